This is an optimization exercise on Yosys and OpenROAD, whose aim is small area, a short achievable clock period and few clock cycles per item, not a production implementation. Where RTL was checked, it was by simulation tests only, not by an equivalence proof against the original. The runs stand in the order in which they began. Some may have run side by side, so a run need not build on the results above it, and the first need not be the original design. Some runs may be left out. An edit can pass the tests and still lose a function that they never use. For runs 2 to 5 and 11, only the layout was checked, not whether the RTL still works. Power is estimated from default activity; no workload was simulated.

==> design.v <==
`default_nettype none
package acsd_pkg;
  localparam int unsigned ChanW       = 6;
  localparam int unsigned SmpW        = 12;
  localparam int unsigned ScaledW     = 16;
  localparam int unsigned EnableW     = 64;
  localparam int unsigned CfgDataW    = 64;
  localparam int unsigned NumW        = SmpW + ScaledW;
  localparam int unsigned QuotW       = ScaledW + 1;
  localparam int unsigned QueueDepth  = 8;
  localparam int unsigned QueuePtrW   = $clog2(QueueDepth);
  localparam int unsigned QueueCountW = $clog2(QueueDepth + 1);
  typedef enum logic {
    REG_CHANNEL_ENABLE = 1'b0,
    REG_DEADBAND       = 1'b1
  } cfg_reg_e;
  typedef enum logic {
    KIND_SAMPLE = 1'b0,
    KIND_CLEAR  = 1'b1
  } item_kind_e;
  typedef struct packed {
    item_kind_e        kind;
    logic [ChanW-1:0]  channel;
    logic [SmpW-1:0]   raw_sample;
    logic              force_refresh;
  } in_item_t;
  typedef struct packed {
    logic [ChanW-1:0]   out_channel;
    logic [ScaledW-1:0] scaled_value;
    logic [SmpW-1:0]    smoothed_value;
  } out_item_t;
  typedef struct packed {
    logic              valid;
    logic [ChanW-1:0]  channel;
    logic [SmpW-1:0]   value;
  } report_t;
endpackage
`default_nettype wire
`default_nettype none
module acsd_update #(
  parameter int unsigned CHANNELS    = 64,
  parameter int unsigned SAMPLE_BITS = 12
) (
  input  logic                          clk_i,
  input  logic                          rst_ni,
  input  logic                          accept_i,
  input  acsd_pkg::in_item_t            item_i,
  input  logic [acsd_pkg::EnableW-1:0]  enable_i,
  input  logic [acsd_pkg::SmpW-1:0]     deadband_i,
  output acsd_pkg::report_t             report_o,
  output logic [1:0]                    busy_o
);
  localparam int unsigned IdxW      = (CHANNELS > 1) ? $clog2(CHANNELS) : 1;
  localparam int unsigned FullScale = (1 << SAMPLE_BITS) - 1;
  localparam logic [acsd_pkg::SmpW-1:0] SatLimit =
    (FullScale >= 4095) ? {acsd_pkg::SmpW{1'b1}} : acsd_pkg::SmpW'(FullScale);
  localparam int unsigned EntryW = 2 * acsd_pkg::SmpW;
  logic [EntryW-1:0] state_mem [CHANNELS];
  logic [EntryW-1:0] rd_data_q;
  logic              p1_valid_q;
  acsd_pkg::in_item_t          p1_item_q;
  logic              fwd_valid_q;
  logic [IdxW-1:0]   fwd_idx_q;
  logic [EntryW-1:0] fwd_data_q;
  logic [CHANNELS-1:0] seeded_q, seeded_d;
  acsd_pkg::report_t             report_q, report_d;
  logic [IdxW-1:0]   rd_idx, ch_idx;
  logic              in_range, is_sample, is_clear, was_seeded, hit;
  logic [EntryW-1:0] old_entry, wr_data;
  logic [acsd_pkg::SmpW-1:0]   old_avg, old_last, raw_sat, new_avg, move_abs;
  logic signed [acsd_pkg::SmpW+1:0] step, rounded, delta, sum;
  assign rd_idx = item_i.channel[IdxW-1:0];
  assign ch_idx = p1_item_q.channel[IdxW-1:0];
  always_ff @(posedge clk_i) begin
    rd_data_q <= state_mem[rd_idx];
    if (is_sample) begin
      state_mem[ch_idx] <= wr_data;
    end
  end
  always_ff @(posedge clk_i or negedge rst_ni) begin
    if (!rst_ni) begin
      p1_valid_q  <= 1'b0;
      fwd_valid_q <= 1'b0;
      seeded_q    <= '0;
      report_q    <= '0;
    end else begin
      p1_valid_q  <= accept_i;
      fwd_valid_q <= is_sample;
      seeded_q    <= seeded_d;
      report_q    <= report_d;
    end
  end
  always_ff @(posedge clk_i) begin
    if (accept_i) begin
      p1_item_q <= item_i;
    end
    fwd_idx_q  <= ch_idx;
    fwd_data_q <= wr_data;
  end
  always_comb begin
    in_range   = (32'(p1_item_q.channel) < CHANNELS);
    is_clear   = p1_valid_q && (p1_item_q.kind == acsd_pkg::KIND_CLEAR);
    is_sample  = p1_valid_q && (p1_item_q.kind == acsd_pkg::KIND_SAMPLE) && in_range &&
                 enable_i[p1_item_q.channel];
    was_seeded = seeded_q[ch_idx];
    old_entry = (fwd_valid_q && (fwd_idx_q == ch_idx)) ? fwd_data_q : rd_data_q;
    old_avg   = old_entry[EntryW-1:acsd_pkg::SmpW];
    old_last  = old_entry[acsd_pkg::SmpW-1:0];
    raw_sat = (p1_item_q.raw_sample > SatLimit) ? SatLimit : p1_item_q.raw_sample;
    step    = $signed({2'b00, raw_sat}) - $signed({2'b00, old_avg});
    rounded = step[acsd_pkg::SmpW+1] ? (step - (acsd_pkg::SmpW+2)'(4)) : (step + (acsd_pkg::SmpW+2)'(4));
    delta   = rounded >>> 3;
    sum     = $signed({2'b00, old_avg}) + delta;
    if (sum[acsd_pkg::SmpW+1]) begin
      new_avg = '0;
    end else if (sum > $signed({2'b00, SatLimit})) begin
      new_avg = SatLimit;
    end else begin
      new_avg = sum[acsd_pkg::SmpW-1:0];
    end
    move_abs = (new_avg >= old_last) ? (new_avg - old_last) : (old_last - new_avg);
    hit      = p1_item_q.force_refresh || (move_abs >= deadband_i);
    if (was_seeded) begin
      wr_data = {new_avg, hit ? new_avg : old_last};
    end else begin
      wr_data = {raw_sat, raw_sat};
    end
    seeded_d = seeded_q;
    if (is_clear) begin
      seeded_d = '0;
    end else if (is_sample) begin
      seeded_d[ch_idx] = 1'b1;
    end
    report_d.valid   = is_sample && was_seeded && hit;
    report_d.channel = p1_item_q.channel;
    report_d.value   = new_avg;
  end
  assign report_o = report_q;
  assign busy_o   = 2'(p1_valid_q) + 2'(report_q.valid);
endmodule
`default_nettype wire
`default_nettype none
module acsd_scale #(
  parameter int unsigned SAMPLE_BITS = 12
) (
  input  logic                clk_i,
  input  logic                rst_ni,
  input  acsd_pkg::report_t   report_i,
  output logic                push_o,
  output acsd_pkg::out_item_t push_data_o,
  output logic [1:0]          busy_o
);
  localparam int unsigned FullScale = (1 << SAMPLE_BITS) - 1;
  localparam int unsigned RecipW    = 33 - SAMPLE_BITS;
  localparam int unsigned ProdW     = acsd_pkg::NumW + RecipW;
  localparam logic [RecipW-1:0] Recip   = RecipW'((64'd1 << 32) / FullScale);
  localparam logic [acsd_pkg::NumW-1:0]   Half    = acsd_pkg::NumW'(FullScale / 2);
  localparam logic [acsd_pkg::QuotW-1:0]  FsQuot  = acsd_pkg::QuotW'(FullScale);
  localparam logic [acsd_pkg::NumW-1:0]   FsNum   = acsd_pkg::NumW'(FullScale);
  logic               a_valid_q, b_valid_q, c_valid_q;
  logic [acsd_pkg::ChanW-1:0]   a_ch_q, b_ch_q, c_ch_q;
  logic [acsd_pkg::SmpW-1:0]    a_avg_q, b_avg_q, c_avg_q;
  logic [acsd_pkg::NumW-1:0]    a_num_q, b_num_q, c_num_q;
  logic [acsd_pkg::QuotW-1:0]   b_quot_q, c_quot_q;
  logic [2*acsd_pkg::QuotW-1:0] c_back_q;
  logic [acsd_pkg::NumW-1:0]  num_d, rem;
  logic [ProdW-1:0] prod;
  logic [acsd_pkg::QuotW-1:0] quot;
  always_ff @(posedge clk_i or negedge rst_ni) begin
    if (!rst_ni) begin
      a_valid_q <= 1'b0;
      b_valid_q <= 1'b0;
      c_valid_q <= 1'b0;
    end else begin
      a_valid_q <= report_i.valid;
      b_valid_q <= a_valid_q;
      c_valid_q <= b_valid_q;
    end
  end
  assign num_d = acsd_pkg::NumW'({report_i.value, {acsd_pkg::ScaledW{1'b0}}}) - acsd_pkg::NumW'(report_i.value) + Half;
  assign prod  = a_num_q * Recip;
  always_ff @(posedge clk_i) begin
    a_ch_q   <= report_i.channel;
    a_avg_q  <= report_i.value;
    a_num_q  <= num_d;
    b_ch_q   <= a_ch_q;
    b_avg_q  <= a_avg_q;
    b_num_q  <= a_num_q;
    b_quot_q <= acsd_pkg::QuotW'(prod >> 32);
    c_ch_q   <= b_ch_q;
    c_avg_q  <= b_avg_q;
    c_num_q  <= b_num_q;
    c_quot_q <= b_quot_q;
    c_back_q <= b_quot_q * FsQuot;
  end
  always_comb begin
    rem  = c_num_q - acsd_pkg::NumW'(c_back_q);
    quot = (rem >= FsNum) ? (c_quot_q + acsd_pkg::QuotW'(1)) : c_quot_q;
    push_data_o.out_channel    = c_ch_q;
    push_data_o.scaled_value   = quot[acsd_pkg::ScaledW-1:0];
    push_data_o.smoothed_value = c_avg_q;
  end
  assign push_o = c_valid_q;
  assign busy_o = 2'(a_valid_q) + 2'(b_valid_q) + 2'(c_valid_q);
endmodule
`default_nettype wire
`default_nettype none
module acsd_fifo (
  input  logic                              clk_i,
  input  logic                              rst_ni,
  input  logic                              push_i,
  input  acsd_pkg::out_item_t               push_data_i,
  input  logic                              pop_i,
  output logic                              valid_o,
  output acsd_pkg::out_item_t               data_o,
  output logic [acsd_pkg::QueueCountW-1:0]  count_o
);
  logic [acsd_pkg::ChanW+acsd_pkg::ScaledW+acsd_pkg::SmpW-1:0] entry_q [acsd_pkg::QueueDepth];
  logic [acsd_pkg::QueuePtrW-1:0]   wr_ptr_q, wr_ptr_d, rd_ptr_q, rd_ptr_d;
  logic [acsd_pkg::QueueCountW-1:0] count_q, count_d;
  always_comb begin
    wr_ptr_d = push_i ? (wr_ptr_q + acsd_pkg::QueuePtrW'(1)) : wr_ptr_q;
    rd_ptr_d = pop_i  ? (rd_ptr_q + acsd_pkg::QueuePtrW'(1)) : rd_ptr_q;
    count_d  = count_q + acsd_pkg::QueueCountW'(push_i) - acsd_pkg::QueueCountW'(pop_i);
  end
  always_ff @(posedge clk_i or negedge rst_ni) begin
    if (!rst_ni) begin
      wr_ptr_q <= '0;
      rd_ptr_q <= '0;
      count_q  <= '0;
    end else begin
      wr_ptr_q <= wr_ptr_d;
      rd_ptr_q <= rd_ptr_d;
      count_q  <= count_d;
    end
  end
  always_ff @(posedge clk_i) begin
    if (push_i) begin
      entry_q[wr_ptr_q] <= push_data_i;
    end
  end
  assign valid_o = (count_q != '0);
  assign data_o  = entry_q[rd_ptr_q];
  assign count_o = count_q;
endmodule
`default_nettype wire
`default_nettype none
module adc_channel_smoother_deadband #(
  parameter int unsigned CHANNELS    = 64,
  parameter int unsigned SAMPLE_BITS = 12
) (
  input  logic         clk_i,
  input  logic         rst_ni,
  input  logic         sample_valid_i,
  output logic         sample_ready_o,
  input  logic         sample_kind_i,
  input  logic [5:0]   sample_channel_i,
  input  logic [11:0]  sample_raw_i,
  input  logic         sample_force_i,
  output logic         report_valid_o,
  input  logic         report_ready_i,
  output logic [5:0]   report_channel_o,
  output logic [15:0]  report_scaled_o,
  output logic [11:0]  report_smoothed_o,
  input  logic         cfg_valid_i,
  output logic         cfg_ready_o,
  input  logic         cfg_index_i,
  input  logic [63:0]  cfg_data_i
);
  localparam int unsigned CreditW = acsd_pkg::QueueCountW + 1;
  logic [acsd_pkg::EnableW-1:0]     enable_q;
  logic [acsd_pkg::SmpW-1:0]        deadband_q;
  logic                   accept;
  acsd_pkg::in_item_t               sample_data;
  acsd_pkg::out_item_t              report_data;
  acsd_pkg::report_t                report;
  logic [1:0]             busy_upd, busy_scl;
  logic                   push;
  acsd_pkg::out_item_t              push_data;
  logic [acsd_pkg::QueueCountW-1:0] queue_count;
  logic [CreditW-1:0]     committed;
  assign cfg_ready_o = 1'b1;
  always_ff @(posedge clk_i or negedge rst_ni) begin
    if (!rst_ni) begin
      enable_q   <= '0;
      deadband_q <= acsd_pkg::SmpW'(8);
    end else if (cfg_valid_i) begin
      if (cfg_index_i == acsd_pkg::REG_CHANNEL_ENABLE) begin
        enable_q   <= cfg_data_i;
      end else begin
        deadband_q <= cfg_data_i[acsd_pkg::SmpW-1:0];
      end
    end
  end
  assign sample_data.kind          = acsd_pkg::item_kind_e'(sample_kind_i);
  assign sample_data.channel       = sample_channel_i;
  assign sample_data.raw_sample    = sample_raw_i;
  assign sample_data.force_refresh = sample_force_i;
  assign committed      = CreditW'(queue_count) + CreditW'(busy_upd) + CreditW'(busy_scl);
  assign sample_ready_o = (committed < CreditW'(acsd_pkg::QueueDepth));
  assign accept         = sample_valid_i && sample_ready_o;
  acsd_update #(
    .CHANNELS    (CHANNELS),
    .SAMPLE_BITS (SAMPLE_BITS)
  ) u_update (
    .clk_i      (clk_i),
    .rst_ni     (rst_ni),
    .accept_i   (accept),
    .item_i     (sample_data),
    .enable_i   (enable_q),
    .deadband_i (deadband_q),
    .report_o   (report),
    .busy_o     (busy_upd)
  );
  acsd_scale #(
    .SAMPLE_BITS (SAMPLE_BITS)
  ) u_scale (
    .clk_i       (clk_i),
    .rst_ni      (rst_ni),
    .report_i    (report),
    .push_o      (push),
    .push_data_o (push_data),
    .busy_o      (busy_scl)
  );
  acsd_fifo u_fifo (
    .clk_i       (clk_i),
    .rst_ni      (rst_ni),
    .push_i      (push),
    .push_data_i (push_data),
    .pop_i       (report_valid_o && report_ready_i),
    .valid_o     (report_valid_o),
    .data_o      (report_data),
    .count_o     (queue_count)
  );
  assign report_channel_o  = report_data.out_channel;
  assign report_scaled_o   = report_data.scaled_value;
  assign report_smoothed_o = report_data.smoothed_value;
endmodule
`default_nettype wire
==> run.sh <==
#!/bin/bash
# synth_recipe.tcl (not shown) runs the flow's synth.tcl, then flattens the netlist and writes it again
# the make line also repeats each setting of config.mk as NAME=value (left out here)
make -C /OpenROAD-flow-scripts/flow DESIGN_CONFIG=/design/flow/config.mk WORK_HOME=/design/flow/orfs CLKGATE_MAP_FILE= SYNTH_SCRIPT=/design/flow/synth_recipe.tcl finish
==> config.mk <==
export PLATFORM = sky130hd
export DESIGN_NAME = adc_channel_smoother_deadband
export DESIGN_NICKNAME = adc_channel_smoother_deadband
export VERILOG_FILES = /design/flow/design.v
export SDC_FILE = /design/flow/constraint.sdc
export NUM_CORES = 4
export LEC_CHECK = 0
export CAP_MARGIN = 20
export CORE_MARGIN = 2
export CORE_UTILIZATION = 40
export SLEW_MARGIN = 20
==> constraint.sdc <==
create_clock -name core_clock -period 13.0 [get_ports {clk_i}]
set_input_delay 2.6000 -clock core_clock [delete_from_list [all_inputs] [get_ports {clk_i}]]
set_output_delay 2.6000 -clock core_clock [all_outputs]
set_load 0.01 [all_outputs]
==> results.toml, run 1 <==
[die]
io_pins = 127
start_util_pct = 40.3
die_h_um = 483
coreArea_mm2 = 0.228
die_w_um = 483
rows = 175
die-area_mm2 = 0.233

[global_route]
gr-usage-met3_pct = 3.26
grt_usage_pct = 20.2
grt_use_met2_pct = 33.5
first_global_vias = 48128
grt_busiest_layer = "met2"
antenna_found_initial = 22
met1_usage_pct = 27.9
grt_max_degree = 103
grt_pass1_wl_um = 344000
gr-total-overflow = 0

[synthesis]
ys_seq_area_share_pct = 69.7
avgSynthCellArea_um2 = 18.9
synth_area_mm2 = 0.0918
yosysUniqueCellTypes = 88
ys.warnings.count = 4
synth-seq-cells = 2239
syn_inst = 4862
yosys_most_used_dff = "edfxtp_1"
synth_commonest_cells = "edfxtp_1, mux4_2, inv_1, dfxtp_1, ha_1"
synth-async-reset-ratio_pct = 7.77
synth_top_cell_by_area = "edfxtp_1"
yosysMostFrequentCell = "edfxtp_1"
synth_area_leaders = "edfxtp_1, mux4_2, dfxtp_1, dfrtp_1, ha_1"
synth-edff-count = 1828
yosys.area.top_type_share_pct = 59.8

[placement]
port_buffers = 125
place_congestion = 0.848
dpl.hpwl_um = 144000
dp_slack_ns = -0.0927
placed_area_mm2 = 0.0980

[min_path]
hold_start = "u_scale.b_num_q[0]"
min_path_type = "flop to flop"

[critical_path]
slowest_delay_ns = 0.74
cp-startpoint = "u_update.p1_item_q[13]"
crit_arrival_ns = 13.02
crit_path_start_kind = "flop"
end_kind = "flop"
critPathRequiredTime_ns = 13.52
crit_path_max_fanout = 17
reg2reg_from = "u_update.p1_item_q[13]"
crit_slowest_cell = "or4_4"
critPathKind = "flop to flop"
cpMostUsedCell = "a21o_1"

[job]
drv_cap = 0

[layout]
drive_gt1_share_pct = 25.3
syn_to_final_growth_pct = 15.0
finalInstanceArea_mm2 = 0.106
fin_nets = 5586
fillerInstances = 18983

[clocking]
cts.path.max_buffers = 3
clock-sinks = 2239
root_buffer = "clkbuf_16"
postCtsHoldBufs = 0
cts_made_buffers = 223
cts_tree = "built"
clk_pin_slew_worst_paths_ns = 0.06
h-tree-depth = 4
clkLatencyLatePin_ns = 0.89

[routing]
viasPerCell = 5.65
drc = 0
dr_total_vias = 47387
drt_iter0_drc = 5015
routed_wl_um = 239000
antenna_left = 0
wl_per_cell_um = 28.5
drtPass1Iterations = 5

[timing]
fmax_mhz = 80.0
fin_skew_ns = 0.0697
period_share_pct = 96.1
drv_slew = 0
setup_slack_ns = 0.503
grt_setup_unrepaired = "true"
period_needed_ns = 12.50
report.final.hold_viol_count = 0
setup_viol = 0
worstMarginPinSlew_ns = 1.13
max-slew-margin-rel_pct = 24.5

[status]
status = "finished clean"
## cell families (layout without fill, tap and decap cells)
| group | count (synthesis) | in the layout | share of synthesized area, % |
|---|---|---|---|
| xor gates and xnor gates | 122 | 122 | 1.16 |
| and+or+nand+nor | 536 | 539 | 2.80 |
| DFF | 2239 | 2239 | 69.7 |
| adders and majority gates | 318 | 318 | 5.25 |
| AOI/OAI and AO/OA | 451 | 451 | 3.25 |
| buffers and inverters | 472 | 978 | 1.97 |
| other | 1 | 12 | 0.00408 |
| muxes | 723 | 723 | 15.9 |
## cells in the final DEF (no fill, tap or decap), types with 19 or more instances in the layout
master | netlist | final
edfxtp_1 | 1828 | 1828
mux4_2 | 572 | 572
inv_1 | 269 | 268
dfxtp_1 | 237 | 237
clkbuf_16 | 0 | 230
ha_1 | 205 | 204
dfrtp_1 | 173 | 170
buf_4 | 4 | 146
nand2_1 | 134 | 133
mux2_2 | 129 | 127
clkdlybuf4s50_1 | 0 | 118
fa_1 | 112 | 112
nor2_1 | 166 | 95
xnor2_1 | 88 | 88
a21oi_1 | 87 | 85
o21ai_0 | 85 | 83
nor2_4 | 0 | 55
a21o_1 | 52 | 51
o22ai_1 | 44 | 44
clkinv_2 | 0 | 44
clkbuf_1 | 138 | 44
clkinv_1 | 5 | 37
nand3_1 | 40 | 35
xor2_1 | 34 | 34
nor3_1 | 41 | 32
a31oi_1 | 24 | 24
nor2b_1 | 23 | 22
a22o_1 | 21 | 20
a22oi_1 | 20 | 20
mux2i_1 | 20 | 19
## routing by layer
layer  part of all wire, %  vias up  wire length (um)
li1                      -    19932                 -
met3                   7.3      306             17400
met4                   2.4        6              5660
met1                    41    25389             99200
met5                 0.017        -                40
met2                    49     1754            117000
## registers in the layout (all words and copies together), names as in the netlist, 24 cells and up
register,cells
u_update.seeded_q,64
u_scale.a_num_q,24
u_update.rd_data_q,24
u_scale.b_num_q,24
u_update.state_mem,1536
enable_q,64
u_scale.c_back_q,27
u_fifo.entry_q,272
u_scale.c_num_q,24
u_update.fwd_data_q,24
## per-stage QoR
step                      hold WS [ns]  utilization [%]  std cells  setup TNS (ns)
final                            0.315             46.4       8391               0
after global routing             0.327             46.4       8381         -0.0243
after detailed placement         0.312             43.0       7953           -5.76
after CTS                        0.312             46.3       8370               0
after floorplan                  0.310                -       4862               0
after global placement           0.312             43.0       7953               0
## worst max-delay path: cells and delay by family, from the launching register on
kind	cells	cell delay [ns]
compound gates	28	5.27
simple gates	15	3.56
fa+ha+maj	5	1.51
mux	3	0.90
flops	1	0.40
buf+inv	2	0.31
xor+xnor	1	0.19
## path summary, 6_finish.rpt
kind | end | slack, ns | cells after the start
hold reg to reg | u_scale.c_num_q[0] | 0.32 | 0
hold / removal | u_scale.c_num_q[0] | 0.32 | 0
max in group asynchronous | u_fifo.rd_ptr_q[0] | 9.89 | 2
min in group asynchronous | enable_q[62] | 1.66 | 1
setup / recovery | u_update.state_mem[17][11] | 0.50 | 54
setup reg to reg | u_update.state_mem[17][11] | 0.50 | 54
## what timing repair did
item | CTS | global route
pin swaps | 0 | 10
gates cloned | 0 | 3
endpoints found under the setup margin | 64 | 780
gates resized for setup | 1 | 35
setup buffers | 0 | 6
## layout make-up
type                            count  area (um2)  area share (%)
Antenna cell                       11        27.5          0.0261
Clock inverter                    127        1210            1.15
Clock buffer                      290        6120            5.80
Inverter                          274        1030           0.974
Timing Repair Buffer              287        2620            2.48
Tap cell                         3009        3760            3.57
Sequential cell                  2239       64000            60.6
Multi-Input combinational cell   2154       26800            25.4
Testbench counts, summed over its fixed seeds: cycles 24,191, items 24,000.
Power of run 1 is left out: the tool's default activity adds up to more than one toggle a clock period on the data nets, which glitch-free logic cannot reach.
==> inputs of run 2 (changes only) <==
==> design.v (replaced) <==
`default_nettype none
package acsd_pkg;
  localparam int unsigned ChanW    = 6;
  localparam int unsigned SmpW     = 12;
  localparam int unsigned ScaledW  = 16;
  localparam int unsigned EnableW  = 64;
endpackage
`default_nettype wire
`default_nettype none
module acsd_add #(
  parameter int unsigned W = 8
) (
  input  logic [W-1:0] a_i,
  input  logic [W-1:0] b_i,
  input  logic         ci_i,
  output logic [W-1:0] s_o
);
  localparam int unsigned L = $clog2(W) + 1;
  logic [W-1:0] g [L];
  logic [W-1:0] p [L];
  logic [W-1:0] c;
  always_comb begin
    g[0] = a_i & b_i;
    p[0] = a_i ^ b_i;
    g[0][0] = (a_i[0] & b_i[0]) | (ci_i & (a_i[0] ^ b_i[0]));
    for (int l = 1; l < L; l++) begin
      for (int i = 0; i < W; i++) begin
        if (i >= (1 << (l - 1))) begin
          g[l][i] = g[l-1][i] | (p[l-1][i] & g[l-1][i - (1 << (l - 1))]);
          p[l][i] = p[l-1][i] & p[l-1][i - (1 << (l - 1))];
        end else begin
          g[l][i] = g[l-1][i];
          p[l][i] = p[l-1][i];
        end
      end
    end
    c[0] = ci_i;
    for (int i = 1; i < W; i++) begin
      c[i] = g[L-1][i-1];
    end
    s_o = p[0] ^ c;
  end
endmodule
module acsd_update (
  input  logic [11:0] avg_i,
  input  logic [11:0] raw_i,
  output logic [11:0] new_o
);
  logic [14:0] x, y, z, cs_s, cs_c, cs_c2;
  logic [12:0] diff;
  logic [14:0] up, dn, us, uc, um, ds, dc, dm;
  logic        raw_ge;
  acsd_add #(.W(13)) u_cmp (
    .a_i  ({1'b0, raw_i}),
    .b_i  (~{1'b0, avg_i}),
    .ci_i (1'b1),
    .s_o  (diff)
  );
  assign raw_ge = ~diff[12];
  assign x     = {avg_i, 3'b000};
  assign y     = {3'b000, raw_i};
  assign z     = ~{3'b000, avg_i};
  assign cs_s  = x ^ y ^ z;
  assign cs_c  = (x & y) | (x & z) | (y & z);
  assign cs_c2 = {cs_c[13:0], 1'b0};
  assign us = cs_s ^ cs_c2 ^ 15'd5;
  assign um = (cs_s & cs_c2) | (cs_s & 15'd5) | (cs_c2 & 15'd5);
  assign uc = {um[13:0], 1'b0};
  assign ds = cs_s ^ cs_c2 ^ 15'h7ffd;
  assign dm = (cs_s & cs_c2) | (cs_s & 15'h7ffd) | (cs_c2 & 15'h7ffd);
  assign dc = {dm[13:0], 1'b0};
  acsd_add #(.W(15)) u_up (
    .a_i  (us),
    .b_i  (uc),
    .ci_i (1'b0),
    .s_o  (up)
  );
  acsd_add #(.W(15)) u_dn (
    .a_i  (ds),
    .b_i  (dc),
    .ci_i (1'b0),
    .s_o  (dn)
  );
  assign new_o = raw_ge ? up[14:3] : dn[14:3];
endmodule
`default_nettype wire
`default_nettype none
module acsd_scale (
  input  logic [11:0] n_i,
  output logic [3:0]  q_o
);
  logic [14:0] above;
  always_comb begin
    for (int k = 1; k <= 15; k++) begin
      above[k-1] = (n_i >= 12'(273 * k - 136));
    end
    q_o = 4'(above[0]) + 4'(above[1]) + 4'(above[2]) + 4'(above[3]) +
          4'(above[4]) + 4'(above[5]) + 4'(above[6]) + 4'(above[7]) +
          4'(above[8]) + 4'(above[9]) + 4'(above[10]) + 4'(above[11]) +
          4'(above[12]) + 4'(above[13]) + 4'(above[14]);
  end
endmodule
`default_nettype wire
`default_nettype none
module acsd_fifo #(
  parameter int unsigned Depth = 3
) (
  input  logic        clk_i,
  input  logic        rst_ni,
  input  logic        push_i,
  input  logic [5:0]  push_ch_i,
  input  logic [11:0] push_n_i,
  input  logic        ready_i,
  output logic        valid_o,
  output logic [5:0]  ch_o,
  output logic [11:0] n_o,
  output logic [3:0]  q_o
);
  localparam int unsigned PtrW = (Depth > 1) ? $clog2(Depth) : 1;
  localparam int unsigned CntW = $clog2(Depth + 1);
  logic [17:0]     entry_q [Depth];
  logic [PtrW-1:0] wr_ptr_q, rd_ptr_q;
  logic [CntW-1:0] count_q;
  logic            out_free, not_empty, q_push, q_pop, load;
  logic [17:0]     next_item;
  logic [3:0]      next_q;
  assign out_free  = !valid_o || ready_i;
  assign not_empty = (count_q != '0);
  assign q_pop     = out_free && not_empty;
  assign q_push    = push_i && (not_empty || !out_free);
  assign load      = out_free && (not_empty || push_i);
  assign next_item = not_empty ? entry_q[rd_ptr_q] : {push_ch_i, push_n_i};
  acsd_scale u_scale (
    .n_i (next_item[11:0]),
    .q_o (next_q)
  );
  always_ff @(posedge clk_i or negedge rst_ni) begin
    if (!rst_ni) begin
      valid_o  <= 1'b0;
      wr_ptr_q <= '0;
      rd_ptr_q <= '0;
      count_q  <= '0;
    end else begin
      valid_o <= not_empty || push_i || !out_free;
      if (q_push) begin
        wr_ptr_q <= (wr_ptr_q == PtrW'(Depth - 1)) ? '0 : wr_ptr_q + PtrW'(1);
      end
      if (q_pop) begin
        rd_ptr_q <= (rd_ptr_q == PtrW'(Depth - 1)) ? '0 : rd_ptr_q + PtrW'(1);
      end
      count_q <= count_q + CntW'(q_push) - CntW'(q_pop);
    end
  end
  always_ff @(posedge clk_i) begin
    if (load) begin
      {ch_o, n_o} <= next_item;
      q_o         <= next_q;
    end
  end
  for (genvar i = 0; i < Depth; i++) begin : g_entry
    always_ff @(posedge clk_i) begin
      if (q_push && (wr_ptr_q == PtrW'(i))) begin
        entry_q[i] <= {push_ch_i, push_n_i};
      end
    end
  end
endmodule
`default_nettype wire
`default_nettype none
module adc_channel_smoother_deadband #(
  parameter int unsigned CHANNELS    = 64,
  parameter int unsigned SAMPLE_BITS = 12
) (
  input  logic         clk_i,
  input  logic         rst_ni,
  input  logic         sample_valid_i,
  output logic         sample_ready_o,
  input  logic         sample_kind_i,
  input  logic [5:0]   sample_channel_i,
  input  logic [11:0]  sample_raw_i,
  input  logic         sample_force_i,
  output logic         report_valid_o,
  input  logic         report_ready_i,
  output logic [5:0]   report_channel_o,
  output logic [15:0]  report_scaled_o,
  output logic [11:0]  report_smoothed_o,
  input  logic         cfg_valid_i,
  output logic         cfg_ready_o,
  input  logic         cfg_index_i,
  input  logic [63:0]  cfg_data_i
);
  localparam int unsigned QDepth = 5;             
  localparam int unsigned Cap    = QDepth + 1;    
  localparam int unsigned UsedW  = $clog2(Cap + 1) + 1;
  logic [63:0] en_q;
  logic        en_set_q;
  logic [11:0] db_q;
  assign cfg_ready_o = 1'b1;
  always_ff @(posedge clk_i) begin
    if (cfg_valid_i && !cfg_index_i) begin
      en_q <= cfg_data_i;
    end
  end
  always_ff @(posedge clk_i or negedge rst_ni) begin
    if (!rst_ni) begin
      en_set_q <= 1'b0;
      db_q     <= 12'd8;
    end else if (cfg_valid_i) begin
      if (!cfg_index_i) begin
        en_set_q <= 1'b1;
      end else begin
        db_q <= cfg_data_i[11:0];
      end
    end
  end
  logic        ready_q, v0_q, kind0_q, frc0_q;
  logic [5:0]  ch0_q;
  logic [7:0]  lo0_q, hi0_q;
  logic [11:0] raw0_q;
  logic        accept;
  assign sample_ready_o = ready_q;
  assign accept         = sample_valid_i && ready_q;
  always_ff @(posedge clk_i or negedge rst_ni) begin
    if (!rst_ni) begin
      v0_q <= 1'b0;
    end else begin
      v0_q <= accept;
    end
  end
  always_ff @(posedge clk_i) begin
    kind0_q <= sample_kind_i;
    ch0_q   <= sample_channel_i;
    raw0_q  <= sample_raw_i;
    frc0_q  <= sample_force_i;
    for (int j = 0; j < 8; j++) begin
      lo0_q[j] <= (sample_channel_i[2:0] == 3'(j));
      hi0_q[j] <= (sample_channel_i[5:3] == 3'(j));
    end
  end
  logic [63:0][11:0] avg_q, last_q;
  logic [63:0]       seeded_q;
  logic              seeds_ok_q;
  logic        r1_v_q, r1_sd_q, r1_frc_q, r2_v_q;
  logic [5:0]  r1_ch_q, r2_ch_q;
  logic [11:0] r1_avg_q, r2_last_q;
  logic [63:0] sel0;
  logic [7:0][11:0] avg_grp, last_grp;
  logic [7:0]  en_grp, sd_grp;
  logic [11:0] avg_rd, last_rd;
  logic        en_rd, sd_rd;
  always_comb begin
    for (int g = 0; g < 8; g++) begin
      for (int j = 0; j < 8; j++) begin
        sel0[8*g+j] = hi0_q[g] && lo0_q[j];
      end
    end
    avg_grp  = '0;
    last_grp = '0;
    en_grp   = '0;
    sd_grp   = '0;
    for (int g = 0; g < 8; g++) begin
      for (int j = 0; j < 8; j++) begin
        avg_grp[g]  = avg_grp[g]  | (avg_q[8*g+j]  & {12{lo0_q[j]}});
        last_grp[g] = last_grp[g] | (last_q[8*g+j] & {12{lo0_q[j]}});
        en_grp[g]   = en_grp[g]   | (en_q[8*g+j]     & lo0_q[j]);
        sd_grp[g]   = sd_grp[g]   | (seeded_q[8*g+j] & lo0_q[j]);
      end
    end
    avg_rd  = '0;
    last_rd = '0;
    en_rd   = 1'b0;
    sd_rd   = 1'b0;
    for (int g = 0; g < 8; g++) begin
      avg_rd  = avg_rd  | (avg_grp[g]  & {12{hi0_q[g]}});
      last_rd = last_rd | (last_grp[g] & {12{hi0_q[g]}});
      en_rd   = en_rd   | (en_grp[g] & hi0_q[g]);
      sd_rd   = sd_rd   | (sd_grp[g] & hi0_q[g]);
    end
  end
  logic is_smp0, ret0;
  assign is_smp0 = v0_q && !kind0_q && en_set_q && en_rd;
  assign ret0    = v0_q && !(is_smp0 && seeds_ok_q && sd_rd);
  always_ff @(posedge clk_i or negedge rst_ni) begin
    if (!rst_ni) begin
      seeds_ok_q <= 1'b0;
    end else begin
      seeds_ok_q <= 1'b1;
    end
  end
  always_ff @(posedge clk_i) begin
    seeded_q <= (((v0_q && kind0_q) || !seeds_ok_q) ? 64'd0 : seeded_q) |
                (is_smp0 ? sel0 : 64'd0);
  end
  logic        v1_q, sd1_q, frc1_q, fwd1_q;
  logic [5:0]  ch1_q;
  logic [11:0] raw1_q, avg1_q, last1_q, db1_q;
  always_ff @(posedge clk_i or negedge rst_ni) begin
    if (!rst_ni) begin
      v1_q <= 1'b0;
    end else begin
      v1_q <= is_smp0;
    end
  end
  always_ff @(posedge clk_i) begin
    sd1_q   <= seeds_ok_q && sd_rd;
    frc1_q  <= frc0_q;
    ch1_q   <= ch0_q;
    raw1_q  <= raw0_q;
    db1_q   <= db_q;
    avg1_q  <= (r1_v_q && (r1_ch_q == ch0_q)) ? r1_avg_q : avg_rd;
    last1_q <= (r2_v_q && (r2_ch_q == ch0_q)) ? r2_last_q : last_rd;
    fwd1_q  <= v1_q && (ch1_q == ch0_q);
  end
  logic [11:0] avg_s1, new_s1;
  assign avg_s1 = fwd1_q ? r1_avg_q : avg1_q;
  acsd_update u_update (
    .avg_i (avg_s1),
    .raw_i (raw1_q),
    .new_o (new_s1)
  );
  logic        fwd2_q;
  logic [11:0] last2_q, db2_q;
  always_ff @(posedge clk_i or negedge rst_ni) begin
    if (!rst_ni) begin
      r1_v_q <= 1'b0;
    end else begin
      r1_v_q <= v1_q;
    end
  end
  always_ff @(posedge clk_i) begin
    r1_sd_q  <= sd1_q;
    r1_frc_q <= frc1_q;
    r1_ch_q  <= ch1_q;
    r1_avg_q <= sd1_q ? new_s1 : raw1_q;
    db2_q    <= db1_q;
    last2_q  <= (r2_v_q && (r2_ch_q == ch1_q)) ? r2_last_q : last1_q;
    fwd2_q   <= r1_v_q && (r1_ch_q == ch1_q);
  end
  logic [11:0] last_s2;
  logic [13:0] up_d, dn_d;
  logic        hit, push, ret2;
  assign last_s2 = fwd2_q ? r2_last_q : last2_q;
  logic [13:0] nn, ll, dd, up_s, up_m, dn_s, dn_m;
  assign nn   = {2'b00, r1_avg_q};
  assign ll   = {2'b00, last_s2};
  assign dd   = ~{2'b00, db2_q};
  assign up_s = nn ^ ~ll ^ dd;
  assign up_m = (nn & ~ll) | (nn & dd) | (~ll & dd);
  assign dn_s = ll ^ ~nn ^ dd;
  assign dn_m = (ll & ~nn) | (ll & dd) | (~nn & dd);
  acsd_add #(.W(14)) u_up (
    .a_i  (up_s),
    .b_i  ({up_m[12:0], 1'b1}),
    .ci_i (1'b1),
    .s_o  (up_d)
  );
  acsd_add #(.W(14)) u_dn (
    .a_i  (dn_s),
    .b_i  ({dn_m[12:0], 1'b1}),
    .ci_i (1'b1),
    .s_o  (dn_d)
  );
  assign hit  = r1_frc_q || !up_d[13] || !dn_d[13];
  assign push = r1_v_q && r1_sd_q && hit;
  assign ret2 = r1_v_q && r1_sd_q && !hit;
  always_ff @(posedge clk_i or negedge rst_ni) begin
    if (!rst_ni) begin
      r2_v_q <= 1'b0;
    end else begin
      r2_v_q <= r1_v_q;
    end
  end
  always_ff @(posedge clk_i) begin
    r2_ch_q   <= r1_ch_q;
    r2_last_q <= (r1_sd_q && !hit) ? last_s2 : r1_avg_q;
  end
  for (genvar i = 0; i < 64; i++) begin : g_state
    always_ff @(posedge clk_i) begin
      if (r1_v_q && (r1_ch_q == 6'(i))) begin
        avg_q[i] <= r1_avg_q;
      end
      if (r2_v_q && (r2_ch_q == 6'(i))) begin
        last_q[i] <= r2_last_q;
      end
    end
  end
  logic [11:0] out_n;
  logic [3:0]  out_q;
  logic        pop;
  acsd_fifo #(
    .Depth (QDepth)
  ) u_fifo (
    .clk_i     (clk_i),
    .rst_ni    (rst_ni),
    .push_i    (push),
    .push_ch_i (r1_ch_q),
    .push_n_i  (r1_avg_q),
    .ready_i   (report_ready_i),
    .valid_o   (report_valid_o),
    .ch_o      (report_channel_o),
    .n_o       (out_n),
    .q_o       (out_q)
  );
  assign report_smoothed_o = out_n;
  assign report_scaled_o   = {out_n, out_q};
  assign pop               = report_valid_o && report_ready_i;
  logic [UsedW-1:0] used_q, used_d;
  always_comb begin
    used_d = used_q + UsedW'(accept) - UsedW'(ret0) - UsedW'(ret2) - UsedW'(pop);
  end
  always_ff @(posedge clk_i or negedge rst_ni) begin
    if (!rst_ni) begin
      used_q  <= '0;
      ready_q <= 1'b0;
    end else begin
      used_q  <= used_d;
      ready_q <= (used_d < UsedW'(Cap));
    end
  end
endmodule
`default_nettype wire
==> results.toml, run 2 <==
[status]
status = "finished clean"

[critical_path]
crit_path_start_kind = "flop"
end_kind = "flop"
crit_slowest_cell = "ha_1"
reg2regPathDepth = 17
r2r-end = "u_fifo.q_o[2]"
critPathRequiredTime_ns = 13.57
critPathKind = "flop to flop"
reg2reg_from = "u_fifo.rd_ptr_q[2]"
slowest_delay_ns = 0.65
path_cells = "inv_1 -> ha_1 -> inv_1 -> o21a_2 -> a2111oi_0 -> a21oi_1 -> o211ai_1 -> nand3_1 -> a311oi_1 -> fa_1 -> fa_1 -> fa_1 -> inv_1 -> fa_1 -> fa_1 -> fa_1 -> xor2_1"
crit_arrival_ns = 7.14
r2r_slack_ns = 6.44
cpMostUsedCell = "fa_1"
crit_path_max_fanout = 19

[synthesis]
synth-async-reset-ratio_pct = 1.68
avgSynthCellArea_um2 = 16.5
synth_area_leaders = "edfxtp_1, a22oi_1, dfxtp_1, nand4_1, ha_1"
synth_area_mm2 = 0.0741
synth-seq-cells = 1965
synth-edff-count = 1712
yosys_most_used_dff = "edfxtp_1"
ys_seq_area_share_pct = 76.5
yosysMostFrequentCell = "edfxtp_1"
yosys.area.top_type_share_pct = 69.4
synth_commonest_cells = "edfxtp_1, a22oi_1, clkbuf_1, dfxtp_1, nand4_1"
yosysUniqueCellTypes = 72
syn_inst = 4491
synth_top_cell_by_area = "edfxtp_1"
ys.warnings.count = 13

[pwr]
power.density_mw_per_mm2 = 177
ir_drop_uv = 278
leakagePower_uw = 0.0275
report.power.total_uw = 15000

[routing]
wl_per_cell_um = 27.7
antenna_left = 0
drtPass1Iterations = 6
drt_iter0_drc = 4948
dr_total_vias = 42890
viasPerCell = 5.86
drc = 0
routed_wl_um = 202000

[layout]
biggestRegsByFlops = "avg_q: 768 flops, last_q: 768 flops, u_fifo.entry_q: 90 flops"
mostFrequentLayoutCell = "edfxtp_1"
drive_gt1_share_pct = 12.1
antenna_cells = 0
final_cell_mix = "edfxtp_1, a22oi_1, nand4_1, clkbuf_16, dfxtp_1"
syn_to_final_growth_pct = 14.7
fin_nets = 4921

[timing]
max-slew-margin-rel_pct = 25.6
fin_skew_ns = 0.0398
worstMarginPinSlew_ns = 1.12
period_needed_ns = 6.56
setup_viol = 0
fmax_mhz = 152
drv_slew = 0
report.final.hold_viol_count = 0
tns_ns = 0
grt_setup_unrepaired = "false"
period_share_pct = 50.5

[min_path]
min_path_type = "flop to flop"
holdPathEnd = "raw1_q[2]"
hold_start = "raw0_q[2]"
hold_depth = 0

[clocking]
cts.path.max_buffers = 3
postCtsHoldBufs = 0
h-tree-depth = 4
cts_made_buffers = 193
clk_pin_slew_worst_paths_ns = 0.06
clkLatencyLatePin_ns = 0.83
root_buffer = "clkbuf_16"
clock-sinks = 1965
ctsResizeCount = 0
cts_tree = "built"
cts_setup_buffers = 0

[job]
drv_cap = 0

[global_route]
grt_pass1_wl_um = 293000
first_global_vias = 41717
gr-total-overflow = 0
grt_usage_pct = 21.1
grt_max_degree = 102
antenna_found_initial = 1

[die]
io_pins = 127
rows = 157
start_util_pct = 40.4
die-area_mm2 = 0.189
die_w_um = 434
coreArea_mm2 = 0.183
die_h_um = 434

[placement]
port_buffers = 125
dpl.hpwl_um = 115000
place_congestion = 0.844
run 2: worst max path at each step:
stage,start,endpoint,slack (ns),cells past startpoint
after floorplan,cfg_index_i,en_q[0],7.02,1
after global placement,u_fifo.rd_ptr_q[2],u_fifo.q_o[2],6.61,17
after detailed placement,u_fifo.rd_ptr_q[2],u_fifo.q_o[2],6.51,17
after CTS,u_fifo.rd_ptr_q[2],u_fifo.q_o[2],6.49,17
after global routing,u_fifo.rd_ptr_q[2],u_fifo.q_o[2],6.04,17
final,u_fifo.rd_ptr_q[2],u_fifo.q_o[2],6.44,17
run 2: power breakdown:
group	switching [uW]	internal (uW)
Sequential	107	7080
Clock	2390	3060
Combinational	1410	985
Total	3900	11100
run 2: cells by family (layout without fill, tap and decap cells):
kind of cell             count (synthesis)  after routing  synth area share [%]
AO/OA/AOI/OAI                         1215           1215                  12.4
XOR/XNOR                                57             57                 0.674
adder cells (fa/ha/maj)                144            144                  2.89
buffers and inverters                  441            799                  2.33
flip-flops                            1965           1965                  76.5
multiplexers                            72             72                  1.05
other                                    1              2               0.00506
AND/OR/NAND/NOR                        596            596                  4.15
run 2: critical path: cells and delay by family (launching register included):
family | cells | cell delay (ns)
buffers and inverters | 3 | 0.37
adder cells (fa/ha/maj) | 7 | 3.40
XOR/XNOR | 1 | 0.15
flip-flops | 1 | 0.48
AO/OA/AOI/OAI | 5 | 1.78
AND/OR/NAND/NOR | 1 | 0.13
run 2: final cells by class:
cell class,count,area (um2)
Inverter,139,522
Fill cell,15759,98500
Clock buffer,261,5320
Multi-Input combinational cell,2086,15900
Clock inverter,97,892
Timing Repair Buffer,302,2640
Sequential cell,1965,56700
Tap cell,2464,3080
run 2: layer usage:
metal | up-vias | routed length, um | global-route usage (%)
met2 | 1980 | 96500 | 33.9
met4 | 0 | 5300 | 6.22
met5 | - | 0 | 0
met3 | 292 | 16600 | 3.58
li1 | 18521 | - | -
met1 | 22097 | 84000 | 29.5
run 2: per-stage QoR:
| step | worst slack, ns | instances | hold WS, ns | instance area (um2) | util, % |
|---|---|---|---|---|---|
| floorplan | 7.02 | 4492 | 0.310 | 74100 | - |
| global placement | 6.61 | 6956 | 0.313 | 78800 | 43.0 |
| detailed placement | 6.51 | 6956 | 0.313 | 78800 | 43.0 |
| CTS | 6.49 | 7314 | 0.318 | 85000 | 46.3 |
| global route | 6.04 | 7314 | 0.312 | 85000 | 46.3 |
| finish | 6.44 | 7314 | 0.312 | 85000 | 46.3 |
==> inputs of run 3 (changes only) <==
--- a/design.v
+++ b/design.v
@@ -91,11 +91,13 @@
 );
-  logic [14:0] above;
+  logic [15:0] t;    
   always_comb begin
+    t[0] = 1'b1;
     for (int k = 1; k <= 15; k++) begin
-      above[k-1] = (n_i >= 12'(273 * k - 136));
+      t[k] = (n_i >= 12'(273 * k - 136));
     end
-    q_o = 4'(above[0]) + 4'(above[1]) + 4'(above[2]) + 4'(above[3]) +
-          4'(above[4]) + 4'(above[5]) + 4'(above[6]) + 4'(above[7]) +
-          4'(above[8]) + 4'(above[9]) + 4'(above[10]) + 4'(above[11]) +
-          4'(above[12]) + 4'(above[13]) + 4'(above[14]);
+    q_o[3] = t[8];
+    q_o[2] = (t[4] & ~t[8]) | t[12];
+    q_o[1] = (t[2] & ~t[4]) | (t[6] & ~t[8]) | (t[10] & ~t[12]) | t[14];
+    q_o[0] = (t[1] & ~t[2]) | (t[3] & ~t[4]) | (t[5] & ~t[6]) | (t[7] & ~t[8]) |
+             (t[9] & ~t[10]) | (t[11] & ~t[12]) | (t[13] & ~t[14]) | t[15];
   end
@@ -105,3 +107,3 @@
 module acsd_fifo #(
-  parameter int unsigned Depth = 3
+  parameter int unsigned Depth = 5
 ) (
@@ -109,3 +111,4 @@
   input  logic        rst_ni,
-  input  logic        push_i,
+  input  logic        cand_i,      
+  input  logic        push_i,      
   input  logic [5:0]  push_ch_i,
@@ -118,16 +121,23 @@
 );
-  localparam int unsigned PtrW = (Depth > 1) ? $clog2(Depth) : 1;
-  localparam int unsigned CntW = $clog2(Depth + 1);
-  logic [17:0]     entry_q [Depth];
-  logic [PtrW-1:0] wr_ptr_q, rd_ptr_q;
-  logic [CntW-1:0] count_q;
-  logic            out_free, not_empty, q_push, q_pop, load;
-  logic [17:0]     next_item;
-  logic [3:0]      next_q;
+  logic [17:0]      entry_q [Depth];
+  logic [Depth-1:0] wr_oh_q, rd_oh_q;
+  logic [Depth:1]   cnt_q, cnt_up, cnt_d;    
+  logic             out_free, not_empty, q_push, q_pop;
+  logic [17:0]      head, next_item;
+  logic [3:0]       next_q;
   assign out_free  = !valid_o || ready_i;
-  assign not_empty = (count_q != '0);
+  assign not_empty = cnt_q[1];
   assign q_pop     = out_free && not_empty;
   assign q_push    = push_i && (not_empty || !out_free);
-  assign load      = out_free && (not_empty || push_i);
-  assign next_item = not_empty ? entry_q[rd_ptr_q] : {push_ch_i, push_n_i};
+  always_comb begin
+    head = '0;
+    for (int i = 0; i < Depth; i++) begin
+      head = head | (entry_q[i] & {18{rd_oh_q[i]}});
+    end
+    next_item = not_empty ? head : {push_ch_i, push_n_i};
+  end
+  always_comb begin
+    cnt_up = q_push ? {cnt_q[Depth-1:1], 1'b1} : cnt_q;
+    cnt_d  = q_pop ? {1'b0, cnt_up[Depth:2]} : cnt_up;
+  end
   acsd_scale u_scale (
@@ -138,6 +148,6 @@
     if (!rst_ni) begin
-      valid_o  <= 1'b0;
-      wr_ptr_q <= '0;
-      rd_ptr_q <= '0;
-      count_q  <= '0;
+      valid_o <= 1'b0;
+      wr_oh_q <= Depth'(1);
+      rd_oh_q <= Depth'(1);
+      cnt_q   <= '0;
     end else begin
@@ -145,8 +155,8 @@
       if (q_push) begin
-        wr_ptr_q <= (wr_ptr_q == PtrW'(Depth - 1)) ? '0 : wr_ptr_q + PtrW'(1);
+        wr_oh_q <= {wr_oh_q[Depth-2:0], wr_oh_q[Depth-1]};
       end
       if (q_pop) begin
-        rd_ptr_q <= (rd_ptr_q == PtrW'(Depth - 1)) ? '0 : rd_ptr_q + PtrW'(1);
+        rd_oh_q <= {rd_oh_q[Depth-2:0], rd_oh_q[Depth-1]};
       end
-      count_q <= count_q + CntW'(q_push) - CntW'(q_pop);
+      cnt_q <= cnt_d;
     end
@@ -154,3 +164,3 @@
   always_ff @(posedge clk_i) begin
-    if (load) begin
+    if (out_free) begin
       {ch_o, n_o} <= next_item;
@@ -161,3 +171,3 @@
     always_ff @(posedge clk_i) begin
-      if (q_push && (wr_ptr_q == PtrW'(i))) begin
+      if (cand_i && wr_oh_q[i]) begin
         entry_q[i] <= {push_ch_i, push_n_i};
@@ -193,3 +203,2 @@
   localparam int unsigned Cap    = QDepth + 1;    
-  localparam int unsigned UsedW  = $clog2(Cap + 1) + 1;
   logic [63:0] en_q;
@@ -245,2 +254,3 @@
   logic [11:0] r1_avg_q, r2_last_q;
+  logic [11:0] r1w_avg_q, r2w_last_q;
   logic [63:0] sel0;
@@ -334,2 +344,5 @@
     r1_avg_q <= sd1_q ? new_s1 : raw1_q;
+    if (v1_q) begin
+      r1w_avg_q <= sd1_q ? new_s1 : raw1_q;
+    end
     db2_q    <= db1_q;
@@ -375,2 +388,5 @@
     r2_last_q <= (r1_sd_q && !hit) ? last_s2 : r1_avg_q;
+    if (r1_v_q) begin
+      r2w_last_q <= (r1_sd_q && !hit) ? last_s2 : r1w_avg_q;
+    end
   end
@@ -379,6 +395,6 @@
       if (r1_v_q && (r1_ch_q == 6'(i))) begin
-        avg_q[i] <= r1_avg_q;
+        avg_q[i] <= r1w_avg_q;
       end
       if (r2_v_q && (r2_ch_q == 6'(i))) begin
-        last_q[i] <= r2_last_q;
+        last_q[i] <= r2w_last_q;
       end
@@ -394,5 +410,6 @@
     .rst_ni    (rst_ni),
+    .cand_i    (r1_v_q && r1_sd_q),
     .push_i    (push),
     .push_ch_i (r1_ch_q),
-    .push_n_i  (r1_avg_q),
+    .push_n_i  (r1w_avg_q),
     .ready_i   (report_ready_i),
@@ -406,5 +423,8 @@
   assign pop               = report_valid_o && report_ready_i;
-  logic [UsedW-1:0] used_q, used_d;
+  logic [Cap:1] used_q, used_a, used_b, used_c, used_d;
   always_comb begin
-    used_d = used_q + UsedW'(accept) - UsedW'(ret0) - UsedW'(ret2) - UsedW'(pop);
+    used_a = accept ? {used_q[Cap-1:1], 1'b1} : used_q;
+    used_b = ret0   ? {1'b0, used_a[Cap:2]} : used_a;
+    used_c = pop    ? {1'b0, used_b[Cap:2]} : used_b;
+    used_d = ret2   ? {1'b0, used_c[Cap:2]} : used_c;
   end
@@ -416,3 +436,3 @@
       used_q  <= used_d;
-      ready_q <= (used_d < UsedW'(Cap));
+      ready_q <= !used_d[Cap];
     end
==> results.toml, run 3 <==
[status]
status = "finished clean"

[die]
die_h_um = 437
coreArea_mm2 = 0.187
die-area_mm2 = 0.191
rows = 159
die_w_um = 437
io_pins = 127
start_util_pct = 40.1

[global_route]
grt_usage_pct = 21.5
antenna_found_initial = 8
first_global_vias = 42632
grt_pass1_wl_um = 303000
grt_max_degree = 111
gr-total-overflow = 0

[layout]
drive_gt1_share_pct = 11.8
biggestRegsByFlops = "avg_q: 768 flops, last_q: 768 flops, u_fifo.entry_q: 90 flops"
syn_to_final_growth_pct = 14.2
fin_nets = 4937
final_cell_mix = "edfxtp_1, a22oi_1, nor2_1, dfxtp_1, buf_4"
mostFrequentLayoutCell = "edfxtp_1"

[critical_path]
critPathRequiredTime_ns = 13.65
cpMostUsedCell = "inv_1"
critPathKind = "flop to flop"
crit_slowest_cell = "dfxtp_1"
slowest_delay_ns = 0.80
crit_arrival_ns = 5.54
path_delay_family = "compound AO/OA/AOI/OAI gates"
crit_path_max_fanout = 12
path_cells = "mux2i_1 -> inv_1 -> fa_1 -> inv_1 -> ha_1 -> inv_1 -> ha_1 -> a21oi_1 -> a21oi_1 -> o31ai_1 -> o21ai_0 -> o41ai_1 -> xnor2_1 -> mux2_2 -> mux2i_1"
crit_buf_inv = 3
end_kind = "flop"
crit_path_start_kind = "flop"

[synthesis]
synth_compound_area_share_pct = 13.8
synth_commonest_cells = "edfxtp_1, a22oi_1, clkbuf_1, nor2_1, dfxtp_1"
synth-edff-count = 1736
synth_comb_area_leader = "compound AO/OA/AOI/OAI gates"
synth-seq-cells = 1997
synth_top_cell_by_area = "edfxtp_1"
yosysUniqueCellTypes = 84
yosysMostFrequentCell = "edfxtp_1"
syn_inst = 4522
synth_area_mm2 = 0.0751
avgSynthCellArea_um2 = 16.6
synth-async-reset-ratio_pct = 2.05
yosys_most_used_dff = "edfxtp_1"
yosys.area_share.simple_pct = 3.04
yosys.area.top_type_share_pct = 69.4
ys_seq_area_share_pct = 76.7
synthAdderAreaFrac_pct = 2.21
synth_area_leaders = "edfxtp_1, a22oi_1, dfxtp_1, a41oi_1, ha_1"
ys.warnings.count = 13
synth_xor_area_share_pct = 0.630
muxShareOfSynthArea_pct = 1.20

[timing]
report.final.hold_viol_count = 0
worstMarginPinSlew_ns = 1.19
fmax_mhz = 205
setup_slack_ns = 8.11
drv_slew = 0
period_share_pct = 37.6
setup_viol = 0
grt_setup_unrepaired = "false"
period_needed_ns = 4.89
max-slew-margin-rel_pct = 20.0
tns_ns = 0
fin_skew_ns = 0.0409

[clocking]
h-tree-depth = 4
root_buffer = "clkbuf_16"
cts.path.max_buffers = 3
ctsResizeCount = 0
clkLatencyLatePin_ns = 0.84
clock-sinks = 1997
cts_made_buffers = 187
cts_tree = "built"
postCtsHoldBufs = 0
clk_pin_slew_worst_paths_ns = 0.06
cts_setup_buffers = 0

[routing]
antenna_left = 0
wl_per_cell_um = 28.3
viasPerCell = 5.92
drc = 0
drtPass1Iterations = 6
dr_total_vias = 43731
routed_wl_um = 209000
drt_iter0_drc = 5039

[pwr]
leakagePower_uw = 0.0269
ir_drop_uv = 111
power.density_mw_per_mm2 = 157

[placement]
dp_slack_ns = 7.89
port_buffers = 125
dpl.hpwl_um = 120000
place_congestion = 0.881

[job]
drv_cap = 0

[min_path]
min_path_type = "flop to flop"
==> run 3: cell types whose count changed after synthesis, moves of 28 or more <==
cell	previous run	this run
a22o_1	116	1
nor2_1	201	237
a41oi_1	10	182
nand4_1	216	60
a32o_1	0	65
clkbuf_1	230	258
a221oi_1	52	1
a21oi_1	35	112
==> run 3: final timing paths <==
kind                       cells after the start  slack [ns]     start                end
min in group asynchronous                      2        1.89    rst_ni  u_fifo.wr_oh_q[3]
max                                           15        8.11    fwd1_q      r1w_avg_q[11]
min                                            0        0.33  db1_q[1]           db2_q[1]
max in group asynchronous                      2       10.68    rst_ni            db_q[1]
max reg2reg                                   15        8.11    fwd1_q      r1w_avg_q[11]
min reg2reg                                    0        0.33  db1_q[1]           db2_q[1]
==> run 3: final cells by class <==
cell class                 instances  area [um2]
multi-input combinational       2077       15700
sequential                      1997       57600
antenna                            3        7.51
timing repair buffer             328        2850
inverter                         143         542
clock inverter                    84         658
fill                           16006      102000
tap                             2495        3120
clock buffer                     260        5190
==> run 3: power by group <==
part           internal [uW]  switching [uW]
registers               7030            83.5
logic                    421             681
clock network           2960            2320
==> run 3: stage by stage <==
step                      hold slack, ns  total power, uW  utilization [%]  area, um2  instances
after floorplan                    0.310             7950                -      75100       4523
after global placement             0.312             8320             42.6      79800       7040
after detailed placement           0.312             8340             42.6      79800       7040
after CTS                          0.323            13600             45.8      85700       7384
after global routing               0.329            13900             45.8      85700       7385
final                              0.326            13500             45.8      85700       7387
==> run 3: kinds of logic after synthesis <==
| kind of cell | count (synthesis) |
|---|---|
| mux | 82 |
| compound gates | 1349 |
| other cells | 1 |
| fa+ha+maj | 114 |
| xor+xnor | 54 |
| flops | 1997 |
| buf+inv | 449 |
| simple gates | 476 |
==> run 3: metal layers <==
layer / vias to the layer above / wire, um / global-route usage, %
li1: 18818 / - / -
met5: - / 0 / 0
met4: 0 / 5400 / 5.97
met3: 288 / 17400 / 3.77
met2: 2015 / 98100 / 34.0
met1: 22610 / 88500 / 30.5
==> inputs of run 4 (changes only) <==
--- a/config.mk
+++ b/config.mk
@@ -10,2 +10,4 @@
 export CORE_UTILIZATION = 40
+export CTS_BUF_LIST = sky130_fd_sc_hd__clkbuf_8
+export CTS_CLUSTER_SIZE = 30
 export SLEW_MARGIN = 20
==> results.toml, run 4 <==
[global_route]
gr-total-overflow = 0
antenna_found_initial = 9
grt_usage_pct = 21.6
grt_pass1_wl_um = 304000
first_global_vias = 43672
grt_max_degree = 111

[die]
coreArea_mm2 = 0.187
die-area_mm2 = 0.191
die_h_um = 437
start_util_pct = 40.1
rows = 159
die_w_um = 437
io_pins = 127

[synthesis]
synth-async-reset-ratio_pct = 2.05
synth-seq-cells = 1997
yosysMostFrequentCell = "edfxtp_1"
synth_commonest_cells = "edfxtp_1, a22oi_1, clkbuf_1, nor2_1, dfxtp_1"
ys_seq_area_share_pct = 76.7
synth-edff-count = 1736
ys.warnings.count = 13
synth_area_leaders = "edfxtp_1, a22oi_1, dfxtp_1, a41oi_1, ha_1"
synth_top_cell_by_area = "edfxtp_1"
syn_inst = 4522
avgSynthCellArea_um2 = 16.6
yosys.area.top_type_share_pct = 69.4
synth_area_mm2 = 0.0751
yosysUniqueCellTypes = 84
yosys_most_used_dff = "edfxtp_1"

[clocking]
postCtsHoldBufs = 0
cts_made_buffers = 315
cts_setup_buffers = 0
ctsResizeCount = 0
h-tree-depth = 5
cts.path.max_buffers = 4
clkLatencyLatePin_ns = 1.02
cts_tree = "built"
clk_pin_slew_worst_paths_ns = 0.06
root_buffer = "clkbuf_8"
clock-sinks = 1997

[layout]
drive_gt1_share_pct = 13.4
fillerInstances = 16135
biggestRegsByFlops = "avg_q: 768 flops, last_q: 768 flops, u_fifo.entry_q: 90 flops"
mostFrequentLayoutCell = "edfxtp_1"
syn_to_final_growth_pct = 13.8
fin_nets = 5066
finalInstanceArea_mm2 = 0.0854
final_cell_mix = "edfxtp_1, a22oi_1, clkbuf_8, inv_1, nor2_1"

[pwr]
ir_drop_uv = 110
p_int_uw = 9900
pwr-share-seq_pct = 54.7
power_switching_uw = 3130
leakagePower_uw = 0.0273
pwr-share-clk_pct = 36.9
switching_share_pct = 24.0
power_frac_comb_pct = 8.4
power.density_mw_per_mm2 = 152

[placement]
dpl.hpwl_um = 120000
place_congestion = 0.881
port_buffers = 125
placed_area_mm2 = 0.0798

[timing]
fin_hold_ws_ns = 0.319
max-slew-margin-rel_pct = 18.4
setup_viol = 0
worstMarginPinSlew_ns = 1.21
drv_slew = 0
fmax_mhz = 204
period_share_pct = 37.8
period_needed_ns = 4.91
tns_ns = 0
grt_setup_unrepaired = "false"
fin_skew_ns = 0.0458
report.final.hold_viol_count = 0

[min_path]
min_path_type = "flop to flop"

[critical_path]
crit_path_max_fanout = 12
crit_path_start_kind = "flop"
crit_arrival_ns = 5.73
critPathKind = "flop to flop"
end_kind = "flop"
critPathRequiredTime_ns = 13.82

[routing]
drtPass1Iterations = 6
drt_iter0_drc = 4777
dr_total_vias = 44525
antenna_left = 0
viasPerCell = 5.87
wl_per_cell_um = 27.8
drc = 0
routed_wl_um = 211000

[status]
status = "finished clean"

[job]
drv_cap = 0
run 4: cell type report:
type | instances | area (um2) | area share [%]
antenna | 4 | 10.0 | 0.0117
clock buffer | 324 | 4460 | 5.22
clock inverter | 219 | 1070 | 1.25
inverter | 143 | 542 | 0.634
multi-input combinational | 2077 | 15700 | 18.4
sequential | 1997 | 57600 | 67.4
tap | 2495 | 3120 | 3.66
timing repair buffer | 329 | 2850 | 3.34
run 4: worst max-delay path: stages, from the launching register on:
cell and delay [ns]:
dfxtp_1 0.80, mux2i_1 0.45, inv_1 0.10, fa_1 0.52, inv_1 0.05, ha_1 0.30
inv_1 0.04, ha_1 0.33, a21oi_1 0.20, a21oi_1 0.14, o31ai_1 0.61, o21ai_0 0.25
o41ai_1 0.35, xnor2_1 0.13, mux2_2 0.27, mux2i_1 0.18
run 4: worst paths after layout:
path | startpoint | to | slack (ns) | cells past startpoint
worst max-delay path | fwd1_q | r1w_avg_q[11] | 8.09 | 15
worst min-delay path | raw0_q[6] | raw1_q[6] | 0.32 | 0
worst max register to register | fwd1_q | r1w_avg_q[11] | 8.09 | 15
worst min register to register | raw0_q[6] | raw1_q[6] | 0.32 | 0
max in group asynchronous | rst_ni | db_q[6] | 10.84 | 2
min in group asynchronous | rst_ni | db_q[10] | 1.71 | 2
run 4: cells by family (layout without fill, tap and decap cells):
logic type / after synthesis / count (layout) / synth area share (%)
mux: 82 / 82 / 1.20
xor+xnor: 54 / 54 / 0.630
other cells: 1 / 6 / 0.00500
buf+inv: 449 / 1015 / 2.47
flops: 1997 / 1997 / 76.7
fa+ha+maj: 114 / 114 / 2.21
simple gates: 476 / 476 / 3.04
compound gates: 1349 / 1349 / 13.8
run 4: routing by layer:
layer | part of all wire (%) | vias to the layer above | global-route usage [%]
li1 | - | 19117 | -
met1 | 43 | 22898 | 30.4
met2 | 47 | 2174 | 34.1
met3 | 8.1 | 334 | 3.80
met4 | 2.6 | 2 | 6.66
met5 | 0.0057 | - | 0
run 4: through the flow:
stage	util (%)	setup WS, ns	cells	power (uW)
after global placement	42.6	7.92	7040	8320
after detailed placement	42.6	7.89	7040	8340
after floorplan	-	7.02	4523	7950
after CTS	45.6	8.06	7583	13100
after global routing	45.6	7.80	7586	13500
final	45.6	8.09	7588	13000
run 4: power by group through the flow:
| stage | Combinational, uW | Sequential (uW) | Clock, uW |
|---|---|---|---|
| 2_1_floorplan | 718 | 7240 | 0 |
| 3_3_place_gp | 1070 | 7250 | 0 |
| 3_5_place_dp | 1080 | 7250 | 0 |
| 4_1_cts | 1090 | 7120 | 4880 |
| 5_1_grt | 1210 | 7120 | 5140 |
| 6_report | 1100 | 7120 | 4800 |
==> inputs of run 5 (changes only) <==
==> flow/run.sh (new file) <==
#!/bin/bash
# Layout: the standard flow (standard.sh), with two changes to how the layout is
# made: the port buffers are buf_2 cells, and timing repair aims at a slack margin
# below the fixed 13 ns period, so that the paths are sized for a short achieved period.
# The clock period and constraints are the standard flow's, unchanged.
set -euo pipefail
bash standard.sh \
  "BUFFER_PORTS_ARGS=-buffer_cell sky130_fd_sc_hd__buf_2" \
  "SETUP_SLACK_MARGIN=${ACSD_SETUP_MARGIN:-9.0}" \
  finish > standard_flow.log 2>&1
==> standard.sh (new file) <==
#!/bin/bash
# synth_recipe.tcl (not shown) runs the flow's synth.tcl, then flattens the netlist and writes it again
# the make line also repeats each setting of config.mk as NAME=value (left out here)
make -C /OpenROAD-flow-scripts/flow DESIGN_CONFIG=/design/flow/config.mk WORK_HOME=/design/flow/orfs CLKGATE_MAP_FILE= SYNTH_SCRIPT=/design/flow/synth_recipe.tcl "${@:-finish}"
--- a/config.mk
+++ b/config.mk
@@ -10,4 +10,2 @@
 export CORE_UTILIZATION = 40
-export CTS_BUF_LIST = sky130_fd_sc_hd__clkbuf_8
-export CTS_CLUSTER_SIZE = 30
 export SLEW_MARGIN = 20
removed: run.sh
==> results.toml, run 5 <==
[timing]
fin_hold_ws_ns = 0.323
setup_viol = 0
drv_slew = 0
period_share_pct = 30.6
grt_setup_unrepaired = "true"
report.final.hold_viol_count = 0
fmax_mhz = 251
setup_slack_ns = 9.02
fin_skew_ns = 0.0233
period_needed_ns = 3.98
worstMarginPinSlew_ns = 1.22
max-slew-margin-rel_pct = 18.2
tns_ns = 0

[layout]
syn_to_final_growth_pct = 14.2
fin_util_pct = 45.8
fin_nets = 4964
drive_gt1_share_pct = 15.7
fillerInstances = 15964
finalInstanceArea_mm2 = 0.0857
final_cell_mix = "edfxtp_1, a22oi_1, nor2_1, dfxtp_1, buf_4"
mostFrequentLayoutCell = "edfxtp_1"
regArea_mm2 = 0.0576
multi_input_area_mm2 = 0.0161
biggestRegsByFlops = "avg_q: 768 flops, last_q: 768 flops, u_fifo.entry_q: 90 flops"

[critical_path]
critPathKind = "flop to primary output"
crit_cells = 1
reg2regPathDepth = 11
crit_path_start_kind = "flop"
slowest_delay_ns = 0.41
path_delay_family = "flip-flops"
crit_arrival_ns = 1.38
critPathRequiredTime_ns = 10.40
crit_slowest_cell = "dfrtp_1"
crit_buf_inv = 1
crit_path_max_fanout = 4
path_cells = "buf_2"
end_kind = "primary output"

[clocking]
cts_tree = "built"
cts.path.max_buffers = 3
postCtsHoldBufs = 0
root_buffer = "clkbuf_16"
clkLatencyLatePin_ns = 0.82
h-tree-depth = 4
cts_made_buffers = 187
clock-sinks = 1997
clk_pin_slew_worst_paths_ns = 0.07

[synthesis]
synth_area_leaders = "edfxtp_1, a22oi_1, dfxtp_1, a41oi_1, ha_1"
yosys.area.top_type_share_pct = 69.4
synth_commonest_cells = "edfxtp_1, a22oi_1, clkbuf_1, nor2_1, dfxtp_1"
syn_inst = 4522
synth_top_cell_by_area = "edfxtp_1"
yosys_most_used_dff = "edfxtp_1"
yosysMostFrequentCell = "edfxtp_1"
synth-edff-count = 1736
synth_area_mm2 = 0.0751
ys.warnings.count = 13
synth-async-reset-ratio_pct = 2.05
avgSynthCellArea_um2 = 16.6
synth-seq-cells = 1997
yosysUniqueCellTypes = 84
ys_seq_area_share_pct = 76.7

[placement]
port_buffers = 125
dpl.hpwl_um = 121000
place_congestion = 0.873
dp_slack_ns = 8.37
placed_area_mm2 = 0.0792

[routing]
wl_per_cell_um = 28.2
antenna_left = 0
drt_iter0_drc = 5004
drtPass1Iterations = 5
routed_wl_um = 210000
drc = 0
viasPerCell = 5.94
dr_total_vias = 44105

[job]
drv_cap = 0

[pwr]
ir_drop_uv = 155
leakagePower_uw = 0.0272
power.density_mw_per_mm2 = 158
p_int_uw = 10400
pwr-share-seq_pct = 52.4
power_switching_uw = 3150
pwr-share-clk_pct = 38.7
power_frac_comb_pct = 8.9
switching_share_pct = 23.2

[min_path]
min_path_type = "flop to flop"
hold_depth = 0

[status]
status = "finished clean"

[die]
start_util_pct = 40.1
rows = 159
io_pins = 127
die-area_mm2 = 0.191
coreArea_mm2 = 0.187
die_h_um = 437
die_w_um = 437

[global_route]
gr-total-overflow = 0
antenna_found_initial = 11
grt_pass1_wl_um = 301000
grt_max_degree = 117
grt_usage_pct = 21.3
first_global_vias = 42767
==> run 5: changes by cell type in the layout (fill, tap and decap cells not counted), sizes merged, moves of 2 or more <==
| cell | delta |
|---|---|
| clkinvlp | -4 |
| inv | -112 |
| clkbuf | -81 |
| buf | +149 |
| clkdlybuf4s50 | -124 |
| clkinv | +2 |
==> run 5: per-stage QoR <==
| step | power, uW | std cells |
|---|---|---|
| 6_report | 13600 | 7420 |
| 5_1_grt | 14000 | 7417 |
| 4_1_cts | 13500 | 7394 |
| 3_5_place_dp | 8330 | 7042 |
| 3_3_place_gp | 8310 | 7042 |
| 2_1_floorplan | 7960 | 4523 |
==> run 5: routing by layer <==
metal | up-vias | share of wire (%) | track usage, %
met1 | 22884 | 42 | 30.0
met2 | 2073 | 48 | 34.2
met3 | 263 | 8.4 | 3.94
li1 | 18877 | - | -
met4 | 8 | 2.1 | 5.24
met5 | - | 0.029 | 0
==> run 5: worst reg2reg max path, stage by stage, from the launching register on <==
cell and delay (ns):
dfxtp_4 0.78, buf_6 0.51, buf_6 0.51, a22oi_1 0.18
a41oi_1 0.51, nor4_4 0.18, a21bo_4 0.28, inv_4 0.09
a21oi_4 0.08, o2111ai_1 0.27, mux2i_1 0.13, mux2_2 0.28
==> run 5: cell families after synthesis <==
family,count (synthesis),share of synthesized area (%)
other,1,0.00500
AND/OR/NAND/NOR,476,3.04
XOR/XNOR,54,0.630
flip-flops,1997,76.7
AO/OA/AOI/OAI,1349,13.8
adder cells (fa/ha/maj),114,2.21
multiplexers,82,1.20
buffers and inverters,449,2.47
==> run 5: worst paths after layout <==
path,from,to,slack [ns]
worst max-delay path,u_fifo.valid_o,report_valid_o,9.02
worst min-delay path,db1_q[6],db2_q[6],0.32
worst max register to register,lo0_q[1],used_q[4],9.09
worst min register to register,db1_q[6],db2_q[6],0.32
max in group asynchronous,rst_ni,db_q[4],10.77
min in group asynchronous,rst_ni,u_fifo.rd_oh_q[4],1.81
==> run 5: power by group through the flow <==
stage	registers, uW	logic (uW)	clock network, uW
floorplan	7240	724	0
global placement	7250	1060	0
detailed placement	7250	1080	0
CTS	7120	1110	5320
global route	7120	1320	5570
finish	7120	1210	5250
==> run 5: timing repair <==
item                                    4_1_cts  5_1_grt
resized for setup                            35       50
setup buffers                                 4       19
cloned                                        0        1
endpoints found under the setup margin       80       69
pin swaps                                     3       16
==> run 5: final cells by class <==
cell class              instances  area share, %
diodes                          5         0.0146
well taps                    2495           3.64
flip-flops and latches       1997           67.2
multi-input cells            2077           18.8
clock buffers                 242           5.94
inverters                     143          0.639
clock inverters               106          0.855
repair buffers                355           2.94
==> inputs of run 6 (changes only) <==
--- a/design.v
+++ b/design.v
@@ -319,3 +319,4 @@
     db1_q   <= db_q;
-    avg1_q  <= (r1_v_q && (r1_ch_q == ch0_q)) ? r1_avg_q : avg_rd;
+    avg1_q  <= !(seeds_ok_q && sd_rd) ? raw0_q :
+               (r1_v_q && (r1_ch_q == ch0_q)) ? r1_avg_q : avg_rd;
     last1_q <= (r2_v_q && (r2_ch_q == ch0_q)) ? r2_last_q : last_rd;
@@ -343,5 +344,5 @@
     r1_ch_q  <= ch1_q;
-    r1_avg_q <= sd1_q ? new_s1 : raw1_q;
+    r1_avg_q <= new_s1;
     if (v1_q) begin
-      r1w_avg_q <= sd1_q ? new_s1 : raw1_q;
+      r1w_avg_q <= new_s1;
     end
==> results.toml, run 6 <==
[clocking]
clk_pin_slew_worst_paths_ns = 0.06
postCtsHoldBufs = 0
h-tree-depth = 4
cts_tree = "built"
cts_made_buffers = 192
root_buffer = "clkbuf_16"
clkLatencyLatePin_ns = 0.85
cts.path.max_buffers = 3
clock-sinks = 1997

[global_route]
first_global_vias = 42451
grt_usage_pct = 21.2
antenna_found_initial = 3
gr-total-overflow = 0
grt_max_degree = 122
grt_pass1_wl_um = 299000

[synthesis]
synth-seq-cells = 1997
yosys.area_share.simple_pct = 3.42
synthAdderAreaFrac_pct = 2.21
synth-async-reset-ratio_pct = 2.05
synth_comb_area_leader = "compound AO/OA/AOI/OAI gates"
synth_area_leaders = "edfxtp_1, a22oi_1, dfxtp_1, a41oi_1, ha_1"
synth_area_mm2 = 0.0749
synth_xor_area_share_pct = 0.550
yosys_most_used_dff = "edfxtp_1"
yosysUniqueCellTypes = 72
synth-edff-count = 1736
synth_commonest_cells = "edfxtp_1, a22oi_1, clkbuf_1, dfxtp_1, nor2_1"
synth_compound_area_share_pct = 13.4
yosys.area.top_type_share_pct = 69.6
syn_inst = 4535
muxShareOfSynthArea_pct = 1.19
avgSynthCellArea_um2 = 16.5
ys.warnings.count = 13
yosysMostFrequentCell = "edfxtp_1"
ys_seq_area_share_pct = 76.9
synth_top_cell_by_area = "edfxtp_1"

[timing]
period_needed_ns = 4.05
fin_skew_ns = 0.0279
drv_slew = 0
worstMarginPinSlew_ns = 1.19
setup_viol = 0
max-slew-margin-rel_pct = 20.0
grt_setup_unrepaired = "true"
tns_ns = 0
report.final.hold_viol_count = 0
fmax_mhz = 247
period_share_pct = 31.2

[min_path]
hold_start = "db1_q[5]"
holdPathEnd = "db2_q[5]"
hold_depth = 0
min_path_type = "flop to flop"

[routing]
drt_iter0_drc = 5067
dr_total_vias = 43920
antenna_left = 0
routed_wl_um = 208000
drc = 0
drtPass1Iterations = 8
wl_per_cell_um = 28.1
viasPerCell = 5.93

[critical_path]
path_delay_family = "flip-flops"
critPathRequiredTime_ns = 10.40
crit_path_max_fanout = 2
reg2regPathDepth = 15
slowest_delay_ns = 0.43
crit_buf_inv = 1
critPathKind = "flop to primary output"
path_cells = "buf_2"
reg2reg_from = "fwd1_q"
crit_arrival_ns = 1.45
crit_path_start_kind = "flop"
r2r-end = "r1w_avg_q[11]"
crit_slowest_cell = "edfxtp_1"
r2r_slack_ns = 9.09
end_kind = "primary output"

[die]
rows = 158
die_w_um = 437
die_h_um = 437
die-area_mm2 = 0.191
coreArea_mm2 = 0.186
io_pins = 127
start_util_pct = 40.3

[layout]
regArea_mm2 = 0.0576
mostFrequentLayoutCell = "edfxtp_1"
fin_util_pct = 46.2
multi_input_area_mm2 = 0.0159
fin_nets = 4961
final_cell_mix = "edfxtp_1, a22oi_1, dfxtp_1, clkbuf_16, buf_4"
syn_to_final_growth_pct = 14.5
biggestRegsByFlops = "avg_q: 768 flops, last_q: 768 flops, u_fifo.entry_q: 90 flops"
fillerInstances = 15684
drive_gt1_share_pct = 15.3

[placement]
dpl.hpwl_um = 117000
port_buffers = 125
place_congestion = 0.855

[status]
status = "finished clean"

[pwr]
p_int_uw = 10600
power.density_mw_per_mm2 = 162
power_frac_comb_pct = 7.8
leakagePower_uw = 0.0274
switching_share_pct = 23.7
ir_drop_uv = 166
pwr-share-seq_pct = 52.4
power_switching_uw = 3290
pwr-share-clk_pct = 39.8

[job]
drv_cap = 0
run 6: cell types whose count changed after synthesis, moves of 16 or more:
cell / change
a41oi_1: -48
nand2_1: +32
buf_1: +23
nor2_1: -33
clkbuf_1: -16
nor4_1: -16
nand4_1: +47
run 6: repair_timing:
item | in CTS | in global routing
endpoints found under the setup margin | 97 | 68
pin swaps | 0 | 9
setup buffers | 4 | 11
gates resized for setup | 14 | 48
gates cloned | 0 | 1
run 6: area by class of cell:
type	instances	area share (%)
clock buffers	253	6.15
clock inverters	107	1.14
multi-input cells	2101	18.5
repair buffers	333	2.77
inverters	133	0.585
well taps	2480	3.62
diodes	2	0.00584
flip-flops and latches	1997	67.2
run 6: cell families after synthesis:
group / after synthesis
flops: 1997
compound gates: 1333
simple gates: 522
buf+inv: 438
fa+ha+maj: 114
mux: 83
xor+xnor: 47
other cells: 1
run 6: stage by stage:
step	cell area [um2]	setup slack (ns)	std cells	total power (uW)	hold WS [ns]
2_1_floorplan	74900	8.99	4536	8000	0.310
3_3_place_gp	79000	8.31	7028	8420	0.315
3_5_place_dp	79000	8.29	7028	8430	0.312
4_1_cts	85300	8.91	7392	13900	0.333
5_1_grt	85700	8.90	7404	14300	0.340
6_report	85700	8.95	7406	13900	0.329
run 6: worst max-delay path by stage:
stage	start	end	depth (start not counted)
after floorplan	cfg_valid_i	en_q[0]	1
after global placement	fwd1_q	r1w_avg_q[11]	15
after detailed placement	fwd1_q	r1w_avg_q[11]	15
after CTS	u_fifo.n_o[10]	report_smoothed_o[10]	1
after global routing	fwd1_q	r1w_avg_q[11]	15
final	u_fifo.n_o[10]	report_smoothed_o[10]	1
run 6: power groups by stage:
stage	registers [uW]	clock network, uW	logic (uW)
6_report	7270	5520	1080
3_3_place_gp	7400	0	1010
4_1_cts	7270	5600	1040
5_1_grt	7280	5840	1180
3_5_place_dp	7400	0	1030
2_1_floorplan	7360	0	635
run 6: worst reg2reg max path: cells and delay by family (launching register included):
family	cells	cell delay, ns
muxes	2	0.46
buffers and inverters	4	0.30
and+or+nand+nor	1	0.38
AOI/OAI and AO/OA	3	0.83
xor gates and xnor gates	2	0.24
DFF	1	0.42
adders and majority gates	3	1.02
run 6: per-layer routing:
| metal | share of wire, % | track usage, % | vias to the layer above |
|---|---|---|---|
| li1 | - | - | 18861 |
| met1 | 42 | 30.3 | 22748 |
| met2 | 46 | 32.9 | 2003 |
| met3 | 8.6 | 3.92 | 304 |
| met4 | 2.9 | 6.43 | 4 |
| met5 | 0.013 | 0 | - |
Testbench counts for the RTL of run 6, summed over its fixed seeds: cycles 24,353, items 24,000.
==> inputs of run 7 (changes only) <==
--- a/design.v
+++ b/design.v
@@ -254,3 +254,2 @@
   logic [11:0] r1_avg_q, r2_last_q;
-  logic [11:0] r1w_avg_q, r2w_last_q;
   logic [63:0] sel0;
@@ -345,5 +344,2 @@
     r1_avg_q <= new_s1;
-    if (v1_q) begin
-      r1w_avg_q <= new_s1;
-    end
     db2_q    <= db1_q;
@@ -389,5 +385,2 @@
     r2_last_q <= (r1_sd_q && !hit) ? last_s2 : r1_avg_q;
-    if (r1_v_q) begin
-      r2w_last_q <= (r1_sd_q && !hit) ? last_s2 : r1w_avg_q;
-    end
   end
@@ -396,6 +389,6 @@
       if (r1_v_q && (r1_ch_q == 6'(i))) begin
-        avg_q[i] <= r1w_avg_q;
+        avg_q[i] <= r1_avg_q;
       end
       if (r2_v_q && (r2_ch_q == 6'(i))) begin
-        last_q[i] <= r2w_last_q;
+        last_q[i] <= r2_last_q;
       end
@@ -414,3 +407,3 @@
     .push_ch_i (r1_ch_q),
-    .push_n_i  (r1w_avg_q),
+    .push_n_i  (r1_avg_q),
     .ready_i   (report_ready_i),
==> results.toml, run 7 <==
[status]
status = "finished clean"

[die]
coreArea_mm2 = 0.185
start_util_pct = 40.1
die_w_um = 434
rows = 158
die-area_mm2 = 0.189
die_h_um = 434
io_pins = 127

[critical_path]
reg2reg_from = "lo0_q[2]"
cp-startpoint = "u_fifo.n_o[1]"
path_cells = "buf_2"
critPathKind = "flop to primary output"
crit_buf_inv = 1
crit_arrival_ns = 1.36
crit_path_start_kind = "flop"
slowest_delay_ns = 0.39
crit_slowest_cell = "edfxtp_1"
end_kind = "primary output"
crit_path_max_fanout = 2
critPathRequiredTime_ns = 10.40
path_delay_family = "flip-flops"

[timing]
setup_slack_ns = 9.04
max-slew-margin-rel_pct = 25.6
fin_hold_ws_ns = 0.311
setup_viol = 0
fin_skew_ns = 0.0297
tns_ns = 0
fmax_mhz = 253
period_needed_ns = 3.96
drv_slew = 0
worstMarginPinSlew_ns = 1.09
grt_setup_unrepaired = "true"
period_share_pct = 30.5
report.final.hold_viol_count = 0

[pwr]
power_frac_comb_pct = 13.7
power_switching_uw = 4090
pwr-share-clk_pct = 34.3
leakagePower_uw = 0.0269
switching_share_pct = 26.6
power.density_mw_per_mm2 = 182
report.power.total_uw = 15400
ir_drop_uv = 112
p_int_uw = 11300
pwr-share-seq_pct = 52.0

[routing]
antenna_left = 0
drtPass1Iterations = 8
viasPerCell = 5.87
routed_wl_um = 202000
drt_iter0_drc = 4702
dr_total_vias = 43174
drc = 0
wl_per_cell_um = 27.5

[synthesis]
synth_top_cell_by_area = "edfxtp_1"
synth_comb_area_leader = "compound AO/OA/AOI/OAI gates"
synth_area_leaders = "edfxtp_1, a22oi_1, dfxtp_1, ha_1, a41oi_1"
synth-edff-count = 1712
muxShareOfSynthArea_pct = 1.23
ys.warnings.count = 13
synth_compound_area_share_pct = 13.5
synth-seq-cells = 1973
yosysUniqueCellTypes = 73
synth-async-reset-ratio_pct = 2.08
synth_xor_area_share_pct = 0.579
syn_inst = 4492
ys_seq_area_share_pct = 76.7
yosys_most_used_dff = "edfxtp_1"
synth_commonest_cells = "edfxtp_1, a22oi_1, clkbuf_1, dfxtp_1, nor2_1"
yosys.area.top_type_share_pct = 69.4
synth_area_mm2 = 0.0741
avgSynthCellArea_um2 = 16.5
yosysMostFrequentCell = "edfxtp_1"
yosys.area_share.simple_pct = 3.47
synthAdderAreaFrac_pct = 2.22

[placement]
dp_slack_ns = 8.26
port_buffers = 125
dpl.hpwl_um = 113000
place_congestion = 0.839

[global_route]
gr-total-overflow = 0
first_global_vias = 42222
gr-usage-met3_pct = 3.48
antenna_found_initial = 6
grt_pass1_wl_um = 291000
grt_max_degree = 108
grt_busiest_layer = "met2"
met1_usage_pct = 28.7
grt_usage_pct = 20.9
grt_use_met2_pct = 33.8

[layout]
fin_nets = 4919
syn_to_final_growth_pct = 14.2
biggestRegsByFlops = "avg_q: 768 flops, last_q: 768 flops, u_fifo.entry_q: 90 flops"
final_cell_mix = "edfxtp_1, a22oi_1, nor2_1, clkbuf_16, dfxtp_1"
fillerInstances = 15780
fin_util_pct = 45.8
mostFrequentLayoutCell = "edfxtp_1"
drive_gt1_share_pct = 15.3

[clocking]
clkLatencyLatePin_ns = 0.82
h-tree-depth = 4
cts_made_buffers = 188
root_buffer = "clkbuf_16"
clock-sinks = 1973
clk_pin_slew_worst_paths_ns = 0.07
cts.path.max_buffers = 3
cts_tree = "built"

[min_path]
hold_start = "db1_q[9]"
min_path_type = "flop to flop"

[job]
drv_cap = 0
[run 7: changes by cell type in the layout (fill, tap and decap cells not counted), sizes merged, moves of 6 or more]
cell and delta:
inv -29, mux2i -15, clkbuf +9, nand4 +22, nor4 -8, mux2 +16, nor2 +13, a41oi -18
edfxtp -24, clkinv -6, nand2 -22
[run 7: timing repair]
item	in CTS	in global routing
setup buffers	3	10
gates cloned	0	2
pin swaps	0	1
endpoints found under the hold margin	0	0
gates resized for setup	21	41
setup endpoints to repair	67	72
hold buffers	0	0
[run 7: worst paths after layout]
path / end / slack [ns] / depth (start not counted)
worst max-delay path: report_smoothed_o[1] / 9.04 / 1
worst min-delay path: db2_q[9] / 0.31 / 0
worst max register to register: avg1_q[4] / 9.16 / 10
worst min register to register: db2_q[9] / 0.31 / 0
max in group asynchronous: used_q[6] / 10.78 / 1
min in group asynchronous: u_fifo.cnt_q[2] / 1.77 / 1
[run 7: final cells by class]
| type | count | area, um2 | area share [%] |
|---|---|---|---|
| Clock inverter | 89 | 763 | 0.901 |
| Sequential cell | 1973 | 56900 | 67.2 |
| Inverter | 117 | 443 | 0.523 |
| Timing Repair inverter | 1 | 5.00 | 0.00591 |
| Tap cell | 2480 | 3100 | 3.66 |
| Clock buffer | 259 | 5150 | 6.08 |
| Timing Repair Buffer | 341 | 2520 | 2.98 |
| Multi-Input combinational cell | 2094 | 15800 | 18.6 |
| Antenna cell | 3 | 7.51 | 0.00887 |
[run 7: cell families (layout without fill, tap and decap cells)]
kind of cell | Yosys count | after routing
flops | 1973 | 1973
compound gates | 1325 | 1325
simple gates | 521 | 521
buf+inv | 426 | 807
fa+ha+maj | 113 | 113
mux | 84 | 84
xor+xnor | 49 | 49
other cells | 1 | 5
[run 7: layer usage]
metal / up-vias / wire, um
li1: 18743 / -
met1: 22326 / 84300
met2: 1804 / 97500
met3: 297 / 14600
met4: 4 / 5720
met5: - / 32
[run 7: stage by stage]
stage,cell area (um2),cells
after floorplan,74200,4493
after global placement,78300,6991
after detailed placement,78300,6991
after CTS,84300,7342
after global routing,84700,7356
final,84700,7357
[run 7: power groups by stage]
| stage | clock, uW | sequential, uW | combinational (uW) |
|---|---|---|---|
| global placement | 0 | 8180 | 1870 |
| floorplan | 0 | 8410 | 770 |
| detailed placement | 0 | 8190 | 1920 |
| CTS | 5350 | 8030 | 1980 |
| finish | 5280 | 8000 | 2110 |
| global route | 5600 | 8020 | 2290 |
Testbench counts for the RTL of run 7, summed over its fixed seeds: cycles 24,353, items 24,000.
==> inputs of run 8 (changes only) <==
--- a/config.mk
+++ b/config.mk
@@ -9,3 +9,6 @@
 export CORE_MARGIN = 2
-export CORE_UTILIZATION = 40
+export CORE_UTILIZATION = 50
+export CTS_BUF_LIST = sky130_fd_sc_hd__clkbuf_16
+export CTS_CLUSTER_DIAMETER = 100
+export CTS_CLUSTER_SIZE = 28
 export SLEW_MARGIN = 20
==> results.toml, run 8 <==
[timing]
worstMarginPinSlew_ns = 1.13
period_needed_ns = 3.91
fin_skew_ns = 0.0548
tns_ns = 0
grt_setup_unrepaired = "true"
drv_slew = 0
setup_viol = 0
max-slew-margin-rel_pct = 24.3
period_share_pct = 30.1
fmax_mhz = 256
report.final.hold_viol_count = 0

[synthesis]
ys.warnings.count = 13
yosysUniqueCellTypes = 73
synth_xor_area_share_pct = 0.579
synth_compound_area_share_pct = 13.5
ys_seq_area_share_pct = 76.7
yosys.area.top_type_share_pct = 69.4
synth_commonest_cells = "edfxtp_1, a22oi_1, clkbuf_1, dfxtp_1, nor2_1"
synth-async-reset-ratio_pct = 2.08
synth-seq-cells = 1973
muxShareOfSynthArea_pct = 1.23
synth_top_cell_by_area = "edfxtp_1"
avgSynthCellArea_um2 = 16.5
syn_inst = 4492
yosys_most_used_dff = "edfxtp_1"
synth_comb_area_leader = "compound AO/OA/AOI/OAI gates"
yosysMostFrequentCell = "edfxtp_1"
synth-edff-count = 1712
synthAdderAreaFrac_pct = 2.22
yosys.area_share.simple_pct = 3.47
synth_area_leaders = "edfxtp_1, a22oi_1, dfxtp_1, ha_1, a41oi_1"
synth_area_mm2 = 0.0741

[layout]
fin_nets = 4803
mostFrequentLayoutCell = "edfxtp_1"
drive_gt1_share_pct = 12.6
fin_cells = 6588
syn_to_final_growth_pct = 8.51
final_cell_mix = "edfxtp_1, a22oi_1, nor2_1, dfxtp_1, buf_4"
fillerInstances = 11676
fin_util_pct = 54.5
biggestRegsByFlops = "avg_q: 768 flops, last_q: 768 flops, u_fifo.entry_q: 90 flops"

[critical_path]
crit_buf_inv = 1
crit_path_max_fanout = 1
crit_path_start_kind = "flop"
crit_slowest_cell = "edfxtp_1"
slowest_delay_ns = 0.41
crit_cells = 1
path_delay_family = "flip-flops"
critPathRequiredTime_ns = 10.40
path_cells = "buf_2"
reg2regPathDepth = 13
end_kind = "primary output"
crit_arrival_ns = 1.31
critPathKind = "flop to primary output"

[die]
start_util_pct = 50.3
die_w_um = 389
coreArea_mm2 = 0.147
io_pins = 127
die-area_mm2 = 0.151
rows = 141
die_h_um = 389

[clocking]
cts_made_buffers = 82
clkLatencyLatePin_ns = 0.75
cts_tree = "built"
clk_pin_slew_worst_paths_ns = 0.11
cts.path.max_buffers = 3
root_buffer = "clkbuf_16"
clock-sinks = 1973
h-tree-depth = 3

[routing]
wl_met1_um = 84400
wl_per_cell_um = 30.2
top_layer = "met4"
drc = 0
routed_wl_um = 199000
antenna_left = 0
viasPerCell = 6.40
wl_met2_um = 95700
drtPass1Iterations = 6
wl_met3_um = 13300
drt_iter0_drc = 4790
dr_total_vias = 42182

[pwr]
switching_share_pct = 27.6
pwr-share-clk_pct = 23.8
leakagePower_uw = 0.0253
pwr-share-seq_pct = 60.0
ir_drop_uv = 173
power.density_mw_per_mm2 = 164
p_int_uw = 9570
power_frac_comb_pct = 16.2
power_switching_uw = 3640

[global_route]
first_global_vias = 40122
gr-total-overflow = 0
grt_max_degree = 112
antenna_found_initial = 4
grt_usage_pct = 25.8
grt_pass1_wl_um = 286000

[status]
status = "finished clean"

[placement]
dp.cells = 6434
port_buffers = 125
dpl.hpwl_um = 112000
place_congestion = 0.922

[min_path]
hold_depth = 0
min_path_type = "flop to flop"

[job]
drv_cap = 0
run 8: through the flow:
stage                     power [uW]  cell area (um2)  setup slack (ns)  hold slack [ns]
after floorplan                 9180            74200              8.99            0.310
after global placement         10100            77500              8.18            0.311
after detailed placement       10100            77500              8.12            0.312
after CTS                      13200            80200              8.97            0.338
after global routing           13700            80400              8.90            0.343
final                          13200            80400              9.09            0.336
run 8: routing by layer:
| metal | vias to the layer above | GRT usage (%) |
|---|---|---|
| met5 | - | 0 |
| met3 | 247 | 3.08 |
| met1 | 21921 | 37.4 |
| met2 | 1657 | 41.6 |
| li1 | 18357 | - |
| met4 | 0 | 7.00 |
run 8: timing repair:
| item | 4_1_cts | 5_1_grt |
|---|---|---|
| hold buffers | 0 | 0 |
| gates cloned | 1 | 0 |
| setup buffers | 7 | 3 |
| pin swaps | 0 | 1 |
| setup endpoints to repair | 26 | 28 |
| gates resized for setup | 36 | 41 |
run 8: kinds of logic (layout without fill, tap and decap cells):
family | count (synthesis) | after routing
other | 1 | 5
multiplexers | 84 | 84
XOR/XNOR | 49 | 49
buffers and inverters | 426 | 588
flip-flops | 1973 | 1973
AND/OR/NAND/NOR | 521 | 521
adder cells (fa/ha/maj) | 113 | 113
AO/OA/AOI/OAI | 1325 | 1325
run 8: area by class of cell:
class                           instances  area [um2]  area share (%)
Sequential cell                      1973       56900            70.8
Multi-Input combinational cell       2094       15700            19.6
Timing Repair Buffer                  331        2450            3.04
Tap cell                             1930        2410            3.00
Clock buffer                           83        2080            2.58
Inverter                              117         447           0.555
Clock inverter                         56         378           0.470
Antenna cell                            3        7.51         0.00933
Timing Repair inverter                  1        5.00         0.00622
run 8: final timing paths:
path	to	from	slack, ns
worst min register to register	db2_q[4]	db1_q[4]	0.34
worst min-delay path	db2_q[4]	db1_q[4]	0.34
worst max-delay path	report_scaled_o[1]	u_fifo.q_o[1]	9.09
max in group asynchronous	used_q[1]	rst_ni	10.69
worst max register to register	r1_avg_q[9]	fwd1_q	9.13
min in group asynchronous	u_fifo.rd_oh_q[1]	rst_ni	1.83
run 8: power groups by stage:
stage	Clock, uW	Combinational, uW	Sequential (uW)
finish	3140	2150	7930
global placement	0	1990	8090
floorplan	0	770	8410
global route	3380	2330	7940
CTS	3190	2120	7920
detailed placement	0	2040	8090
==> inputs of run 9 (changes only) <==
--- a/config.mk
+++ b/config.mk
@@ -9,3 +9,3 @@
 export CORE_MARGIN = 2
-export CORE_UTILIZATION = 50
+export CORE_UTILIZATION = 40
 export CTS_BUF_LIST = sky130_fd_sc_hd__clkbuf_16
==> results.toml, run 9 <==
[synthesis]
synth-async-reset-ratio_pct = 2.08
ys_seq_area_share_pct = 76.7
ys.warnings.count = 13
synth-edff-count = 1712
synth_top_cell_by_area = "edfxtp_1"
avgSynthCellArea_um2 = 16.5
synth-seq-cells = 1973
synth_commonest_cells = "edfxtp_1, a22oi_1, clkbuf_1, dfxtp_1, nor2_1"
yosys_most_used_dff = "edfxtp_1"
syn_inst = 4492
yosysMostFrequentCell = "edfxtp_1"
synth_area_leaders = "edfxtp_1, a22oi_1, dfxtp_1, ha_1, a41oi_1"
yosysUniqueCellTypes = 73
yosys.area.top_type_share_pct = 69.4
synth_area_mm2 = 0.0741

[layout]
finalInstanceArea_mm2 = 0.0811
regArea_mm2 = 0.0569
fillerInstances = 16077
multi_input_area_mm2 = 0.0158
fin_nets = 4811
final_cell_mix = "edfxtp_1, a22oi_1, nor2_1, dfxtp_1, buf_4"
mostFrequentLayoutCell = "edfxtp_1"
syn_to_final_growth_pct = 9.38
biggestRegsByFlops = "avg_q: 768 flops, last_q: 768 flops, u_fifo.entry_q: 90 flops"
fin_cells = 7120
drive_gt1_share_pct = 12.7

[placement]
placed_area_mm2 = 0.0783
port_buffers = 125
dp_slack_ns = 8.26
dp.cells = 6991
dpl.hpwl_um = 113000
place_congestion = 0.839

[global_route]
grt_max_degree = 108
grt_pass1_wl_um = 287000
antenna_found_initial = 4
grt_usage_pct = 20.6
met1_usage_pct = 28.9
grt_busiest_layer = "met2"
first_global_vias = 40968
grt_use_met2_pct = 33.8
gr-usage-met3_pct = 2.66
gr-total-overflow = 0

[timing]
max-slew-margin-rel_pct = 25.2
worstMarginPinSlew_ns = 1.09
setup_viol = 0
drv_slew = 0
grt_setup_unrepaired = "false"
period_needed_ns = 3.90
fmax_mhz = 256
fin_skew_ns = 0.0637
setup_slack_ns = 9.10
report.final.hold_viol_count = 0
period_share_pct = 30.0
tns_ns = 0

[clocking]
cts.path.max_buffers = 3
postCtsHoldBufs = 0
root_buffer = "clkbuf_16"
cts_made_buffers = 82
clock-sinks = 1973
clkLatencyLatePin_ns = 0.75
clk_pin_slew_worst_paths_ns = 0.11
cts_tree = "built"
h-tree-depth = 3

[die]
rows = 158
io_pins = 127
die_w_um = 434
start_util_pct = 40.1
die_h_um = 434
coreArea_mm2 = 0.185
die-area_mm2 = 0.189

[critical_path]
crit_arrival_ns = 1.30
path_cells = "buf_2"
slowest_delay_ns = 0.41
path_delay_family = "flip-flops"
crit_path_start_kind = "flop"
crit_path_max_fanout = 4
critPathRequiredTime_ns = 10.40
crit_buf_inv = 1
critPathKind = "flop to primary output"
end_kind = "primary output"
crit_slowest_cell = "dfrtp_1"

[routing]
drc = 0
viasPerCell = 5.94
dr_total_vias = 42318
antenna_left = 0
drt_iter0_drc = 4710
wl_per_cell_um = 28.0
drtPass1Iterations = 6
routed_wl_um = 200000

[pwr]
leakagePower_uw = 0.0253
report.power.total_uw = 13200
ir_drop_uv = 133
power.density_mw_per_mm2 = 163

[job]
drv_cap = 0

[min_path]
min_path_type = "flop to flop"

[status]
status = "finished clean"
-- run 9: cell types whose count changed in the layout (fill, tap and decap cells not counted), moves of 3 or more --
| cell | previous run | this run |
|---|---|---|
| nor2_1 | 201 | 207 |
| dfxtp_4 | 10 | 13 |
| clkbuf_16 | 83 | 87 |
| inv_1 | 152 | 132 |
| inv_6 | 4 | 0 |
| buf_8 | 5 | 1 |
| nor2_2 | 16 | 10 |
| buf_4 | 165 | 175 |
| dfxtp_2 | 28 | 23 |
-- run 9: path summary, 6_finish.rpt --
path                           startpoint                end  slack (ns)  cells after the start
setup / recovery           u_fifo.valid_o     report_valid_o        9.10                      1
hold reg to reg                  db1_q[1]           db2_q[1]        0.34                      0
max in group asynchronous          rst_ni          used_q[5]       10.72                      1
setup reg to reg                 lo0_q[2]          avg1_q[4]        9.14                     10
min in group asynchronous          rst_ni  u_fifo.rd_oh_q[4]        1.84                      1
hold / removal                   db1_q[1]           db2_q[1]        0.34                      0
-- run 9: layer usage --
metal / wire, um / vias up
li1: - / 18358
met1: 83800 / 22050
met2: 96600 / 1667
met3: 13600 / 243
met4: 5710 / 0
met5: 0 / -
-- run 9: timing repair --
item / 4_1_cts / 5_1_grt
setup buffers: 3 / 8
gates cloned: 0 / 2
pin swaps: 0 / 1
endpoints found under the setup margin: 49 / 40
resized for setup: 23 / 35
-- run 9: kinds of logic after synthesis --
family / Yosys count / synth area share (%)
buf+inv: 426 / 2.36
compound gates: 1325 / 13.5
fa+ha+maj: 113 / 2.22
flops: 1973 / 76.7
simple gates: 521 / 3.47
xor+xnor: 49 / 0.579
mux: 84 / 1.23
other cells: 1 / 0.00506
-- run 9: area by class of cell --
| class | instances | share of cell area, % |
|---|---|---|
| tap | 2480 | 3.83 |
| clock buffer | 86 | 2.65 |
| timing repair buffer | 339 | 3.09 |
| antenna | 2 | 0.00617 |
| sequential | 1973 | 70.2 |
| clock inverter | 28 | 0.230 |
| inverter | 117 | 0.546 |
| multi-input combinational | 2094 | 19.4 |
| timing repair inverter | 1 | 0.00617 |
-- run 9: metrics by stage --
| step | hold WS (ns) | utilization (%) |
|---|---|---|
| 2_1_floorplan | 0.310 | - |
| 3_3_place_gp | 0.311 | 42.4 |
| 3_5_place_dp | 0.313 | 42.4 |
| 4_1_cts | 0.339 | 43.7 |
| 5_1_grt | 0.346 | 43.9 |
| 6_report | 0.336 | 43.9 |
-- run 9: power breakdown --
group	total, uW	internal [uW]	switching [uW]	leakage, uW
registers	7990	7810	181	0.0178
logic	2100	529	1570	0.00627
clock network	3100	1220	1890	0.00122
==> inputs of run 10 (changes only) <==
--- a/flow/run.sh
+++ b/flow/run.sh
@@ -8,3 +8,3 @@
   "BUFFER_PORTS_ARGS=-buffer_cell sky130_fd_sc_hd__buf_2" \
-  "SETUP_SLACK_MARGIN=${ACSD_SETUP_MARGIN:-9.0}" \
+  "SETUP_SLACK_MARGIN=${ACSD_SETUP_MARGIN:-9.3}" \
   finish > standard_flow.log 2>&1
==> results.toml, run 10 <==
[timing]
drv_slew = 0
period_needed_ns = 3.95
fmax_mhz = 253
report.final.hold_viol_count = 0
setup_viol = 0
tns_ns = 0
worstMarginPinSlew_ns = 1.05
setup_slack_ns = 9.05
grt_setup_unrepaired = "true"
max-slew-margin-rel_pct = 30.1
period_share_pct = 30.4
fin_hold_ws_ns = 0.337
fin_skew_ns = 0.0389

[clocking]
clk_pin_slew_worst_paths_ns = 0.10
cts_made_buffers = 81
cts.path.max_buffers = 3
clkLatencyLatePin_ns = 0.76
clock-sinks = 1973
postCtsHoldBufs = 0
h-tree-depth = 3
root_buffer = "clkbuf_16"
cts_tree = "built"

[synthesis]
synth_area_leaders = "edfxtp_1, a22oi_1, dfxtp_1, ha_1, a41oi_1"
syn_inst = 4492
synth-seq-cells = 1973
yosys_most_used_dff = "edfxtp_1"
synth-edff-count = 1712
avgSynthCellArea_um2 = 16.5
yosysMostFrequentCell = "edfxtp_1"
synth_area_mm2 = 0.0741
ys_seq_area_share_pct = 76.7
synth-async-reset-ratio_pct = 2.08
yosys.area.top_type_share_pct = 69.4
ys.warnings.count = 13
yosysUniqueCellTypes = 73
synth_top_cell_by_area = "edfxtp_1"
synth_commonest_cells = "edfxtp_1, a22oi_1, clkbuf_1, dfxtp_1, nor2_1"

[global_route]
grt_usage_pct = 20.9
antenna_found_initial = 9
grt_pass1_wl_um = 289000
grt_max_degree = 118
first_global_vias = 40488
gr-total-overflow = 0

[layout]
mostFrequentLayoutCell = "edfxtp_1"
syn_to_final_growth_pct = 10.4
fin_nets = 4839
biggestRegsByFlops = "avg_q: 768 flops, last_q: 768 flops, u_fifo.entry_q: 90 flops"
final_cell_mix = "edfxtp_1, a22oi_1, nor2_1, buf_4, dfxtp_1"
drive_gt1_share_pct = 14.0
fin_cells = 7160

[critical_path]
critPathKind = "flop to primary output"
critPathRequiredTime_ns = 10.40
crit_buf_inv = 1
crit_slowest_cell = "dfrtp_2"
crit_path_start_kind = "flop"
crit_arrival_ns = 1.35
path_cells = "buf_6"
end_kind = "primary output"
crit_path_max_fanout = 4
path_delay_family = "flip-flops"
slowest_delay_ns = 0.46

[placement]
dpl.hpwl_um = 112000
dp.cells = 6990
port_buffers = 125
dp_slack_ns = 8.24
place_congestion = 0.852

[die]
rows = 158
coreArea_mm2 = 0.185
start_util_pct = 40.1
io_pins = 127
die_w_um = 434
die-area_mm2 = 0.189
die_h_um = 434

[status]
status = "finished clean"

[pwr]
power.density_mw_per_mm2 = 163
leakagePower_uw = 0.0256
ir_drop_uv = 133

[routing]
antenna_left = 0
drc = 0
routed_wl_um = 203000
wl_per_cell_um = 28.4
drt_iter0_drc = 5487
drtPass1Iterations = 9
dr_total_vias = 42607
viasPerCell = 5.95

[min_path]
min_path_type = "flop to flop"

[job]
drv_cap = 0
## run 10: cell counts after synthesis
No cell type changed its count.
## run 10: layer usage
metal  GRT usage [%]  wire, um  share of wire (%)
met4            5.53      5880                2.9
met1            29.9     85100                 42
met5               0        13             0.0064
met3            2.92     15300                7.5
met2            33.7     97100                 48
## run 10: worst paths after layout
| kind | start | to | slack, ns | cells after the start |
|---|---|---|---|---|
| max | u_fifo.valid_o | report_valid_o | 9.05 | 1 |
| min | db1_q[1] | db2_q[1] | 0.34 | 0 |
| max reg2reg | fwd1_q | r1_avg_q[11] | 9.30 | 15 |
| min reg2reg | db1_q[1] | db2_q[1] | 0.34 | 0 |
| max in group asynchronous | rst_ni | db_q[2] | 10.74 | 1 |
| min in group asynchronous | rst_ni | u_fifo.rd_oh_q[4] | 1.84 | 1 |
## run 10: timing repair
| action | in CTS | in global routing |
|---|---|---|
| endpoints found under the setup margin | 100 | 89 |
| setup buffers | 27 | 13 |
| gates resized for setup | 66 | 75 |
| pin swaps | 1 | 17 |
| cloned | 1 | 2 |
## run 10: cell families (layout without fill, tap and decap cells)
kind of cell	Yosys count	in the layout	share of synthesized area, %
adders and majority gates	113	113	2.22
DFF	1973	1973	76.7
AOI/OAI and AO/OA	1325	1325	13.5
buffers and inverters	426	609	2.36
muxes	84	84	1.23
xor gates and xnor gates	49	49	0.579
and+or+nand+nor	521	521	3.47
other	1	6	0.00506
## run 10: where the power goes
group	switching, uW	internal, uW
logic	1680	651
registers	171	7800
clock network	1890	1170
total	3740	9620
## run 10: final cells by class
type                       instances  area (um2)
clock buffer                      82        2050
multi-input combinational       2094       16000
fill                           16043      103000
tap                             2480        3100
antenna                            4        10.0
inverter                         117         445
sequential                      1973       56900
timing repair buffer             368        3040
timing repair inverter             1        7.51
clock inverter                    41         246
## run 10: through the flow
step           instance area [um2]  utilization, %  total power (uW)
2_1_floorplan                74200               -              9180
3_3_place_gp                 78300            42.4             10000
3_5_place_dp                 78300            42.4             10100
4_1_cts                      81300            44.0             13300
5_1_grt                      81800            44.3             13800
6_report                     81800            44.3             13400
==> inputs of run 11 (changes only) <==
--- a/design.v
+++ b/design.v
@@ -201,3 +201,3 @@
 );
-  localparam int unsigned QDepth = 5;             
+  localparam int unsigned QDepth = 6;             
   localparam int unsigned Cap    = QDepth + 1;    
--- a/flow/run.sh
+++ b/flow/run.sh
@@ -8,3 +8,3 @@
   "BUFFER_PORTS_ARGS=-buffer_cell sky130_fd_sc_hd__buf_2" \
-  "SETUP_SLACK_MARGIN=${ACSD_SETUP_MARGIN:-9.3}" \
+  "SETUP_SLACK_MARGIN=${ACSD_SETUP_MARGIN:-9.0}" \
   finish > standard_flow.log 2>&1
==> results.toml, run 11 <==
[global_route]
grt_pass1_wl_um = 290000
antenna_found_initial = 12
first_global_vias = 41233
grt_usage_pct = 20.3
grt_max_degree = 97
gr-total-overflow = 0

[synthesis]
yosysUniqueCellTypes = 74
synth-seq-cells = 1995
muxShareOfSynthArea_pct = 1.25
synth_xor_area_share_pct = 0.550
synth_top_cell_by_area = "edfxtp_1"
yosys_most_used_dff = "edfxtp_1"
synth-edff-count = 1730
ys_seq_area_share_pct = 76.8
ys.warnings.count = 13
synth_area_mm2 = 0.0749
synthAdderAreaFrac_pct = 2.21
avgSynthCellArea_um2 = 16.7
synth_comb_area_leader = "compound AO/OA/AOI/OAI gates"
yosys.area_share.simple_pct = 2.98
yosysMostFrequentCell = "edfxtp_1"
synth_area_leaders = "edfxtp_1, a22oi_1, dfxtp_1, a41oi_1, dfrtp_1"
syn_inst = 4491
synth_compound_area_share_pct = 14.0
synth_commonest_cells = "edfxtp_1, a22oi_1, clkbuf_1, nor2_1, dfxtp_1"
yosys.area.top_type_share_pct = 69.4
synth-async-reset-ratio_pct = 2.26

[pwr]
power_switching_uw = 3690
power.density_mw_per_mm2 = 162
leakagePower_uw = 0.0255
p_int_uw = 9680
switching_share_pct = 27.6
power_frac_comb_pct = 16.7
pwr-share-clk_pct = 23.2
ir_drop_uv = 130
pwr-share-seq_pct = 60.1

[routing]
viasPerCell = 5.99
dr_total_vias = 42788
antenna_left = 0
wl_per_cell_um = 28.2
routed_wl_um = 201000
drc = 0
drt_iter0_drc = 4952
drtPass1Iterations = 7

[clocking]
postCtsHoldBufs = 0
clk_pin_slew_worst_paths_ns = 0.11
clkLatencyLatePin_ns = 0.75
cts_tree = "built"
cts_made_buffers = 82
root_buffer = "clkbuf_16"
clock-sinks = 1995
h-tree-depth = 3
cts.path.max_buffers = 3

[placement]
port_buffers = 125
dpl.hpwl_um = 114000
dp_slack_ns = 8.18
place_congestion = 0.848
dp.cells = 6975

[timing]
tns_ns = 0
grt_setup_unrepaired = "true"
fmax_mhz = 248
setup_viol = 0
max-slew-margin-rel_pct = 10.5
drv_slew = 0
fin_skew_ns = 0.0444
period_needed_ns = 4.02
period_share_pct = 31.0
worstMarginPinSlew_ns = 1.33
report.final.hold_viol_count = 0
setup_slack_ns = 8.98

[layout]
syn_to_final_growth_pct = 9.87
biggestRegsByFlops = "avg_q: 768 flops, last_q: 768 flops, u_fifo.entry_q: 108 flops"
drive_gt1_share_pct = 13.4
fin_nets = 4817
fin_cells = 7139
mostFrequentLayoutCell = "edfxtp_1"
final_cell_mix = "edfxtp_1, a22oi_1, a41oi_1, nor2_1, dfxtp_1"

[critical_path]
critPathRequiredTime_ns = 13.65
cp-startpoint = "lo0_q[4]"
crit_slowest_cell = "nor3_1"
reg2reg_from = "lo0_q[4]"
crit_path_start_kind = "flop"
crit_arrival_ns = 4.67
critPathKind = "flop to flop"
end_kind = "flop"
slowest_delay_ns = 0.73
crit_path_max_fanout = 91
path_cells = "buf_12 -> buf_4 -> a22oi_1 -> a41oi_1 -> or4_1 -> nor3_1 -> a21oi_1 -> mux2_2"

[die]
coreArea_mm2 = 0.186
rows = 158
die-area_mm2 = 0.191
start_util_pct = 40.3
io_pins = 127
die_w_um = 437
die_h_um = 437

[status]
status = "finished clean"

[min_path]
hold_start = "db1_q[0]"
min_path_type = "flop to flop"

[job]
drv_cap = 0
[run 11: changes by cell type after synthesis, moves of 16 or more]
cell / before / now
nor4_1: 5 / 34
a41oi_1: 116 / 218
edfxtp_1: 1712 / 1730
or4_1: 1 / 23
a21oi_1: 123 / 53
nand4_1: 129 / 16
buf_2: 23 / 7
a22oi_1: 847 / 886
a222oi_1: 18 / 0
[run 11: worst paths after layout]
check,end,slack (ns),depth (start not counted)
max,avg1_q[7],8.98,8
min,db2_q[0],0.34,0
max reg2reg,avg1_q[7],8.98,8
min reg2reg,db2_q[0],0.34,0
max in group asynchronous,u_fifo.valid_o,10.57,2
min in group asynchronous,used_q[7],1.95,2
[run 11: cells by family after synthesis]
kind of cell / Yosys count
DFF: 1995
AOI/OAI and AO/OA: 1353
and+or+nand+nor: 465
buffers and inverters: 430
adders and majority gates: 114
muxes: 86
xor gates and xnor gates: 47
other: 1
[run 11: power groups by stage]
stage | registers [uW] | clock network, uW | logic, uW
4_1_cts | 8030 | 3160 | 2080
3_3_place_gp | 8220 | 0 | 1890
3_5_place_dp | 8230 | 0 | 1940
5_1_grt | 8060 | 3330 | 2410
2_1_floorplan | 8500 | 0 | 763
6_report | 8040 | 3100 | 2230
[run 11: final cells by class]
type	instances	area, um2
inverter	124	469
tap	2480	3100
timing repair buffer	344	2690
clock buffer	82	2050
multi-input combinational	2067	16100
antenna	5	12.5
clock inverter	42	284
sequential	1995	57600
fill	16129	103000
[run 11: metrics by stage]
stage | util, % | total power [uW] | hold WS, ns | area, um2
floorplan | - | 9270 | 0.310 | 74900
finish | 44.3 | 13400 | 0.337 | 82300
CTS | 44.0 | 13300 | 0.339 | 81700
global route | 44.3 | 13800 | 0.348 | 82300
detailed placement | 42.6 | 10200 | 0.313 | 79000
global placement | 42.6 | 10100 | 0.313 | 79000
[run 11: repair_timing]
action	4_1_cts	5_1_grt
pin swaps	0	14
setup endpoints to repair	44	28
gates resized for setup	35	59
cloned	0	6
setup buffers	9	20
[run 11: metal layers]
layer | GRT usage, % | vias to the layer above | routed length [um]
li1 | - | 18462 | -
met1 | 28.7 | 22369 | 84900
met2 | 33.2 | 1707 | 97300
met3 | 2.59 | 248 | 13800
met4 | 5.30 | 2 | 5350
met5 | 0 | - | 13
[run 11: worst max-delay path, delay by kind of cell (launching register included)]
| kind | cells | cell delay [ns] |
|---|---|---|
| AND/OR/NAND/NOR | 2 | 1.33 |
| buffers and inverters | 2 | 0.79 |
| AO/OA/AOI/OAI | 3 | 0.73 |
| flip-flops | 1 | 0.59 |
| multiplexers | 1 | 0.32 |
==> inputs of run 12 (changes only) <==
--- a/design.v
+++ b/design.v
@@ -201,3 +201,3 @@
 );
-  localparam int unsigned QDepth = 6;             
+  localparam int unsigned QDepth = 5;             
   localparam int unsigned Cap    = QDepth + 1;    
--- a/flow/run.sh
+++ b/flow/run.sh
@@ -8,3 +8,3 @@
   "BUFFER_PORTS_ARGS=-buffer_cell sky130_fd_sc_hd__buf_2" \
-  "SETUP_SLACK_MARGIN=${ACSD_SETUP_MARGIN:-9.0}" \
+  "SETUP_SLACK_MARGIN=${ACSD_SETUP_MARGIN:-8.8}" \
   finish > standard_flow.log 2>&1
==> results.toml, run 12 <==
[die]
rows = 158
die-area_mm2 = 0.189
die_w_um = 434
io_pins = 127
die_h_um = 434
start_util_pct = 40.1
coreArea_mm2 = 0.185

[timing]
tns_ns = 0
fmax_mhz = 245
grt_setup_unrepaired = "false"
fin_skew_ns = 0.0351
report.final.hold_viol_count = 0
period_share_pct = 31.4
period_needed_ns = 4.08
setup_viol = 0
worstMarginPinSlew_ns = 1.10
max-slew-margin-rel_pct = 25.8
drv_slew = 0

[routing]
routed_wl_um = 198000
antenna_left = 0
drc = 0
viasPerCell = 5.95
drt_iter0_drc = 5251
drtPass1Iterations = 6
wl_per_cell_um = 27.8
dr_total_vias = 42445

[pwr]
leakagePower_uw = 0.0252
report.power.total_uw = 13100
ir_drop_uv = 190
power.density_mw_per_mm2 = 162

[clocking]
root_buffer = "clkbuf_16"
clk_pin_slew_worst_paths_ns = 0.12
cts.path.max_buffers = 3
clock-sinks = 1973
clkLatencyLatePin_ns = 0.73
h-tree-depth = 3
cts_tree = "built"
postCtsHoldBufs = 0
cts_made_buffers = 81

[placement]
port_buffers = 125
place_congestion = 0.838
dpl.hpwl_um = 114000

[layout]
antenna_cells = 0
mostFrequentLayoutCell = "edfxtp_1"
biggestRegsByFlops = "avg_q: 768 flops, last_q: 768 flops, u_fifo.entry_q: 90 flops"
syn_to_final_growth_pct = 9.06
fillerInstances = 16143
fin_nets = 4805
drive_gt1_share_pct = 12.6
final_cell_mix = "edfxtp_1, a22oi_1, nor2_1, buf_4, dfxtp_1"

[global_route]
grt_max_degree = 99
grt_usage_pct = 20.5
grt_pass1_wl_um = 287000
first_global_vias = 40506
antenna_found_initial = 6
gr-total-overflow = 0

[synthesis]
syn_inst = 4492
synth_area_mm2 = 0.0741
yosysUniqueCellTypes = 73
yosysMostFrequentCell = "edfxtp_1"
ys_seq_area_share_pct = 76.7
synth-edff-count = 1712
synth_commonest_cells = "edfxtp_1, a22oi_1, clkbuf_1, dfxtp_1, nor2_1"
synth_area_leaders = "edfxtp_1, a22oi_1, dfxtp_1, ha_1, a41oi_1"
synth-async-reset-ratio_pct = 2.08
avgSynthCellArea_um2 = 16.5
synth-seq-cells = 1973
ys.warnings.count = 13
yosys_most_used_dff = "edfxtp_1"
yosys.area.top_type_share_pct = 69.4
synth_top_cell_by_area = "edfxtp_1"

[critical_path]
critPathRequiredTime_ns = 13.62
crit_path_start_kind = "flop"
crit_arrival_ns = 4.70
end_kind = "flop"
critPathKind = "flop to flop"
crit_path_max_fanout = 93

[status]
status = "finished clean"

[job]
drv_cap = 0

[min_path]
min_path_type = "flop to flop"
run 12: cell count changes in the layout (fill, tap and decap cells not counted), moves of 12 or more:
cell,before,now
nor2_1,208,196
a21oi_1,50,122
a222oi_1,0,18
a22oi_1,886,847
nand4_1,16,129
nor4_1,28,3
edfxtp_1,1730,1712
or4_1,23,1
a41oi_1,218,116
run 12: metrics by stage:
step | instance area [um2] | utilization, % | std cells | hold slack [ns] | setup WS, ns
after detailed placement | 78300 | 42.4 | 6993 | 0.312 | 8.29
after global routing | 80800 | 43.7 | 7128 | 0.342 | 8.79
after global placement | 78300 | 42.4 | 6992 | 0.310 | 8.32
after CTS | 80700 | 43.6 | 7122 | 0.338 | 8.80
final | 80800 | 43.7 | 7128 | 0.324 | 8.92
after floorplan | 74100 | - | 4493 | 0.310 | 8.81
run 12: critical path: stages, from the launching register on:
cell       delay [ns]
dfxtp_4          0.87
buf_4            0.68
buf_12           0.55
a22oi_1          0.21
a41oi_1          0.91
a2111oi_2        0.23
a41oi_1          0.40
run 12: per-layer routing:
layer	global-route usage, %	up-vias	part of all wire (%)
met3	2.63	219	7.1
met2	33.2	1733	48
met1	29.6	22142	43
met4	4.94	2	2.4
met5	0	-	0.0066
li1	-	18349	-
run 12: final cells by class:
cell class                      count  area (um2)  share of cell area (%)
Sequential cell                  1973       56900                    70.4
Multi-Input combinational cell   2094       15700                    19.4
Tap cell                         2480        3100                    3.84
Timing Repair Buffer              335        2360                    2.92
Clock buffer                       83        2080                    2.57
Inverter                          117         440                   0.545
Clock inverter                     46         263                   0.325
run 12: logic make-up (layout without fill, tap and decap cells):
kind of cell / count (synthesis) / count (layout) / share of synthesized area (%)
xor gates and xnor gates: 49 / 49 / 0.579
other: 1 / 2 / 0.00506
AOI/OAI and AO/OA: 1325 / 1325 / 13.5
DFF: 1973 / 1973 / 76.7
adders and majority gates: 113 / 113 / 2.22
muxes: 84 / 84 / 1.23
and+or+nand+nor: 521 / 521 / 3.47
buffers and inverters: 426 / 581 / 2.36
run 12: final timing paths:
check	endpoint	slack [ns]	depth (start not counted)	start
max	last1_q[5]	8.92	6	lo0_q[4]
min reg2reg	db2_q[5]	0.32	0	db1_q[5]
max in group asynchronous	v0_q	10.71	1	rst_ni
min	db2_q[5]	0.32	0	db1_q[5]
max reg2reg	last1_q[5]	8.92	6	lo0_q[4]
min in group asynchronous	u_fifo.rd_oh_q[1]	1.85	1	rst_ni
run 12: report_power, final:
part | total (uW) | internal (uW) | leakage (uW) | switching [uW]
combinational | 2100 | 505 | 0.00619 | 1590
sequential | 7920 | 7810 | 0.0178 | 109
clock | 3070 | 1190 | 0.00128 | 1890
run 12: what timing repair did:
| item | 4_1_cts | 5_1_grt |
|---|---|---|
| gates resized for setup | 9 | 27 |
| endpoints found under the setup margin | 12 | 27 |
| gates cloned | 0 | 0 |
| setup buffers | 0 | 6 |
Testbench counts for the RTL of run 12, summed over its fixed seeds: cycles 24,353, items 24,000.

[what the ideal ports hide]
The results above use ideal ports. As a check the final layouts listed here were re-extracted and re-timed, cells and wires unchanged.
Step 1 sets driving cells, clkbuf_16 on the clock port and buf_2 on the other inputs (assumed; they add their load-dependent delay and slew).
Step 2 also shifts input and output timing later by t, the mid clock arrival at the registers, as if the neighbouring blocks saw the same clock.
Three values: ideal, step 1, step 2; two values: the first two.
run	t (ns)	setup WS [ns]	clock arrival spread, ns	worst data-port slew with drivers (ns)
run 1	0.940	0.503 / 0.503 / 0.503	0.070 / 0.070	0.14
run 2	0.906	6.437 / 6.437 / 6.437	0.044 / 0.044	0.06
run 3	0.910	8.112 / 8.112 / 7.961	0.044 / 0.044	0.18
run 4	1.075	8.088 / 8.088 / 7.934	0.053 / 0.053	0.18
run 5	0.891	9.019 / 8.940 / 8.605	0.029 / 0.029	0.17
run 6	0.915	8.948 / 8.871 / 8.510	0.037 / 0.037	0.06
run 7	0.889	9.041 / 8.956 / 8.521	0.034 / 0.034	0.07
run 8	0.806	9.087 / 9.003 / 8.511	0.055 / 0.055	0.10
run 9	0.805	9.096 / 9.009 / 8.597	0.067 / 0.067	0.07
run 10	0.826	9.047 / 8.960 / 8.823	0.044 / 0.044	0.07
run 11	0.821	8.975 / 8.895 / 8.506	0.054 / 0.053	0.08
run 12	0.806	8.922 / 8.922 / 8.332	0.055 / 0.055	0.06
After both steps every run listed still meets setup and hold. For run 12, which loses most, drivers alone change the setup slack by 0.000 ns; drivers and shift together by -0.590 ns.
